From an optimization exercise on the open Yosys and OpenROAD flow, aimed at a short achievable clock period and few clock cycles; shortcuts taken in it are not production practice. At most, simulation tests tie the RTL to the original design; equivalence was not proved. Order is by start time. A run may have started before the one above it ended, and the first run may already hold edits. Some runs may be left out. An edit can pass the tests and still lose a function that they never use. The RTL of run 2 was laid out without a check of its function. No activity file was given, so power comes from the tool's default toggle rates.

==> design/flow/design.v <==
package mipsPkg;
	typedef logic [31:0] dataT;     
	typedef logic [4:0]  regAddrT;  
	localparam logic [5:0] opRtype = 6'b000000;
	localparam logic [5:0] opBeq   = 6'b000100;
	localparam logic [5:0] opLw    = 6'b100011;
	localparam logic [5:0] opSw    = 6'b101011;
	localparam logic [5:0] fnAdd = 6'b100000;
	localparam logic [5:0] fnSub = 6'b100010;
	localparam logic [5:0] fnAnd = 6'b100100;
	localparam logic [5:0] fnOr  = 6'b100101;
	localparam logic [5:0] fnSlt = 6'b101010;
endpackage
`timescale 1ns/1ps
module regFile
(
	input  logic    Clk,
	input  logic    arstN,
	input  mipsPkg::regAddrT rdAddrA,
	input  mipsPkg::regAddrT rdAddrB,
	input  logic    wrEn,
	input  mipsPkg::regAddrT wrAddr,
	input  mipsPkg::dataT    wrData,
	output mipsPkg::dataT    rdDataA,
	output mipsPkg::dataT    rdDataB
);
	mipsPkg::dataT regs [32];
	function automatic mipsPkg::dataT readPort(mipsPkg::regAddrT addr);
		if (addr == '0)
			readPort = '0;
		else if (wrEn && wrAddr == addr)
			readPort = wrData;
		else
			readPort = regs[addr];
	endfunction
	always_ff @(posedge Clk or negedge arstN)
	begin
		if (!arstN)
		begin
			for (int i = 0; i < 32; i++)
				regs[i] <= '0;
		end
		else if (wrEn && wrAddr != '0)
			regs[wrAddr] <= wrData;
	end
	assign rdDataA = readPort(rdAddrA);
	assign rdDataB = readPort(rdAddrB);
endmodule
`timescale 1ns/1ps
module hazardUnit
(
	input  mipsPkg::regAddrT rs,
	input  mipsPkg::regAddrT rt,
	input  logic    exRegWrite,
	input  logic    exMemRead,
	input  mipsPkg::regAddrT exDest,
	output logic    fwdAAlu,
	output logic    fwdALoad,
	output logic    fwdBAlu,
	output logic    fwdBLoad
);
	logic hitA;
	logic hitB;
	assign hitA = exRegWrite && exDest == rs;
	assign hitB = exRegWrite && exDest == rt;
	assign fwdAAlu  = hitA && !exMemRead;
	assign fwdALoad = hitA && exMemRead;
	assign fwdBAlu  = hitB && !exMemRead;
	assign fwdBLoad = hitB && exMemRead;
endmodule
`timescale 1ns/1ps
module fetchStage
(
	input  logic    Clk,
	input  logic    arstN,
	input  mipsPkg::dataT    imemData,
	input  logic    predTaken,
	input  logic    redirect,
	input  mipsPkg::dataT    redirectPc,
	output mipsPkg::dataT    imemAddr,
	output mipsPkg::dataT    altPc       
);
	mipsPkg::dataT pc;
	mipsPkg::dataT pcPlus4;
	mipsPkg::dataT target;
	mipsPkg::dataT nextPc;
	logic [18:0]   lowSum;
	logic [13:0]   hiBase;
	logic [13:0]   hiInc;
	logic [13:0]   hiDec;
	assign imemAddr = pc;
	assign pcPlus4  = pc + 32'd4;
	assign lowSum = {1'b0, pcPlus4[17:0]} + {1'b0, imemData[15:0], 2'b00};
	assign hiBase = pcPlus4[31:18];
	assign hiInc  = hiBase + 14'd1;
	assign hiDec  = hiBase - 14'd1;
	always_comb
	begin
		case ({imemData[15], lowSum[18]})
			2'b01:   target[31:18] = hiInc;
			2'b10:   target[31:18] = hiDec;
			default: target[31:18] = hiBase;
		endcase
		target[17:0] = lowSum[17:0];
	end
	assign altPc  = predTaken ? pcPlus4 : target;
	assign nextPc = redirect ? redirectPc : (predTaken ? target : pcPlus4);
	always_ff @(posedge Clk or negedge arstN)
	begin
		if (!arstN)
			pc <= '0;
		else
			pc <= nextPc;
	end
endmodule
`timescale 1ns/1ps
module decodeStage
(
	input  mipsPkg::dataT    instr,
	output logic    isBeq,
	output logic    predTaken,  
	output logic    regWrite,   
	output logic    memRead,
	output logic    memWrite,
	output mipsPkg::regAddrT dest,
	output logic    useImm,
	output logic    selAdd,     
	output logic    selSub,
	output logic    selAnd,
	output logic    selOr,
	output logic    selSlt
);
	logic [5:0] op;
	logic [5:0] fn;
	logic isR;
	assign op  = instr[31:26];
	assign fn  = instr[5:0];
	assign isR = op == mipsPkg::opRtype;
	assign isBeq     = op == mipsPkg::opBeq;
	assign predTaken = isBeq && (instr[25:21] == instr[20:16] || instr[15]);
	assign memRead   = op == mipsPkg::opLw;
	assign memWrite  = op == mipsPkg::opSw;
	assign useImm    = memRead || memWrite;
	assign selAdd = useImm || (isR && fn == mipsPkg::fnAdd);
	assign selSub = isR && fn == mipsPkg::fnSub;
	assign selAnd = isR && fn == mipsPkg::fnAnd;
	assign selOr  = isR && fn == mipsPkg::fnOr;
	assign selSlt = isR && fn == mipsPkg::fnSlt;
	assign dest     = isR ? instr[15:11] : instr[20:16];
	assign regWrite = dest != '0 && (memRead || (isR && (selAdd || selSub || selAnd || selOr || selSlt)));
endmodule
`timescale 1ns/1ps
module executeStage
(
	input  logic    Clk,
	input  logic    arstN,
	input  mipsPkg::dataT    feA,
	input  mipsPkg::dataT    feB,
	input  mipsPkg::dataT    feImm,
	input  mipsPkg::regAddrT feDest,
	input  logic    feRegWrite,
	input  logic    feMemRead,
	input  logic    feMemWrite,
	input  logic    feIsBeq,
	input  logic    fePredTaken,
	input  logic    feUseImm,
	input  logic    feSelAdd,
	input  logic    feSelSub,
	input  logic    feSelAnd,
	input  logic    feSelOr,
	input  logic    feSelSlt,
	input  logic    feFwdAAlu,
	input  logic    feFwdALoad,
	input  logic    feFwdBAlu,
	input  logic    feFwdBLoad,
	input  mipsPkg::dataT    dmemRdata,
	output logic    mispredict,
	output mipsPkg::dataT    emResult,
	output mipsPkg::dataT    emAddr,
	output mipsPkg::dataT    emStoreData,
	output mipsPkg::regAddrT emDest,
	output logic    emRegWrite,
	output logic    emMemRead,
	output logic    emMemWrite
);
	mipsPkg::dataT opA;
	mipsPkg::dataT opB;
	mipsPkg::dataT addB;
	mipsPkg::dataT sumRes;
	mipsPkg::dataT subRes;
	mipsPkg::dataT aluResult;
	logic          lessThan;
	assign opA = feFwdALoad ? dmemRdata : (feFwdAAlu ? emResult : feA);
	assign opB = feFwdBLoad ? dmemRdata : (feFwdBAlu ? emResult : feB);
	assign addB   = feUseImm ? feImm : opB;
	assign sumRes = opA + addB;
	assign subRes = opA - opB;
	assign lessThan = (opA[31] != opB[31]) ? opA[31] : subRes[31];
	always_comb
	begin
		aluResult = '0;
		if (feSelAdd) aluResult = aluResult | sumRes;
		if (feSelSub) aluResult = aluResult | subRes;
		if (feSelAnd) aluResult = aluResult | (opA & opB);
		if (feSelOr)  aluResult = aluResult | (opA | opB);
		if (feSelSlt) aluResult = aluResult | {31'b0, lessThan};
	end
	assign mispredict = feIsBeq && ((opA == opB) != fePredTaken);
	always_ff @(posedge Clk or negedge arstN)
	begin
		if (!arstN)
		begin
			emRegWrite <= 1'b0;
			emMemRead  <= 1'b0;
			emMemWrite <= 1'b0;
		end
		else
		begin
			emRegWrite <= feRegWrite;
			emMemRead  <= feMemRead;
			emMemWrite <= feMemWrite;
		end
	end
	always_ff @(posedge Clk)
	begin
		emResult    <= aluResult;
		emStoreData <= opB;
		emDest      <= feDest;
		if (feMemRead || feMemWrite)
			emAddr <= sumRes;  
	end
endmodule
`timescale 1ns/1ps
module memWbStage
(
	input  logic    Clk,
	input  logic    arstN,
	input  mipsPkg::dataT    emResult,
	input  mipsPkg::dataT    emAddr,
	input  mipsPkg::dataT    emStoreData,
	input  mipsPkg::regAddrT emDest,
	input  logic    emRegWrite,
	input  logic    emMemRead,
	input  logic    emMemWrite,
	input  mipsPkg::dataT    dmemRdata,
	output mipsPkg::dataT    dmemAddr,
	output mipsPkg::dataT    dmemWdata,
	output logic    dmemWe,
	output mipsPkg::dataT    memValue,   
	output logic    wbEn,
	output mipsPkg::regAddrT wbReg,
	output mipsPkg::dataT    wbData
);
	assign dmemAddr  = emAddr;
	assign dmemWdata = emStoreData;
	assign dmemWe    = emMemWrite;
	assign memValue  = emMemRead ? dmemRdata : emResult;
	always_ff @(posedge Clk or negedge arstN)
	begin
		if (!arstN)
			wbEn <= 1'b0;
		else
			wbEn <= emRegWrite;
	end
	always_ff @(posedge Clk)
	begin
		wbReg  <= emDest;
		wbData <= memValue;
	end
endmodule
`timescale 1ns/1ps
module mipsPipeCore
#(
	parameter mipsPkg::dataT ResetPc = '0
)
(
	input  logic    Clk,
	input  logic    arstN,
	output mipsPkg::dataT    imemAddr,
	input  mipsPkg::dataT    imemData,
	output mipsPkg::dataT    dmemAddr,
	output mipsPkg::dataT    dmemWdata,
	output logic    dmemWe,
	input  mipsPkg::dataT    dmemRdata,
	output logic    wbEn,
	output mipsPkg::regAddrT wbReg,
	output mipsPkg::dataT    wbData
);
	logic    dIsBeq;
	logic    dPredTaken;
	logic    dRegWrite;
	logic    dMemRead;
	logic    dMemWrite;
	mipsPkg::regAddrT dDest;
	logic    dUseImm;
	logic    dSelAdd;
	logic    dSelSub;
	logic    dSelAnd;
	logic    dSelOr;
	logic    dSelSlt;
	mipsPkg::dataT    rdDataA;
	mipsPkg::dataT    rdDataB;
	mipsPkg::dataT    altPc;
	logic    dFwdAAlu;
	logic    dFwdALoad;
	logic    dFwdBAlu;
	logic    dFwdBLoad;
	mipsPkg::dataT    feA;
	mipsPkg::dataT    feB;
	mipsPkg::dataT    feImm;
	mipsPkg::dataT    feAltPc;
	mipsPkg::regAddrT feDest;
	logic    feRegWrite;
	logic    feMemRead;
	logic    feMemWrite;
	logic    feIsBeq;
	logic    fePredTaken;
	logic    feUseImm;
	logic    feSelAdd;
	logic    feSelSub;
	logic    feSelAnd;
	logic    feSelOr;
	logic    feSelSlt;
	logic    feFwdAAlu;
	logic    feFwdALoad;
	logic    feFwdBAlu;
	logic    feFwdBLoad;
	logic    mispredict;
	mipsPkg::dataT    emResult;
	mipsPkg::dataT    emAddr;
	mipsPkg::dataT    emStoreData;
	mipsPkg::regAddrT emDest;
	logic    emRegWrite;
	logic    emMemRead;
	logic    emMemWrite;
	mipsPkg::dataT    memValue;
	decodeStage decodeStage_i
	(
		.instr     (imemData),
		.isBeq     (dIsBeq),
		.predTaken (dPredTaken),
		.regWrite  (dRegWrite),
		.memRead   (dMemRead),
		.memWrite  (dMemWrite),
		.dest      (dDest),
		.useImm    (dUseImm),
		.selAdd    (dSelAdd),
		.selSub    (dSelSub),
		.selAnd    (dSelAnd),
		.selOr     (dSelOr),
		.selSlt    (dSelSlt)
	);
	fetchStage fetchStage_i
	(
		.Clk        (Clk),
		.arstN      (arstN),
		.imemData   (imemData),
		.predTaken  (dPredTaken),
		.redirect   (mispredict),
		.redirectPc (feAltPc),
		.imemAddr   (imemAddr),
		.altPc      (altPc)
	);
	regFile regFile_i
	(
		.Clk     (Clk),
		.arstN   (arstN),
		.rdAddrA (imemData[25:21]),
		.rdAddrB (imemData[20:16]),
		.wrEn    (emRegWrite),
		.wrAddr  (emDest),
		.wrData  (memValue),
		.rdDataA (rdDataA),
		.rdDataB (rdDataB)
	);
	hazardUnit hazardUnit_i
	(
		.rs         (imemData[25:21]),
		.rt         (imemData[20:16]),
		.exRegWrite (feRegWrite),
		.exMemRead  (feMemRead),
		.exDest     (feDest),
		.fwdAAlu    (dFwdAAlu),
		.fwdALoad   (dFwdALoad),
		.fwdBAlu    (dFwdBAlu),
		.fwdBLoad   (dFwdBLoad)
	);
	always_ff @(posedge Clk or negedge arstN)
	begin
		if (!arstN)
		begin
			feRegWrite  <= 1'b0;
			feMemRead   <= 1'b0;
			feMemWrite  <= 1'b0;
			feIsBeq     <= 1'b0;
		end
		else
		begin
			feRegWrite  <= dRegWrite && !mispredict;
			feMemRead   <= dMemRead && !mispredict;
			feMemWrite  <= dMemWrite && !mispredict;
			feIsBeq     <= dIsBeq && !mispredict;
		end
	end
	always_ff @(posedge Clk)
	begin
		feA         <= rdDataA;
		feB         <= rdDataB;
		feImm       <= {{16{imemData[15]}}, imemData[15:0]};
		feAltPc     <= altPc;
		feDest      <= dDest;
		fePredTaken <= dPredTaken;
		feUseImm    <= dUseImm;
		feSelAdd    <= dSelAdd;
		feSelSub    <= dSelSub;
		feSelAnd    <= dSelAnd;
		feSelOr     <= dSelOr;
		feSelSlt    <= dSelSlt;
		feFwdAAlu   <= dFwdAAlu;
		feFwdALoad  <= dFwdALoad;
		feFwdBAlu   <= dFwdBAlu;
		feFwdBLoad  <= dFwdBLoad;
	end
	executeStage executeStage_i
	(
		.Clk         (Clk),
		.arstN       (arstN),
		.feA         (feA),
		.feB         (feB),
		.feImm       (feImm),
		.feDest      (feDest),
		.feRegWrite  (feRegWrite),
		.feMemRead   (feMemRead),
		.feMemWrite  (feMemWrite),
		.feIsBeq     (feIsBeq),
		.fePredTaken (fePredTaken),
		.feUseImm    (feUseImm),
		.feSelAdd    (feSelAdd),
		.feSelSub    (feSelSub),
		.feSelAnd    (feSelAnd),
		.feSelOr     (feSelOr),
		.feSelSlt    (feSelSlt),
		.feFwdAAlu   (feFwdAAlu),
		.feFwdALoad  (feFwdALoad),
		.feFwdBAlu   (feFwdBAlu),
		.feFwdBLoad  (feFwdBLoad),
		.dmemRdata   (dmemRdata),
		.mispredict  (mispredict),
		.emResult    (emResult),
		.emAddr      (emAddr),
		.emStoreData (emStoreData),
		.emDest      (emDest),
		.emRegWrite  (emRegWrite),
		.emMemRead   (emMemRead),
		.emMemWrite  (emMemWrite)
	);
	memWbStage memWbStage_i
	(
		.Clk         (Clk),
		.arstN       (arstN),
		.emResult    (emResult),
		.emAddr      (emAddr),
		.emStoreData (emStoreData),
		.emDest      (emDest),
		.emRegWrite  (emRegWrite),
		.emMemRead   (emMemRead),
		.emMemWrite  (emMemWrite),
		.dmemRdata   (dmemRdata),
		.dmemAddr    (dmemAddr),
		.dmemWdata   (dmemWdata),
		.dmemWe      (dmemWe),
		.memValue    (memValue),
		.wbEn        (wbEn),
		.wbReg       (wbReg),
		.wbData      (wbData)
	);
endmodule
==> design/flow/run.sh <==
#!/bin/bash
# synth_recipe.tcl (not shown) runs the flow's synth.tcl, then flattens the netlist and writes it again
# the make line also repeats each setting of config.mk as NAME=value (left out here)
make -C /OpenROAD-flow-scripts/flow DESIGN_CONFIG=/design/flow/config.mk WORK_HOME=/design/flow/orfs CLKGATE_MAP_FILE= SYNTH_SCRIPT=/design/flow/synth_recipe.tcl finish
==> design/flow/config.mk <==
export PLATFORM = sky130hd
export DESIGN_NAME = mipsPipeCore
export DESIGN_NICKNAME = mipsPipeCore
export VERILOG_FILES = /design/flow/design.v
export SDC_FILE = /design/flow/constraint.sdc
export NUM_CORES = 4
export LEC_CHECK = 0
export ABC_CLOCK_PERIOD_IN_PS = 2500
export CAP_MARGIN = 20
export CELL_PAD_IN_SITES_DETAIL_PLACEMENT = 1
export CELL_PAD_IN_SITES_GLOBAL_PLACEMENT = 2
export CORE_MARGIN = 2
export CORE_UTILIZATION = 40
export PLACE_DENSITY = 0.6
export SETUP_SLACK_MARGIN = 5
export SLEW_MARGIN = 20
export TNS_END_PERCENT = 100
==> design/flow/constraint.sdc <==
create_clock -name core_clock -period 8.5 [get_ports {Clk}]
set_input_delay 1.7000 -clock core_clock [delete_from_list [all_inputs] [get_ports {Clk}]]
set_output_delay 1.7000 -clock core_clock [all_outputs]
set_load 0.01 [all_outputs]
==> results of run 1 <==
-- timing repair --
action	in CTS	in global routing
setup endpoints to repair	278	278
pin swaps	227	246
gates resized for setup	696	374
cloned	13	9
setup buffers	286	116
-- cells in the mapped netlist (57+ instances only) --
master / count / area (um2)
dfrtp_1: 1032 / 25820
nor2_1: 981 / 3682
a21oi_1: 875 / 4379
a22oi_1: 573 / 4302
nand2_1: 559 / 2098
clkbuf_1: 530 / 1989
o21ai_0: 508 / 2542
dfxtp_1: 234 / 4684
inv_1: 158 / 593.1
nand4_1: 154 / 963.4
ha_1: 151 / 1889
a221oi_1: 134 / 1174
a22o_1: 130 / 1139
nor3_1: 126 / 630.6
nand3_1: 119 / 595.6
mux2i_1: 105 / 1051
xnor2_1: 84 / 735.7
a222oi_1: 65 / 650.6
xor2_1: 62 / 543.0
buf_1: 57 / 214.0
-- path summary, 6_finish.rpt --
path / to / slack, ns / cells after the start
worst min register to register: executeStage_i.emMemWrite / 0.38 / 0
min in group asynchronous: regFile_i.regs[23][6] / 0.90 / 1
worst max register to register: fetchStage_i.pc[29] / 3.39 / 31
max in group asynchronous: regFile_i.regs[31][25] / 5.68 / 3
worst max-delay path: fetchStage_i.pc[29] / 3.14 / 30
worst min-delay path: executeStage_i.emMemWrite / 0.38 / 0
-- flip-flops by register name (all words and copies together), names as in the netlist, 5 cells and up --
| register | count |
|---|---|
| executeStage_i.emStoreData | 32 |
| regFile_i.regs | 992 |
| memWbStage_i.wbReg | 5 |
| feA | 32 |
| feAltPc | 32 |
| executeStage_i.emDest | 5 |
| feImm | 16 |
| feDest | 5 |
| memWbStage_i.wbData | 32 |
| executeStage_i.emAddr | 32 |
| fetchStage_i.pc | 32 |
| executeStage_i.emResult | 32 |
| feB | 32 |
-- power breakdown --
part	switching, mW	internal [mW]	leakage, nW
combinational	3.06	2.37	18.8
sequential	0.314	6.61	11.5
clock	2.89	4.12	2.59
-- cell type report --
cell class	count	share of cell area, %
multi-input cells	4989	41.51
flip-flops and latches	1298	38.04
repair buffers	844	10.21
clock buffers	216	5.422
well taps	2072	3.128
clock inverters	63	0.9118
inverters	159	0.7578
diodes	8	0.02415
-- routing by layer --
layer | track usage [%] | up-vias | share of wire (%)
met4 | 27.27 | 16 | 7.6
met1 | 57.04 | 32930 | 39
li1 | - | 26290 | -
met3 | 11.58 | 1365 | 11
met5 | 0 | - | 0.027
met2 | 63.55 | 4356 | 42
-- metrics by stage --
step | worst slack (ns) | cell area [um2] | cells
finish | 3.144 | 82890 | 9649
global route | 3.031 | 82870 | 9641
CTS | 3.229 | 79750 | 9508
detailed placement | 1.267 | 69730 | 8930
global placement | 1.284 | 69590 | 8923
floorplan | 2.854 | 64440 | 7024
-- cell families (layout without fill, tap and decap cells) --
| logic type | after synthesis | in the layout |
|---|---|---|
| AOI/OAI and AO/OA | 2453 | 2453 |
| and+or+nand+nor | 2102 | 2115 |
| DFF | 1298 | 1298 |
| buffers and inverters | 750 | 1282 |
| adders and majority gates | 155 | 155 |
| xor gates and xnor gates | 148 | 148 |
| muxes | 118 | 118 |
| other | 0 | 8 |
==> results.txt, run 1 <==
Critical Path Most Common Cell=o21ai_2; CP Capture Type=register; main flop type after synthesis=dfrtp_1; share of post-route cells with drive strength above 1=22.02%; simple-gate portion of the synthesized area=14.35%; final hold violation count=0; Max clock buf depth=3; final hold slack=0.3830 ns; crit-path max FO=4; commonest cells after routing, fill and taps aside=1014 x dfrtp_1, 876 x nor2_1, 790 x a21oi_1; Congestion Overflow GR=0; layout check failures=capacitance limit, slew limit; commonest non-fill, non-tap cell in the layout=dfrtp_1; crit path buf inv count=6; Clock Sinks=1298; Avg Inst Size Synth=9.035 um2; Mapped Nets=7245; Worst-Skew Late Latency=0.82 ns; Setup TNS=0 ns; Worst setup startpoint=imemData[0]; reg-to-reg startpoint=fetchStage_i.pc[2]; Hold Path Class=reg -> reg; CTS root buf=clkbuf_16; initial antenna violation count=18; Worst VDD drop=0.0001787 V; core area=158000 um2; worst endpoint required time=9.19 ns; WP data arrival=6.05 ns; die footprint=161800 um2; Initial Utilization=40.16%; EDFF count, synth=32; compound-gate portion of the synthesized area=24.53%; fin util=52.45%; slew of the pin with the lowest slew margin=1.600 ns; Worst-path clk slew=0.06 ns; nets=7665; Synth Instances=7024; GRT Resource Usage Total=43.45%; Detailed Routing Iterations Pass 1=9; RSZ-0062 raised after global routing=yes; first-pass GRT wire length=499100 um; Max Cap Viol=1; minimum clock period=5.356 ns; slowest CP cell=fa_2; Final period util=63.02%; FP Rows=146; CP Class=in -> reg; Chip Width=402.3 um; DR WL/cell=38.27 um; CTS buffer count=152; H-tree depth=4; Top Ports=201; largest net degree at the start of global routing=154; CTS tree=done; skew final=0.02637 ns; xor and xnor area share after synthesis=2.094%; CP max stage delay=0.35 ns; run status=complete, but fails checks; mux cell area share after synthesis=1.887%; fill cell count=17240; sequential share of the synthesized area=49.59%; Mapped Area=63460 um2; die span in y=402.3 um; DR vias/cell=6.731; Power Density=233.6 nW/um2; Vias=64950; Final HPWL DP=211400 um; FF/Latch Area=31530 um2; Detailed Route WL=369300 um; final setup vio count=0; total power draw=19.36 mW; post-route ant nets=0; hold_buf cts=0; post-synthesis register bit count=1298; number of port buffers=200; ys async rst share=79.51%; Iter 0 DRT Violations=9186; delay-heaviest family, CP=compound AO/OA/AOI/OAI gates; Startpoint Class=primary input; fmax=0.1867 GHz; Slew Viols, Final=14; area of the multi-input gates=34410 um2; Pleak=32.91 nW; Area Growth Syn to Fin=30.61%; Remaining DRCs=0; Ys Warns=6; vias in the first global route=63520; post-synthesis adder-cell area fraction=3.103%; largest family of logic cells by synthesized area=compound AO/OA/AOI/OAI gates; Cell variety after synth=94; Hold Path Origin=feMemWrite; Placer Congestion=0.9447; relative slew slack=-6.770%
Testbench counts, summed over its fixed seeds: cycles 23,359.
==> run 2: changes to the inputs <==
--- a/design/flow/design.v
+++ b/design/flow/design.v
@@ -18,31 +18,39 @@
 	input  logic    arstN,
 	input  mipsPkg::regAddrT rdAddrA,
 	input  mipsPkg::regAddrT rdAddrB,
-	input  logic    wrEn,
+	input  logic    wrEn,       
 	input  mipsPkg::regAddrT wrAddr,
 	input  mipsPkg::dataT    wrData,
 	output mipsPkg::dataT    rdDataA,
 	output mipsPkg::dataT    rdDataB
 );
 	mipsPkg::dataT regs [32];
-	function automatic mipsPkg::dataT readPort(mipsPkg::regAddrT addr);
-		if (addr == '0)
-			readPort = '0;
-		else if (wrEn && wrAddr == addr)
-			readPort = wrData;
-		else
-			readPort = regs[addr];
-	endfunction
+	logic [31:0]   valid;
+	logic [31:0]   wrSel;
+	assign wrSel = wrEn ? (32'd1 << wrAddr) : '0;
 	always_ff @(posedge Clk or negedge arstN)
 	begin
 		if (!arstN)
+			valid[31:1] <= '0;
+		else
+			valid[31:1] <= valid[31:1] | wrSel[31:1];
+	end
+	assign valid[0] = 1'b0;
+	assign regs[0] = '0;
+	for (genvar r = 1; r < 32; r++)
+	begin : gReg
+		always_ff @(posedge Clk)
 		begin
-			for (int i = 0; i < 32; i++)
-				regs[i] <= '0;
+			if (wrSel[r])
+				regs[r] <= wrData;
 		end
-		else if (wrEn && wrAddr != '0)
-			regs[wrAddr] <= wrData;
 	end
+	function automatic mipsPkg::dataT readPort(mipsPkg::regAddrT addr);
+		if (wrEn && wrAddr == addr)
+			readPort = wrData;
+		else
+			readPort = regs[addr] & {32{valid[addr]}};
+	endfunction
 	assign rdDataA = readPort(rdAddrA);
 	assign rdDataB = readPort(rdAddrB);
 endmodule
@@ -84,27 +92,46 @@
 	mipsPkg::dataT pcPlus4;
 	mipsPkg::dataT target;
 	mipsPkg::dataT nextPc;
-	logic [18:0]   lowSum;
+	logic [15:0]   lowSum;
+	logic          lowCarry;
+	logic          takeTgt;
+	mipsPkg::dataT otherPc;
 	logic [13:0]   hiBase;
 	logic [13:0]   hiInc;
 	logic [13:0]   hiDec;
+	function automatic logic [13:0] incr14(logic [13:0] x);
+		logic [13:0] allOnes;
+		allOnes[0] = 1'b1;
+		for (int i = 1; i < 14; i++)
+			allOnes[i] = allOnes[i-1] & x[i-1];
+		incr14 = x ^ allOnes;
+	endfunction
 	assign imemAddr = pc;
 	assign pcPlus4  = pc + 32'd4;
-	assign lowSum = {1'b0, pcPlus4[17:0]} + {1'b0, imemData[15:0], 2'b00};
+	ksAdder #(.W(16)) lowAdd
+	(
+		.a    (pcPlus4[17:2]),
+		.b    (imemData[15:0]),
+		.cin  (1'b0),
+		.sum  (lowSum),
+		.cout (lowCarry)
+	);
 	assign hiBase = pcPlus4[31:18];
-	assign hiInc  = hiBase + 14'd1;
-	assign hiDec  = hiBase - 14'd1;
+	assign hiInc  = incr14(hiBase);
+	assign hiDec  = ~incr14(~hiBase);  
 	always_comb
 	begin
-		case ({imemData[15], lowSum[18]})
+		case ({imemData[15], lowCarry})
 			2'b01:   target[31:18] = hiInc;
 			2'b10:   target[31:18] = hiDec;
 			default: target[31:18] = hiBase;
 		endcase
-		target[17:0] = lowSum[17:0];
+		target[17:0] = {lowSum, pcPlus4[1:0]};
 	end
-	assign altPc  = predTaken ? pcPlus4 : target;
-	assign nextPc = redirect ? redirectPc : (predTaken ? target : pcPlus4);
+	assign altPc     = predTaken ? pcPlus4 : target;
+	assign takeTgt   = predTaken && !redirect;
+	assign otherPc   = redirect ? redirectPc : pcPlus4;
+	assign nextPc    = takeTgt ? target : otherPc;
 	always_ff @(posedge Clk or negedge arstN)
 	begin
 		if (!arstN)
@@ -150,6 +177,47 @@
 	assign regWrite = dest != '0 && (memRead || (isR && (selAdd || selSub || selAnd || selOr || selSlt)));
 endmodule
 `timescale 1ns/1ps
+module ksAdder
+#(
+	parameter int W = 32
+)
+(
+	input  logic [W-1:0] a,
+	input  logic [W-1:0] b,
+	input  logic         cin,
+	output logic [W-1:0] sum,
+	output logic         cout
+);
+	localparam int L = $clog2(W);
+	logic [W-1:0] g [L+1];
+	logic [W-1:0] p [L+1];
+	logic [W-1:0] t;
+	assign t = a ^ b;
+	always_comb
+	begin
+		g[0] = a & b;
+		p[0] = a | b;
+		g[0][0] = g[0][0] | (p[0][0] & cin);
+		for (int l = 0; l < L; l++)
+		begin
+			for (int j = 0; j < W; j++)
+			begin
+				if (j >= (1 << l))
+				begin
+					g[l+1][j] = g[l][j] | (p[l][j] & g[l][j - (1 << l)]);
+					p[l+1][j] = p[l][j] & p[l][j - (1 << l)];
+				end
+				else
+				begin
+					g[l+1][j] = g[l][j];
+					p[l+1][j] = p[l][j];
+				end
+			end
+		end
+	end
+	assign sum  = t ^ {g[L][W-2:0], cin};
+	assign cout = g[L][W-1];
+endmodule
 module executeStage
 (
 	input  logic    Clk,
@@ -189,22 +257,20 @@
 	mipsPkg::dataT sumRes;
 	mipsPkg::dataT subRes;
 	mipsPkg::dataT aluResult;
+	logic          sumCout;
+	logic          subCout;
 	logic          lessThan;
 	assign opA = feFwdALoad ? dmemRdata : (feFwdAAlu ? emResult : feA);
 	assign opB = feFwdBLoad ? dmemRdata : (feFwdBAlu ? emResult : feB);
-	assign addB   = feUseImm ? feImm : opB;
-	assign sumRes = opA + addB;
-	assign subRes = opA - opB;
+	assign addB = feUseImm ? feImm : opB;
+	ksAdder #(.W(32)) addU (.a(opA), .b(addB), .cin(1'b0), .sum(sumRes), .cout(sumCout));
+	ksAdder #(.W(32)) subU (.a(opA), .b(~opB), .cin(1'b1), .sum(subRes), .cout(subCout));
 	assign lessThan = (opA[31] != opB[31]) ? opA[31] : subRes[31];
-	always_comb
-	begin
-		aluResult = '0;
-		if (feSelAdd) aluResult = aluResult | sumRes;
-		if (feSelSub) aluResult = aluResult | subRes;
-		if (feSelAnd) aluResult = aluResult | (opA & opB);
-		if (feSelOr)  aluResult = aluResult | (opA | opB);
-		if (feSelSlt) aluResult = aluResult | {31'b0, lessThan};
-	end
+	assign aluResult = ({32{feSelAdd}} & sumRes)
+	                 | ({32{feSelSub}} & subRes)
+	                 | ({32{feSelAnd}} & (opA & opB))
+	                 | ({32{feSelOr}}  & (opA | opB))
+	                 | {31'b0, feSelSlt & lessThan};
 	assign mispredict = feIsBeq && ((opA == opB) != fePredTaken);
 	always_ff @(posedge Clk or negedge arstN)
 	begin
==> design/flow/flow/run.sh (new file) <==
#!/bin/bash
# Own layout flow: the standard ORFS layout, with two synthesis changes that
# leave the registers as the standard synthesis makes them:
#  - no full/half adder extraction (ADDER_MAP_FILE empty), which turns the
#    design's prefix adders back into ripple chains;
#  - ABC maps for delay (map -D) instead of the area-recovering default script.
# Each tool's output is kept in the logs under orfs/logs and in the *.log here.
set -euo pipefail
WORK=$(pwd)
rm -rf "$WORK/scripts_mod"
cp -r "$FLOW_HOME/scripts" "$WORK/scripts_mod"
cp "$WORK/flow/abc_speed.script" "$WORK/scripts_mod/abc_speed.script"
bash standard.sh SCRIPTS_DIR="$WORK/scripts_mod" ADDER_MAP_FILE= synth > "$WORK/flow_synth.log" 2>&1
bash standard.sh SCRIPTS_DIR="$WORK/scripts_mod" ADDER_MAP_FILE= finish > "$WORK/flow_layout.log" 2>&1
test -s "$WORK/out/final.def"
==> design/flow/flow/abc_speed.script (new file) <==
strash
dch -f
map -D 10
topo
buffer -c
upsize -c
dnsize -c
==> design/flow/standard.sh (new file) <==
#!/bin/bash
# synth_recipe.tcl (not shown) runs the flow's synth.tcl, then flattens the netlist and writes it again
# the make line also repeats each setting of config.mk as NAME=value (left out here)
make -C /OpenROAD-flow-scripts/flow DESIGN_CONFIG=/design/flow/config.mk WORK_HOME=/design/flow/orfs CLKGATE_MAP_FILE= SYNTH_SCRIPT=/design/flow/synth_recipe.tcl "${@:-finish}"
removed: design/flow/run.sh
==> run 2 against run 1 <==
The run now finishes clean. Worst hold slack worse by 0.057 ns. Register-to-register slack better by 1.6 ns. Combinational power down 47%. First-iteration DRC count down 0.13%. Clock skew up 0.046 ns. Routed wire length down 2.3%. Final cell count down 6.3%. Critical endpoint is now feA[6].
==> results.txt, run 2 <==
run status=complete, no violations; Critical Path Most Common Cell=buf_4; hold depth=0; Placer Congestion=0.9663; first-pass GRT wire length=480500 um; Hold Path Class=reg -> reg; crit path capture=feA[6]; Worst setup startpoint=imemData[25]; total power draw=16.81 mW; cell area after layout=81500 um2; FF/Latch Area=37260 um2; reg-to-reg startpoint=feFwdBLoad; CTS root buf=clkbuf_16; Placed Area=69780 um2; GRT Resource Usage Total=42.46%; Max clock buf depth=3; sequential share of the synthesized area=58.20%; skew final=0.07239 ns; Slew Viols, Final=0; Worst-Skew Late Latency=0.84 ns; slew of the pin with the lowest slew margin=1.268 ns; Final period util=43.38%; final hold violation count=0; final setup vio count=0; R2R cell count=13; FP Rows=146; EDFF count, synth=1024; Detailed Routing Iterations Pass 1=8; reg2reg end=executeStage_i.emResult[28]; Congestion Overflow GR=0; Final HPWL DP=230000 um; Max Cap Viol=0; delay-heaviest family, CP=compound AO/OA/AOI/OAI gates; Worst VDD drop=0.0001987 V; Startpoint Class=primary input; r2r setup slk=5.02 ns; RSZ-0062 raised after global routing=yes; die footprint=163100 um2; CP Capture Type=register; commonest cells after routing, fill and taps aside=1024 x edfxtp_1, 890 x nand2_1, 538 x inv_1; path length in cells of the critical path=9; Post-synth top cells=1024 x edfxtp_1, 1000 x nand2_1, 611 x inv_1; CTS tree=done; post-route ant nets=0; Power Density=206.3 nW/um2; H-tree depth=4; Chip Width=403.8 um; crit path buf inv count=5; CP cell instances=buf_4 -> bufbuf_16 -> nand3_1 -> buf_6 -> clkinvlp_4 -> buf_4 -> a221oi_1 -> nand4_1 -> a22o_1; Top reg by flops=regFile_i.regs; core area=158600 um2; Ys Warns=13; DR vias/cell=6.774; fill cell count=16770; fmax=0.2712 GHz; CP Class=in -> reg; CP max stage delay=0.97 ns; Top Ports=201; Pleak=30.49 nW; Area Growth Syn to Fin=27.47%; Synth Instances=6244; Worst-path clk slew=0.06 ns; main flop type after synthesis=edfxtp_1; Post-Layout Cell Count=9037; Vias=61220; largest net degree at the start of global routing=67; Avg Inst Size Synth=10.24 um2; Cell variety after synth=83; worst endpoint required time=9.23 ns; crit-path max FO=13; top cell type's share of synthesized area=48.09%; ys async rst share=5.342%; area of the multi-input gates=26800 um2; Setup TNS=0 ns; post-synthesis register bit count=1329; vias in the first global route=59170; Detailed Route WL=360800 um; Mapped Area=63940 um2; Clock Sinks=1329; nets=6887; most common cell in the netlist=edfxtp_1; minimum clock period=3.687 ns; slowest CP cell=a221oi_1; Placed Instances=8415; relative slew slack=15.47%; fin util=51.40%; DR WL/cell=39.93 um; number of port buffers=200; Iter 0 DRT Violations=9174; max reg flops=992; WP data arrival=4.42 ns; Initial Utilization=40.32%; die span in y=403.8 um; Mapped Nets=6310; commonest non-fill, non-tap cell in the layout=edfxtp_1; CTS buffer count=152; worst setup margin=4.813 ns; Place WS=2.167 ns; Remaining DRCs=0; cell accounting for the most synthesized area=edfxtp_1; final hold slack=0.3264 ns; initial antenna violation count=30; share of post-route cells with drive strength above 1=21.57%; top post-synthesis cells by area=edfxtp_1 48%, dfxtp_1 7.3%, a22oi_1 6.2%
==> run 2: cell count changes after synthesis, moves of 281 or more <==
cell / delta
edfxtp_1: +992
dfrtp_1: -961
a21oi_1: -674
nor2_1: -618
inv_1: +453
nand2_1: +441
clkbuf_1: -339
o21ai_0: -281
==> run 2: how the worst min path moves through the flow <==
| stage | startpoint | to | slack, ns |
|---|---|---|---|
| finish | feDest[1] | executeStage_i.emDest[1] | 0.33 |
| detailed placement | feDest[2] | executeStage_i.emDest[2] | 0.34 |
| floorplan | executeStage_i.emDest[0] | memWbStage_i.wbReg[0] | 0.33 |
| global placement | feDest[2] | executeStage_i.emDest[2] | 0.34 |
| global route | feDest[1] | executeStage_i.emDest[1] | 0.33 |
| CTS | feDest[1] | executeStage_i.emDest[1] | 0.32 |
==> run 2: cell type report <==
cell class | count | area share [%]
tap | 2072 | 3.181
clock buffer | 207 | 5.109
sequential | 1329 | 45.72
inverter | 637 | 3.333
multi-input combinational | 4010 | 32.89
timing repair buffer | 691 | 8.677
clock inverter | 72 | 1.033
antenna | 19 | 0.05834
==> run 2: cells by family (layout without fill, tap and decap cells) <==
group | Yosys count | after routing | share of synthesized area (%)
AND/OR/NAND/NOR | 2146 | 2152 | 15.18
XOR/XNOR | 36 | 36 | 0.4932
buffers and inverters | 911 | 1607 | 5.673
flip-flops | 1329 | 1329 | 58.20
other | 0 | 19 | 0
multiplexers | 1 | 1 | 0.01566
AO/OA/AOI/OAI | 1821 | 1821 | 20.43
==> run 2: power breakdown <==
part	switching (mW)	internal, mW
sequential	0.141	7.12
clock	2.95	3.73
combinational	1.89	0.982
==> run 2: per-layer routing <==
layer | global-route usage, % | share of wire (%) | vias up
met1 | 56.80 | 38 | 30970
met5 | 0 | 0.056 | -
li1 | - | - | 24740
met3 | 11.78 | 13 | 1044
met2 | 61.73 | 42 | 4435
met4 | 24.34 | 7.1 | 30
==> run 2: what timing repair did <==
action                     4_1_cts  5_1_grt
cloned                          11        8
resized for setup              668      380
hold buffers                     0        0
setup endpoints to repair      231      161
pin swaps                       71      118
setup buffers                  174      124
==> run 3: changes to the inputs <==
--- a/design/flow/design.v
+++ b/design/flow/design.v
@@ -1,6 +1,7 @@
 package mipsPkg;
 	typedef logic [31:0] dataT;     
 	typedef logic [4:0]  regAddrT;  
+	localparam int PredBits = 8;  
 	localparam logic [5:0] opRtype = 6'b000000;
 	localparam logic [5:0] opBeq   = 6'b000100;
 	localparam logic [5:0] opLw    = 6'b100011;
@@ -85,6 +86,11 @@
 	input  logic    predTaken,
 	input  logic    redirect,
 	input  mipsPkg::dataT    redirectPc,
+	input  logic    updEn,       
+	input  logic [mipsPkg::PredBits-1:0] updIdx,
+	input  logic    updTaken,
+	output logic    dynTaken,
+	output logic [mipsPkg::PredBits-1:0] pcIdx,
 	output mipsPkg::dataT    imemAddr,
 	output mipsPkg::dataT    altPc       
 );
@@ -139,12 +145,24 @@
 		else
 			pc <= nextPc;
 	end
+	logic [(1 << mipsPkg::PredBits)-1:0] lastTaken;
+	assign pcIdx    = pc[mipsPkg::PredBits+1:2];
+	assign dynTaken = lastTaken[pcIdx];
+	always_ff @(posedge Clk or negedge arstN)
+	begin
+		if (!arstN)
+			lastTaken <= '0;
+		else if (updEn)
+			lastTaken[updIdx] <= updTaken;
+	end
 endmodule
 `timescale 1ns/1ps
 module decodeStage
 (
 	input  mipsPkg::dataT    instr,
+	input  logic    dynTaken,   
 	output logic    isBeq,
+	output logic    isCond,     
 	output logic    predTaken,  
 	output logic    regWrite,   
 	output logic    memRead,
@@ -164,7 +182,8 @@
 	assign fn  = instr[5:0];
 	assign isR = op == mipsPkg::opRtype;
 	assign isBeq     = op == mipsPkg::opBeq;
-	assign predTaken = isBeq && (instr[25:21] == instr[20:16] || instr[15]);
+	assign isCond    = isBeq && instr[25:21] != instr[20:16] && !instr[15];
+	assign predTaken = isBeq && (instr[25:21] == instr[20:16] || instr[15] || dynTaken);
 	assign memRead   = op == mipsPkg::opLw;
 	assign memWrite  = op == mipsPkg::opSw;
 	assign useImm    = memRead || memWrite;
@@ -188,7 +207,7 @@
 	output logic [W-1:0] sum,
 	output logic         cout
 );
-	localparam int L = $clog2(W);
+	localparam int L = (W > 16) ? 5 : (W > 8) ? 4 : (W > 4) ? 3 : (W > 2) ? 2 : 1;  
 	logic [W-1:0] g [L+1];
 	logic [W-1:0] p [L+1];
 	logic [W-1:0] t;
@@ -243,6 +262,7 @@
 	input  logic    feFwdBLoad,
 	input  mipsPkg::dataT    dmemRdata,
 	output logic    mispredict,
+	output logic    brEqual,
 	output mipsPkg::dataT    emResult,
 	output mipsPkg::dataT    emAddr,
 	output mipsPkg::dataT    emStoreData,
@@ -271,7 +291,8 @@
 	                 | ({32{feSelAnd}} & (opA & opB))
 	                 | ({32{feSelOr}}  & (opA | opB))
 	                 | {31'b0, feSelSlt & lessThan};
-	assign mispredict = feIsBeq && ((opA == opB) != fePredTaken);
+	assign brEqual    = opA == opB;
+	assign mispredict = feIsBeq && (brEqual != fePredTaken);
 	always_ff @(posedge Clk or negedge arstN)
 	begin
 		if (!arstN)
@@ -353,6 +374,9 @@
 	output mipsPkg::dataT    wbData
 );
 	logic    dIsBeq;
+	logic    dIsCond;
+	logic    dynTaken;
+	logic [mipsPkg::PredBits-1:0] pcIdx;
 	logic    dPredTaken;
 	logic    dRegWrite;
 	logic    dMemRead;
@@ -380,6 +404,8 @@
 	logic    feMemRead;
 	logic    feMemWrite;
 	logic    feIsBeq;
+	logic    feIsCond;
+	logic [mipsPkg::PredBits-1:0] fePcIdx;
 	logic    fePredTaken;
 	logic    feUseImm;
 	logic    feSelAdd;
@@ -392,6 +418,10 @@
 	logic    feFwdBAlu;
 	logic    feFwdBLoad;
 	logic    mispredict;
+	logic    brEqual;
+	logic    updEn;
+	logic [mipsPkg::PredBits-1:0] updIdx;
+	logic    updTaken;
 	mipsPkg::dataT    emResult;
 	mipsPkg::dataT    emAddr;
 	mipsPkg::dataT    emStoreData;
@@ -403,7 +433,9 @@
 	decodeStage decodeStage_i
 	(
 		.instr     (imemData),
+		.dynTaken  (dynTaken),
 		.isBeq     (dIsBeq),
+		.isCond    (dIsCond),
 		.predTaken (dPredTaken),
 		.regWrite  (dRegWrite),
 		.memRead   (dMemRead),
@@ -424,6 +456,11 @@
 		.predTaken  (dPredTaken),
 		.redirect   (mispredict),
 		.redirectPc (feAltPc),
+		.updEn      (updEn),
+		.updIdx     (updIdx),
+		.updTaken   (updTaken),
+		.dynTaken   (dynTaken),
+		.pcIdx      (pcIdx),
 		.imemAddr   (imemAddr),
 		.altPc      (altPc)
 	);
@@ -459,6 +496,7 @@
 			feMemRead   <= 1'b0;
 			feMemWrite  <= 1'b0;
 			feIsBeq     <= 1'b0;
+			feIsCond    <= 1'b0;
 		end
 		else
 		begin
@@ -466,6 +504,7 @@
 			feMemRead   <= dMemRead && !mispredict;
 			feMemWrite  <= dMemWrite && !mispredict;
 			feIsBeq     <= dIsBeq && !mispredict;
+			feIsCond    <= dIsCond && !mispredict;
 		end
 	end
 	always_ff @(posedge Clk)
@@ -474,6 +513,7 @@
 		feB         <= rdDataB;
 		feImm       <= {{16{imemData[15]}}, imemData[15:0]};
 		feAltPc     <= altPc;
+		fePcIdx     <= pcIdx;
 		feDest      <= dDest;
 		fePredTaken <= dPredTaken;
 		feUseImm    <= dUseImm;
@@ -512,6 +552,7 @@
 		.feFwdBLoad  (feFwdBLoad),
 		.dmemRdata   (dmemRdata),
 		.mispredict  (mispredict),
+		.brEqual     (brEqual),
 		.emResult    (emResult),
 		.emAddr      (emAddr),
 		.emStoreData (emStoreData),
@@ -520,6 +561,18 @@
 		.emMemRead   (emMemRead),
 		.emMemWrite  (emMemWrite)
 	);
+	always_ff @(posedge Clk or negedge arstN)
+	begin
+		if (!arstN)
+			updEn <= 1'b0;
+		else
+			updEn <= feIsCond;
+	end
+	always_ff @(posedge Clk)
+	begin
+		updIdx   <= fePcIdx;
+		updTaken <= brEqual;
+	end
 	memWbStage memWbStage_i
 	(
 		.Clk         (Clk),
==> run 3 against run 2 <==
Still clean. Clock-buffer cell count grew 44. Routed wire length grew 17%. Worst hold slack is essentially flat. Via count grew 26%. Critical endpoint is now feB[17]. Largest cell class unchanged.
==> results.txt, run 3 <==
run status=complete, no violations; Cell variety after synth=82; fmax=0.2558 GHz; post-synthesis register bit count=1604; Remaining DRCs=0; Avg Inst Size Synth=9.475 um2; nets=8877; Area Growth Syn to Fin=24.35%; Power Density=235.0 nW/um2; minimum clock period=3.909 ns; Hold Path Class=reg -> reg; Regs by FF count=regFile_i.regs (992), fetchStage_i.lastTaken (256); commonest cells after routing, fill and taps aside=1241 x nand2_1, 1024 x edfxtp_1, 666 x o21ai_0; Post-synth top cells=1352 x nand2_1, 1024 x edfxtp_1, 696 x o21ai_0; H-tree depth=4; Worst-path clk slew=0.06 ns; Placed Instances=10930; Mapped Nets=8401; max reg flops=992; crit path buf inv count=4; skew final=0.09729 ns; CP cell instances=buf_16 -> clkinv_8 -> nand2_8 -> buf_4 -> nor3_2 -> buf_12 -> a22o_4 -> a221oi_4 -> nand4_1 -> a2111oi_4 -> nand4_1 -> a22o_1; Worst VDD drop=0.0002204 V; slowest CP cell=a2111oi_4; Clock Sinks=1604; die span in y=448.4 um; Ys Warns=13; DR WL/cell=36.37 um; Chip Width=448.4 um; Post-Layout Cell Count=11620; delay-heaviest family, CP=compound AO/OA/AOI/OAI gates; Final period util=45.98%; number of port buffers=200; Slew Viols, Final=0; Max Cap Viol=0; Synth Instances=8335; first-pass GRT wire length=578600 um; final setup vio count=0; RSZ-0062 raised after global routing=yes; CTS root buf=clkbuf_16; main flop type after synthesis=edfxtp_1; Vias=76870; Mapped Area=78980 um2; Placer Congestion=1.007; crit-path max FO=21; slew of the pin with the lowest slew margin=1.191 ns; largest net degree at the start of global routing=137; hold_buf cts=0; worst endpoint required time=9.19 ns; final hold violation count=0; CP Capture Type=register; Iter 0 DRT Violations=10100; top cell type's share of synthesized area=38.93%; share of post-route cells with drive strength above 1=18.54%; Max clock buf depth=3; Worst-Skew Late Latency=0.89 ns; Initial Utilization=40.13%; die footprint=201000 um2; initial antenna violation count=24; DR vias/cell=6.615; Top Ports=201; relative slew slack=20.62%; Top reg by flops=regFile_i.regs; Congestion Overflow GR=0; Critical Path Most Common Cell=nand4_1; commonest non-fill, non-tap cell in the layout=nand2_1; GRT Resource Usage Total=40.73%; Final HPWL DP=276000 um; post-route ant nets=0; WP data arrival=4.60 ns; ys async rst share=20.51%; vias in the first global route=74580; r2r setup slk=5.00 ns; cell accounting for the most synthesized area=edfxtp_1; Startpoint Class=primary input; Detailed Routing Iterations Pass 1=6; core area=196800 um2; sequential share of the synthesized area=55.72%; CTS buffer count=181; CP max stage delay=0.61 ns; most common cell in the netlist=nand2_1; FP Rows=163; top post-synthesis cells by area=edfxtp_1 39%, dfrtp_1 10%, nand2_1 6.4%; CP Class=in -> reg; EDFF count, synth=1024; CTS tree=done; Detailed Route WL=422600 um; Pleak=37.14 nW; Setup TNS=0 ns
-- run 3: cell types whose count changed after synthesis, moves of 39 or more --
cell | previous run | this run
o211ai_1 | 66 | 115
a221oi_1 | 120 | 81
inv_1 | 611 | 658
nand4_1 | 234 | 296
nor3_1 | 102 | 149
o21ai_0 | 227 | 696
nand2_1 | 1000 | 1352
a21oi_1 | 201 | 296
clkbuf_1 | 191 | 337
nand3_1 | 307 | 492
dfrtp_1 | 71 | 329
nor2_1 | 363 | 614
-- run 3: layer usage --
metal  GRT usage, %  share of wire [%]
met2          62.13                 44
met1          53.51                 40
met4          24.88                7.3
met5              0              0.028
met3          7.921                9.4
-- run 3: cell type report --
type / instances / area (um2)
diodes: 9 / 22.52
clock buffers: 251 / 5105
clock inverters: 92 / 1284
fillers: 21490 / 98600
inverters: 693 / 2898
multi-input cells: 5589 / 34280
flip-flops and latches: 1604 / 44080
well taps: 2640 / 3303
repair buffers: 739 / 7212
repair inverters: 3 / 21.27
-- run 3: kinds of logic after synthesis --
| group | after synthesis | synth area share (%) |
|---|---|---|
| simple gates | 3070 | 17.33 |
| compound gates | 2489 | 20.90 |
| flops | 1604 | 55.72 |
| buf+inv | 1147 | 5.767 |
| xor+xnor | 23 | 0.2551 |
| mux | 2 | 0.02851 |
-- run 3: path summary, 6_finish.rpt --
kind | cells past startpoint | startpoint | to
max in group asynchronous | 2 | arstN | executeStage_i.emMemRead
min | 0 | fePcIdx[0] | updIdx[0]
min reg2reg | 0 | fePcIdx[0] | updIdx[0]
max reg2reg | 15 | fetchStage_i.pc[3] | fetchStage_i.pc[28]
min in group asynchronous | 1 | arstN | fetchStage_i.lastTaken[217]
max | 12 | imemData[17] | feB[17]
-- run 3: repair_timing --
item | 4_1_cts | 5_1_grt
pin swaps | 84 | 98
resized for setup | 748 | 344
hold endpoints to repair | 0 | 0
cloned | 18 | 4
endpoints found under the setup margin | 469 | 269
setup buffers | 197 | 112
-- run 3: per-stage QoR --
stage                     utilization, %  total power [mW]  hold WS (ns)  cell area [um2]  worst slack, ns
after floorplan                        -             11.66        0.3096            79320            4.974
after global placement             43.20             13.66        0.3104            85010            1.758
after detailed placement           43.22             13.70        0.3132            85050            1.886
after CTS                          48.70             22.72        0.3266            95840            4.792
after global routing               49.89             23.72        0.3342            98200            4.718
final                              49.90             23.08        0.3260            98210            4.591
-- run 3: power by group --
group	switching (mW)	internal [mW]	leakage (nW)	total [mW]
combinational	4.16	1.75	18.2	5.92
clock	3.58	4.86	3.11	8.44
sequential	0.225	8.49	15.9	8.72
Testbench counts for the RTL of run 3, summed over its fixed seeds: cycles 22,958.
==> run 4: changes to the inputs <==
==> design/flow/flow/run.sh (replaced) <==
#!/bin/bash
# Own layout flow: the standard ORFS layout, with two synthesis changes that
# leave the registers as the standard synthesis makes them:
#  - no full/half adder extraction (ADDER_MAP_FILE empty), which turns the
#    design's prefix adders back into ripple chains;
#  - ABC maps for delay (map -D) instead of the area-recovering default script.
# And two layout changes:
#  - the port buffers are buf_8 cells rather than the slow delay-cell buffer
#    buffer_ports picks by default;
set -euo pipefail
WORK=$(pwd)
rm -rf "$WORK/scripts_mod"
cp -r "$FLOW_HOME/scripts" "$WORK/scripts_mod"
cp "$WORK/flow/abc_speed.script" "$WORK/scripts_mod/abc_speed.script"
KNOBS=(SCRIPTS_DIR="$WORK/scripts_mod" ADDER_MAP_FILE= "BUFFER_PORTS_ARGS=-buffer_cell sky130_fd_sc_hd__buf_8" SETUP_SLACK_MARGIN=5.8)
bash standard.sh "${KNOBS[@]}" synth > "$WORK/flow_synth.log" 2>&1
bash standard.sh "${KNOBS[@]}" finish > "$WORK/flow_layout.log" 2>&1
test -s "$WORK/out/final.def"
==> run 4 against run 3 <==
Critical path depth grew 4. Global-route usage is 5.4 points higher. Clock skew rose by 0.0066 ns. Fmax is 5.2% higher. Clock-buffer cell count fell by 4. Largest cell class unchanged. Combinational power increased by 44%. Sequential share of layout area is 7.2 points lower. Final cell count increased by 7.4%. Clock power down 2%. Critical endpoint is now feB[6]. Still clean.
==> results.txt, run 4 <==
Mapped Area=78980 um2; commonest non-fill, non-tap cell in the layout=nand2_1; Detailed Routing Iterations Pass 1=8; RSZ-0062 raised after global routing=yes; Final HPWL DP=272200 um; main flop type after synthesis=edfxtp_1; fin util=59.61%; Power Density=217.6 nW/um2; Detailed Route WL=499400 um; CP Class=in -> reg; crit-path max FO=8; top post-synthesis cells by area=edfxtp_1 39%, dfrtp_1 10%, nand2_1 6.4%; Clock Sinks=1604; H-tree depth=4; EDFF count, synth=1024; Chip Width=448.4 um; Ys Warns=13; final setup vio count=0; die span in y=448.4 um; Max clock buf depth=3; sequential power share=34.3%; Final period util=43.70%; Remaining DRCs=0; Placer Congestion=0.9919; Post-synth top cells=1352 x nand2_1, 1024 x edfxtp_1, 696 x o21ai_0; ys async rst share=20.51%; commonest cells after routing, fill and taps aside=1044 x nand2_1, 1024 x edfxtp_1, 805 x buf_4; DR vias/cell=6.846; cell accounting for the most synthesized area=edfxtp_1; max reg flops=992; Iter 0 DRT Violations=11670; final hold violation count=0; fmax=0.2692 GHz; sequential share of the synthesized area=55.72%; largest net degree at the start of global routing=142; Worst-path clk slew=0.07 ns; core area=196800 um2; Worst-Skew Late Latency=0.91 ns; hold_buf cts=0; Top reg by flops=regFile_i.regs; post-route ant nets=0; CTS root buf=clkbuf_16; Startpoint Class=primary input; total power draw=25.52 mW; Max Cap Viol=0; die footprint=201000 um2; Pleak=45.23 nW; Setup TNS=0 ns; CP Capture Type=register; Regs by FF count=regFile_i.regs (992), fetchStage_i.lastTaken (256); CTS buffer count=180; initial antenna violation count=56; Switching Fraction=36.64%; GRT Resource Usage Total=46.16%; Congestion Overflow GR=0; post-synthesis register bit count=1604; first-pass GRT wire length=649700 um; run status=complete, no violations; share of post-route cells with drive strength above 1=37.00%; Slew Viols, Final=0; number of port buffers=200; Int Pwr=16.17 mW; CTS tree=done; Mapped Nets=8401; minimum clock period=3.714 ns; DR WL/cell=40.03 um; Area Growth Syn to Fin=48.55%; FP Rows=163; vias in the first global route=82680; Synth Instances=8335; relative slew slack=19.86%; Vias=85410; worst endpoint required time=9.34 ns; logic gate share of total power=33.4%; WP data arrival=4.55 ns; Cell variety after synth=82; slew of the pin with the lowest slew margin=1.202 ns; Psw=9.352 mW; nets=9719; skew final=0.1039 ns; top cell type's share of synthesized area=38.93%; Avg Inst Size Synth=9.475 um2; Initial Utilization=40.13%; Clock power frac=32.3%; Worst VDD drop=0.0002213 V; Hold Path Class=reg -> reg; most common cell in the netlist=nand2_1; Top Ports=201
[run 4: changes by cell type in the layout (fill, tap and decap cells not counted), sizes merged, moves of 9 or more]
| cell | before | now |
|---|---|---|
| clkinv | 88 | 111 |
| clkdlybuf4s15 | 13 | 0 |
| bufbuf | 8 | 25 |
| dlygate4sd2 | 56 | 0 |
| clkdlybuf4s50 | 102 | 0 |
| diode | 9 | 26 |
| buf | 538 | 1513 |
| inv | 644 | 634 |
| dlymetal6s2s | 9 | 0 |
[run 4: timing repair]
item	CTS	global route
resized for setup	1963	719
setup buffers	768	312
gates cloned	96	25
endpoints found under the setup margin	1048	1374
pin swaps	528	525
[run 4: area by class of cell]
class | count | area (um2)
Clock inverter | 92 | 1130
Antenna cell | 26 | 65.06
Sequential cell | 1604 | 44210
Clock buffer | 247 | 4979
Tap cell | 2640 | 3303
Fill cell | 20200 | 79490
Multi-Input combinational cell | 5602 | 41000
Timing Repair inverter | 16 | 231.5
Timing Repair Buffer | 1556 | 18950
Inverter | 693 | 3452
[run 4: final timing paths]
check	startpoint	endpoint	slack (ns)	cells after the start
worst max-delay path	imemData[17]	feB[6]	4.79	16
worst min-delay path	fePcIdx[2]	updIdx[2]	0.33	0
worst min register to register	fePcIdx[2]	updIdx[2]	0.33	0
max in group asynchronous	arstN	executeStage_i.emMemRead	6.14	2
worst max register to register	feFwdBLoad	fetchStage_i.pc[26]	5.05	15
min in group asynchronous	arstN	fetchStage_i.lastTaken[205]	0.83	1
[run 4: cells by family (layout without fill, tap and decap cells)]
group / Yosys count / after routing / synth area share (%)
other: 0 / 26 / 0
buffers and inverters: 1147 / 2604 / 5.767
and+or+nand+nor: 3070 / 3083 / 17.33
AOI/OAI and AO/OA: 2489 / 2494 / 20.90
DFF: 1604 / 1604 / 55.72
xor gates and xnor gates: 23 / 23 / 0.2551
muxes: 2 / 2 / 0.02851
[run 4: power by group through the flow]
stage	clock network, mW	logic, mW	registers, mW
after CTS	8.17	7.26	8.71
after global placement	0	4.95	9.00
after detailed placement	0	4.97	9.00
final	8.25	8.53	8.74
after global routing	8.50	8.72	8.75
after floorplan	0	3.03	8.79
[run 4: routing by layer]
metal | GRT usage [%] | part of all wire [%]
met1 | 55.53 | 35
met2 | 70.05 | 43
met3 | 12.09 | 11
met4 | 36.81 | 10
met5 | 0.6253 | 0.042
[run 4: per-stage QoR]
step           worst slack, ns  area (um2)  hold WS [ns]  instances
3_5_place_dp             2.970       87420        0.3135      10900
6_report                 4.786      117300        0.3284      12480
3_3_place_gp             2.933       87400        0.3099      10900
5_1_grt                  4.827      117300        0.3371      12450
4_1_cts                  5.133      110900        0.3278      12110
2_1_floorplan            5.021       81840        0.3096       8335
[run 4: critical path, cell delays in order]
cell,delay [ns]
buf_16,0.12
clkinv_8,0.07
nor2_4,0.21
buf_8,0.17
buf_4,0.11
buf_6,0.11
buf_4,0.13
buf_6,0.11
a22oi_1,0.12
a21oi_1,0.29
a221oi_2,0.11
a311oi_4,0.52
buf_12,0.24
buf_6,0.14
buf_16,0.17
a22o_1,0.19
==> run 5: changes to the inputs <==
--- a/design/flow/design.v
+++ b/design/flow/design.v
@@ -84,6 +84,7 @@
 	input  logic    arstN,
 	input  mipsPkg::dataT    imemData,
 	input  logic    predTaken,
+	input  logic    stall,       
 	input  logic    redirect,
 	input  mipsPkg::dataT    redirectPc,
 	input  logic    updEn,       
@@ -112,7 +113,10 @@
 			allOnes[i] = allOnes[i-1] & x[i-1];
 		incr14 = x ^ allOnes;
 	endfunction
-	assign imemAddr = pc;
+	mipsPkg::dataT pcOut;
+	always_ff @(posedge Clk)
+		pcOut <= arstN ? nextPc : '0;
+	assign imemAddr = pcOut;
 	assign pcPlus4  = pc + 32'd4;
 	ksAdder #(.W(16)) lowAdd
 	(
@@ -135,8 +139,8 @@
 		target[17:0] = {lowSum, pcPlus4[1:0]};
 	end
 	assign altPc     = predTaken ? pcPlus4 : target;
-	assign takeTgt   = predTaken && !redirect;
-	assign otherPc   = redirect ? redirectPc : pcPlus4;
+	assign takeTgt   = predTaken && !redirect && !stall;
+	assign otherPc   = redirect ? redirectPc : (stall ? pc : pcPlus4);
 	assign nextPc    = takeTgt ? target : otherPc;
 	always_ff @(posedge Clk or negedge arstN)
 	begin
@@ -241,25 +245,25 @@
 (
 	input  logic    Clk,
 	input  logic    arstN,
-	input  mipsPkg::dataT    feA,
-	input  mipsPkg::dataT    feB,
-	input  mipsPkg::dataT    feImm,
-	input  mipsPkg::regAddrT feDest,
-	input  logic    feRegWrite,
-	input  logic    feMemRead,
-	input  logic    feMemWrite,
-	input  logic    feIsBeq,
-	input  logic    fePredTaken,
-	input  logic    feUseImm,
-	input  logic    feSelAdd,
-	input  logic    feSelSub,
-	input  logic    feSelAnd,
-	input  logic    feSelOr,
-	input  logic    feSelSlt,
-	input  logic    feFwdAAlu,
-	input  logic    feFwdALoad,
-	input  logic    feFwdBAlu,
-	input  logic    feFwdBLoad,
+	input  mipsPkg::dataT    deA,
+	input  mipsPkg::dataT    deB,
+	input  mipsPkg::dataT    deImm,
+	input  mipsPkg::regAddrT deDest,
+	input  logic    deRegWrite,
+	input  logic    deMemRead,
+	input  logic    deMemWrite,
+	input  logic    deIsBeq,
+	input  logic    dePredTaken,
+	input  logic    deUseImm,
+	input  logic    deSelAdd,
+	input  logic    deSelSub,
+	input  logic    deSelAnd,
+	input  logic    deSelOr,
+	input  logic    deSelSlt,
+	input  logic    deFwdAAlu,
+	input  logic    deFwdALoad,
+	input  logic    deFwdBAlu,
+	input  logic    deFwdBLoad,
 	input  mipsPkg::dataT    dmemRdata,
 	output logic    mispredict,
 	output logic    brEqual,
@@ -280,19 +284,23 @@
 	logic          sumCout;
 	logic          subCout;
 	logic          lessThan;
-	assign opA = feFwdALoad ? dmemRdata : (feFwdAAlu ? emResult : feA);
-	assign opB = feFwdBLoad ? dmemRdata : (feFwdBAlu ? emResult : feB);
-	assign addB = feUseImm ? feImm : opB;
+	assign opA = deFwdALoad ? dmemRdata : (deFwdAAlu ? emResult : deA);
+	assign opB = deFwdBLoad ? dmemRdata : (deFwdBAlu ? emResult : deB);
+	assign addB = deUseImm ? deImm : opB;
 	ksAdder #(.W(32)) addU (.a(opA), .b(addB), .cin(1'b0), .sum(sumRes), .cout(sumCout));
 	ksAdder #(.W(32)) subU (.a(opA), .b(~opB), .cin(1'b1), .sum(subRes), .cout(subCout));
 	assign lessThan = (opA[31] != opB[31]) ? opA[31] : subRes[31];
-	assign aluResult = ({32{feSelAdd}} & sumRes)
-	                 | ({32{feSelSub}} & subRes)
-	                 | ({32{feSelAnd}} & (opA & opB))
-	                 | ({32{feSelOr}}  & (opA | opB))
-	                 | {31'b0, feSelSlt & lessThan};
-	assign brEqual    = opA == opB;
-	assign mispredict = feIsBeq && (brEqual != fePredTaken);
+	assign aluResult = ({32{deSelAdd}} & sumRes)
+	                 | ({32{deSelSub}} & subRes)
+	                 | ({32{deSelAnd}} & (opA & opB))
+	                 | ({32{deSelOr}}  & (opA | opB))
+	                 | {31'b0, deSelSlt & lessThan};
+	mipsPkg::dataT brA;
+	mipsPkg::dataT brB;
+	assign brA = deFwdAAlu ? emResult : deA;
+	assign brB = deFwdBAlu ? emResult : deB;
+	assign brEqual    = brA == brB;
+	assign mispredict = deIsBeq && (brEqual != dePredTaken);
 	always_ff @(posedge Clk or negedge arstN)
 	begin
 		if (!arstN)
@@ -303,17 +311,17 @@
 		end
 		else
 		begin
-			emRegWrite <= feRegWrite;
-			emMemRead  <= feMemRead;
-			emMemWrite <= feMemWrite;
+			emRegWrite <= deRegWrite;
+			emMemRead  <= deMemRead;
+			emMemWrite <= deMemWrite;
 		end
 	end
 	always_ff @(posedge Clk)
 	begin
 		emResult    <= aluResult;
 		emStoreData <= opB;
-		emDest      <= feDest;
-		if (feMemRead || feMemWrite)
+		emDest      <= deDest;
+		if (deMemRead || deMemWrite)
 			emAddr <= sumRes;  
 	end
 endmodule
@@ -373,11 +381,18 @@
 	output mipsPkg::regAddrT wbReg,
 	output mipsPkg::dataT    wbData
 );
+	logic    fIsBeq;
+	logic    fPredTaken;
+	mipsPkg::dataT    ifInstr;
+	logic    ifValid;
+	logic    ifPredTaken;
+	mipsPkg::dataT    ifAltPc;
+	logic [mipsPkg::PredBits-1:0] ifPcIdx;
+	logic    stall;
 	logic    dIsBeq;
 	logic    dIsCond;
 	logic    dynTaken;
 	logic [mipsPkg::PredBits-1:0] pcIdx;
-	logic    dPredTaken;
 	logic    dRegWrite;
 	logic    dMemRead;
 	logic    dMemWrite;
@@ -395,28 +410,28 @@
 	logic    dFwdALoad;
 	logic    dFwdBAlu;
 	logic    dFwdBLoad;
-	mipsPkg::dataT    feA;
-	mipsPkg::dataT    feB;
-	mipsPkg::dataT    feImm;
-	mipsPkg::dataT    feAltPc;
-	mipsPkg::regAddrT feDest;
-	logic    feRegWrite;
-	logic    feMemRead;
-	logic    feMemWrite;
-	logic    feIsBeq;
-	logic    feIsCond;
-	logic [mipsPkg::PredBits-1:0] fePcIdx;
-	logic    fePredTaken;
-	logic    feUseImm;
-	logic    feSelAdd;
-	logic    feSelSub;
-	logic    feSelAnd;
-	logic    feSelOr;
-	logic    feSelSlt;
-	logic    feFwdAAlu;
-	logic    feFwdALoad;
-	logic    feFwdBAlu;
-	logic    feFwdBLoad;
+	mipsPkg::dataT    deA;
+	mipsPkg::dataT    deB;
+	mipsPkg::dataT    deImm;
+	mipsPkg::dataT    deAltPc;
+	mipsPkg::regAddrT deDest;
+	logic    deRegWrite;
+	logic    deMemRead;
+	logic    deMemWrite;
+	logic    deIsBeq;
+	logic    deIsCond;
+	logic [mipsPkg::PredBits-1:0] dePcIdx;
+	logic    dePredTaken;
+	logic    deUseImm;
+	logic    deSelAdd;
+	logic    deSelSub;
+	logic    deSelAnd;
+	logic    deSelOr;
+	logic    deSelSlt;
+	logic    deFwdAAlu;
+	logic    deFwdALoad;
+	logic    deFwdBAlu;
+	logic    deFwdBLoad;
 	logic    mispredict;
 	logic    brEqual;
 	logic    updEn;
@@ -430,32 +445,33 @@
 	logic    emMemRead;
 	logic    emMemWrite;
 	mipsPkg::dataT    memValue;
-	decodeStage decodeStage_i
+	decodeStage fetchDecode_i
 	(
 		.instr     (imemData),
 		.dynTaken  (dynTaken),
-		.isBeq     (dIsBeq),
-		.isCond    (dIsCond),
-		.predTaken (dPredTaken),
-		.regWrite  (dRegWrite),
-		.memRead   (dMemRead),
-		.memWrite  (dMemWrite),
-		.dest      (dDest),
-		.useImm    (dUseImm),
-		.selAdd    (dSelAdd),
-		.selSub    (dSelSub),
-		.selAnd    (dSelAnd),
-		.selOr     (dSelOr),
-		.selSlt    (dSelSlt)
+		.isBeq     (fIsBeq),
+		.isCond    (),
+		.predTaken (fPredTaken),
+		.regWrite  (),
+		.memRead   (),
+		.memWrite  (),
+		.dest      (),
+		.useImm    (),
+		.selAdd    (),
+		.selSub    (),
+		.selAnd    (),
+		.selOr     (),
+		.selSlt    ()
 	);
 	fetchStage fetchStage_i
 	(
 		.Clk        (Clk),
 		.arstN      (arstN),
 		.imemData   (imemData),
-		.predTaken  (dPredTaken),
+		.predTaken  (fPredTaken),
+		.stall      (stall),
 		.redirect   (mispredict),
-		.redirectPc (feAltPc),
+		.redirectPc (deAltPc),
 		.updEn      (updEn),
 		.updIdx     (updIdx),
 		.updTaken   (updTaken),
@@ -464,12 +480,47 @@
 		.imemAddr   (imemAddr),
 		.altPc      (altPc)
 	);
+	always_ff @(posedge Clk or negedge arstN)
+	begin
+		if (!arstN)
+			ifValid <= 1'b0;
+		else
+			ifValid <= !mispredict;
+	end
+	always_ff @(posedge Clk)
+	begin
+		if (!stall)
+		begin
+			ifInstr     <= imemData;
+			ifPredTaken <= fPredTaken;
+			ifAltPc     <= altPc;
+			ifPcIdx     <= pcIdx;
+		end
+	end
+	decodeStage decodeStage_i
+	(
+		.instr     (ifInstr),
+		.dynTaken  (1'b0),
+		.isBeq     (dIsBeq),
+		.isCond    (dIsCond),
+		.predTaken (),
+		.regWrite  (dRegWrite),
+		.memRead   (dMemRead),
+		.memWrite  (dMemWrite),
+		.dest      (dDest),
+		.useImm    (dUseImm),
+		.selAdd    (dSelAdd),
+		.selSub    (dSelSub),
+		.selAnd    (dSelAnd),
+		.selOr     (dSelOr),
+		.selSlt    (dSelSlt)
+	);
 	regFile regFile_i
 	(
 		.Clk     (Clk),
 		.arstN   (arstN),
-		.rdAddrA (imemData[25:21]),
-		.rdAddrB (imemData[20:16]),
+		.rdAddrA (ifInstr[25:21]),
+		.rdAddrB (ifInstr[20:16]),
 		.wrEn    (emRegWrite),
 		.wrAddr  (emDest),
 		.wrData  (memValue),
@@ -478,78 +529,79 @@
 	);
 	hazardUnit hazardUnit_i
 	(
-		.rs         (imemData[25:21]),
-		.rt         (imemData[20:16]),
-		.exRegWrite (feRegWrite),
-		.exMemRead  (feMemRead),
-		.exDest     (feDest),
+		.rs         (ifInstr[25:21]),
+		.rt         (ifInstr[20:16]),
+		.exRegWrite (deRegWrite),
+		.exMemRead  (deMemRead),
+		.exDest     (deDest),
 		.fwdAAlu    (dFwdAAlu),
 		.fwdALoad   (dFwdALoad),
 		.fwdBAlu    (dFwdBAlu),
 		.fwdBLoad   (dFwdBLoad)
 	);
+	assign stall = ifValid && dIsBeq && (dFwdALoad || dFwdBLoad);
 	always_ff @(posedge Clk or negedge arstN)
 	begin
 		if (!arstN)
 		begin
-			feRegWrite  <= 1'b0;
-			feMemRead   <= 1'b0;
-			feMemWrite  <= 1'b0;
-			feIsBeq     <= 1'b0;
-			feIsCond    <= 1'b0;
+			deRegWrite  <= 1'b0;
+			deMemRead   <= 1'b0;
+			deMemWrite  <= 1'b0;
+			deIsBeq     <= 1'b0;
+			deIsCond    <= 1'b0;
 		end
 		else
 		begin
-			feRegWrite  <= dRegWrite && !mispredict;
-			feMemRead   <= dMemRead && !mispredict;
-			feMemWrite  <= dMemWrite && !mispredict;
-			feIsBeq     <= dIsBeq && !mispredict;
-			feIsCond    <= dIsCond && !mispredict;
+			deRegWrite  <= dRegWrite && ifValid && !mispredict && !stall;
+			deMemRead   <= dMemRead && ifValid && !mispredict && !stall;
+			deMemWrite  <= dMemWrite && ifValid && !mispredict && !stall;
+			deIsBeq     <= dIsBeq && ifValid && !mispredict && !stall;
+			deIsCond    <= dIsCond && ifValid && !mispredict && !stall;
 		end
 	end
 	always_ff @(posedge Clk)
 	begin
-		feA         <= rdDataA;
-		feB         <= rdDataB;
-		feImm       <= {{16{imemData[15]}}, imemData[15:0]};
-		feAltPc     <= altPc;
-		fePcIdx     <= pcIdx;
-		feDest      <= dDest;
-		fePredTaken <= dPredTaken;
-		feUseImm    <= dUseImm;
-		feSelAdd    <= dSelAdd;
-		feSelSub    <= dSelSub;
-		feSelAnd    <= dSelAnd;
-		feSelOr     <= dSelOr;
-		feSelSlt    <= dSelSlt;
-		feFwdAAlu   <= dFwdAAlu;
-		feFwdALoad  <= dFwdALoad;
-		feFwdBAlu   <= dFwdBAlu;
-		feFwdBLoad  <= dFwdBLoad;
+		deA         <= rdDataA;
+		deB         <= rdDataB;
+		deImm       <= {{16{ifInstr[15]}}, ifInstr[15:0]};
+		deAltPc     <= ifAltPc;
+		dePcIdx     <= ifPcIdx;
+		deDest      <= dDest;
+		dePredTaken <= ifPredTaken;
+		deUseImm    <= dUseImm;
+		deSelAdd    <= dSelAdd;
+		deSelSub    <= dSelSub;
+		deSelAnd    <= dSelAnd;
+		deSelOr     <= dSelOr;
+		deSelSlt    <= dSelSlt;
+		deFwdAAlu   <= dFwdAAlu;
+		deFwdALoad  <= dFwdALoad;
+		deFwdBAlu   <= dFwdBAlu;
+		deFwdBLoad  <= dFwdBLoad;
 	end
 	executeStage executeStage_i
 	(
 		.Clk         (Clk),
 		.arstN       (arstN),
-		.feA         (feA),
-		.feB         (feB),
-		.feImm       (feImm),
-		.feDest      (feDest),
-		.feRegWrite  (feRegWrite),
-		.feMemRead   (feMemRead),
-		.feMemWrite  (feMemWrite),
-		.feIsBeq     (feIsBeq),
-		.fePredTaken (fePredTaken),
-		.feUseImm    (feUseImm),
-		.feSelAdd    (feSelAdd),
-		.feSelSub    (feSelSub),
-		.feSelAnd    (feSelAnd),
-		.feSelOr     (feSelOr),
-		.feSelSlt    (feSelSlt),
-		.feFwdAAlu   (feFwdAAlu),
-		.feFwdALoad  (feFwdALoad),
-		.feFwdBAlu   (feFwdBAlu),
-		.feFwdBLoad  (feFwdBLoad),
+		.deA         (deA),
+		.deB         (deB),
+		.deImm       (deImm),
+		.deDest      (deDest),
+		.deRegWrite  (deRegWrite),
+		.deMemRead   (deMemRead),
+		.deMemWrite  (deMemWrite),
+		.deIsBeq     (deIsBeq),
+		.dePredTaken (dePredTaken),
+		.deUseImm    (deUseImm),
+		.deSelAdd    (deSelAdd),
+		.deSelSub    (deSelSub),
+		.deSelAnd    (deSelAnd),
+		.deSelOr     (deSelOr),
+		.deSelSlt    (deSelSlt),
+		.deFwdAAlu   (deFwdAAlu),
+		.deFwdALoad  (deFwdALoad),
+		.deFwdBAlu   (deFwdBAlu),
+		.deFwdBLoad  (deFwdBLoad),
 		.dmemRdata   (dmemRdata),
 		.mispredict  (mispredict),
 		.brEqual     (brEqual),
@@ -566,11 +618,11 @@
 		if (!arstN)
 			updEn <= 1'b0;
 		else
-			updEn <= feIsCond;
+			updEn <= deIsCond;
 	end
 	always_ff @(posedge Clk)
 	begin
-		updIdx   <= fePcIdx;
+		updIdx   <= dePcIdx;
 		updTaken <= brEqual;
 	end
 	memWbStage memWbStage_i
==> run 5 against run 4 <==
Global-route usage fell by 0.32 points. Utilization is 1.2 points lower. Synthesized cell count grew 1.7%. Area after synthesis is 3.3% higher. First-iteration DRC count grew 12%. Cell area increased by 0.85%. Clock power grew 6.5%. Clock-buffer cell count up 19. Sequential cell count is 106 higher. Die area up 3.3%. Setup slack improved by 0.032 ns. Routed wire length is 1.7% higher. Critical path type is now reg -> reg.
==> results.txt, run 5 <==
main flop type after synthesis=edfxtp_1; Cell variety after synth=74; Setup TNS=0 ns; Placed Area=89420 um2; crit path buf inv count=4; total power draw=26.53 mW; post-synthesis register bit count=1710; RSZ-0062 raised after global routing=yes; WP data arrival=4.42 ns; fin util=58.42%; die footprint=207600 um2; CP cell instances=buf_4 -> buf_6 -> nor2_2 -> buf_6 -> nand2_4 -> nor2_4 -> buf_12 -> a22o_1 -> a21oi_2 -> nand4_1 -> a2111oi_4 -> o2111ai_2 -> a22o_1; xor and xnor area share after synthesis=0.4830%; Hold Path Class=reg -> reg; Post-synth top cells=1258 x nand2_1, 1097 x edfxtp_1, 822 x o21ai_0; CTS buffer count=190; Max clock buf depth=3; Congestion Overflow GR=0; worst setup margin=4.817 ns; largest net degree at the start of global routing=112; commonest non-fill, non-tap cell in the layout=edfxtp_1; Avg Inst Size Synth=9.623 um2; Area Growth Syn to Fin=44.99%; GRT Resource Usage Total=45.85%; slew of the pin with the lowest slew margin=1.272 ns; DR vias/cell=6.882; Final HPWL DP=283300 um; Vias=86080; Top Ports=201; initial antenna violation count=38; fmax=0.2715 GHz; Post-Layout Cell Count=12510; Power Density=224.3 nW/um2; FP Rows=165; Mapped Area=81600 um2; max reg flops=992; final setup vio count=0; H-tree depth=4; nets=9719; compound-gate portion of the synthesized area=20.69%; CP max stage delay=0.89 ns; Detailed Route WL=507700 um; sequential share of the synthesized area=57.43%; CTS root buf=clkbuf_16; Startpoint Class=register; Initial Utilization=40.29%; top cell type's share of synthesized area=40.37%; mux cell area share after synthesis=0.01227%; Pleak=45.09 nW; slowest CP cell=a2111oi_4; core area=202500 um2; crit-path max FO=4; share of post-route cells with drive strength above 1=34.79%; relative slew slack=14.53%; Detailed Routing Iterations Pass 1=9; Worst VDD drop=0.0002415 V; Synth Instances=8480; Slew Viols, Final=0; DR WL/cell=40.59 um; post-route ant nets=0; largest family of logic cells by synthesized area=compound AO/OA/AOI/OAI gates; CTS tree=done; ys async rst share=19.30%; Placed Instances=11130; minimum clock period=3.683 ns; Top reg by flops=regFile_i.regs; CP Class=reg -> reg; simple-gate portion of the synthesized area=15.89%; Clock Sinks=1710; Place WS=3.340 ns; first-pass GRT wire length=670100 um; top post-synthesis cells by area=edfxtp_1 40%, dfrtp_1 10%, dfxtp_1 6.9%; most common cell in the netlist=nand2_1; CP Capture Type=register; Worst-path clk slew=0.06 ns; Ys Warns=13; Chip Width=455.7 um; Max Cap Viol=0; Mapped Nets=8546; Iter 0 DRT Violations=13020; commonest cells after routing, fill and taps aside=1097 x edfxtp_1, 1018 x nand2_1, 656 x buf_4; number of port buffers=200; post-synthesis adder-cell area fraction=0%; worst endpoint required time=9.24 ns; Remaining DRCs=0; Regs by FF count=regFile_i.regs (992), fetchStage_i.lastTaken (256); die span in y=455.7 um; delay-heaviest family, CP=compound AO/OA/AOI/OAI gates; vias in the first global route=83320; EDFF count, synth=1097; Worst-Skew Late Latency=0.91 ns; Placer Congestion=0.9572; final hold slack=0.3167 ns; run status=complete, no violations; cell accounting for the most synthesized area=edfxtp_1; Final period util=43.32%; final hold violation count=0; skew final=0.1138 ns; cell area after layout=118300 um2
==> run 5: cell count changes after synthesis, moves of 27 or more <==
cell / previous run / this run
o21a_1: 47 / 83
o21ai_0: 696 / 822
a21oi_1: 296 / 365
nand3_1: 492 / 395
nor2_1: 614 / 707
edfxtp_1: 1024 / 1097
a2111oi_0: 59 / 28
nand4_1: 296 / 259
nand2_1: 1352 / 1258
dfxtp_1: 251 / 283
a22oi_1: 549 / 499
a221oi_1: 81 / 132
o211ai_1: 115 / 68
nor3_1: 149 / 122
==> run 5: cells by family after synthesis <==
group,Yosys count
compound gates,2630
xor+xnor,45
buf+inv,1156
flops,1710
mux,1
simple gates,2938
==> run 5: what timing repair did <==
item                                    in CTS  in global routing
resized for setup                         2295                541
setup buffers                              668                204
cloned                                      96                 26
hold endpoints to repair                     0                  0
endpoints found under the setup margin    1389               1047
pin swaps                                  577                416
hold buffers                                 0                  0
==> run 5: path summary, 6_finish.rpt <==
| path | startpoint | end | slack (ns) | cells past startpoint |
|---|---|---|---|---|
| hold / removal | dePcIdx[3] | updIdx[3] | 0.32 | 0 |
| setup / recovery | ifInstr[21] | deA[10] | 4.82 | 13 |
| max in group asynchronous | arstN | regFile_i.valid[13] | 5.95 | 3 |
| setup reg to reg | ifInstr[21] | deA[10] | 4.82 | 13 |
| min in group asynchronous | arstN | fetchStage_i.pc[9] | 0.81 | 1 |
| hold reg to reg | dePcIdx[3] | updIdx[3] | 0.32 | 0 |
==> run 5: routing by layer <==
metal  global-route usage, %  up-vias  part of all wire, %
met5                  0.3674        -                 0.10
met4                   27.33       36                  7.4
met2                   65.43     7007                   41
met1                   57.76    43440                   36
li1                        -    33700                    -
met3                   19.11     1898                   15
==> run 5: cell type report <==
class | count | area, um2
timing repair buffer | 1395 | 17710
multi-input combinational | 5640 | 40240
antenna | 16 | 40.04
tap | 2672 | 3343
clock buffer | 266 | 5414
fill | 20750 | 84210
clock inverter | 92 | 1112
timing repair inverter | 6 | 51.30
inverter | 710 | 3271
sequential | 1710 | 47120
==> run 5: where the power goes <==
| part | internal (mW) | switching (mW) |
|---|---|---|
| sequential | 9.21 | 0.358 |
| combinational | 2.75 | 5.43 |
| clock | 4.93 | 3.86 |
Testbench counts for the RTL of run 5, summed over its fixed seeds: cycles 23,602.
==> run 6: changes to the inputs <==
--- a/design/flow/design.v
+++ b/design/flow/design.v
@@ -1,7 +1,7 @@
 package mipsPkg;
 	typedef logic [31:0] dataT;     
 	typedef logic [4:0]  regAddrT;  
-	localparam int PredBits = 8;  
+	localparam int PredBits = 6;  
 	localparam logic [5:0] opRtype = 6'b000000;
 	localparam logic [5:0] opBeq   = 6'b000100;
 	localparam logic [5:0] opLw    = 6'b100011;
@@ -17,8 +17,8 @@
 (
 	input  logic    Clk,
 	input  logic    arstN,
-	input  mipsPkg::regAddrT rdAddrA,
-	input  mipsPkg::regAddrT rdAddrB,
+	input  logic [31:0] rdSelA,    
+	input  logic [31:0] rdSelB,
 	input  logic    wrEn,       
 	input  mipsPkg::regAddrT wrAddr,
 	input  mipsPkg::dataT    wrData,
@@ -46,14 +46,17 @@
 				regs[r] <= wrData;
 		end
 	end
-	function automatic mipsPkg::dataT readPort(mipsPkg::regAddrT addr);
-		if (wrEn && wrAddr == addr)
-			readPort = wrData;
-		else
-			readPort = regs[addr] & {32{valid[addr]}};
+	logic [31:0] readable;
+	assign readable = valid & ~wrSel;
+	function automatic mipsPkg::dataT readPort(logic [31:0] selOneHot);
+		logic [31:0] sel;
+		sel = selOneHot & readable;
+		readPort = (|(selOneHot & wrSel)) ? wrData : '0;
+		for (int r = 1; r < 32; r++)
+			readPort = readPort | (regs[r] & {32{sel[r]}});
 	endfunction
-	assign rdDataA = readPort(rdAddrA);
-	assign rdDataB = readPort(rdAddrB);
+	assign rdDataA = readPort(rdSelA);
+	assign rdDataB = readPort(rdSelB);
 endmodule
 `timescale 1ns/1ps
 module hazardUnit
@@ -93,7 +96,7 @@
 	output logic    dynTaken,
 	output logic [mipsPkg::PredBits-1:0] pcIdx,
 	output mipsPkg::dataT    imemAddr,
-	output mipsPkg::dataT    altPc       
+	output mipsPkg::dataT    pcPlus4Out  
 );
 	mipsPkg::dataT pc;
 	mipsPkg::dataT pcPlus4;
@@ -138,7 +141,7 @@
 		endcase
 		target[17:0] = {lowSum, pcPlus4[1:0]};
 	end
-	assign altPc     = predTaken ? pcPlus4 : target;
+	assign pcPlus4Out = pcPlus4;
 	assign takeTgt   = predTaken && !redirect && !stall;
 	assign otherPc   = redirect ? redirectPc : (stall ? pc : pcPlus4);
 	assign nextPc    = takeTgt ? target : otherPc;
@@ -261,6 +264,8 @@
 	input  logic    deSelOr,
 	input  logic    deSelSlt,
 	input  logic    deFwdAAlu,
+	input  logic    deBrFwdA,    
+	input  logic    deBrFwdB,
 	input  logic    deFwdALoad,
 	input  logic    deFwdBAlu,
 	input  logic    deFwdBLoad,
@@ -295,11 +300,21 @@
 	                 | ({32{deSelAnd}} & (opA & opB))
 	                 | ({32{deSelOr}}  & (opA | opB))
 	                 | {31'b0, deSelSlt & lessThan};
-	mipsPkg::dataT brA;
-	mipsPkg::dataT brB;
-	assign brA = deFwdAAlu ? emResult : deA;
-	assign brB = deFwdBAlu ? emResult : deB;
-	assign brEqual    = brA == brB;
+	logic eqRegs;
+	logic eqFwdA;
+	logic eqFwdB;
+	assign eqRegs = deA == deB;
+	assign eqFwdA = emResult == deB;
+	assign eqFwdB = deA == emResult;
+	always_comb
+	begin
+		case ({deBrFwdA, deBrFwdB})
+			2'b11:   brEqual = 1'b1;  
+			2'b10:   brEqual = eqFwdA;
+			2'b01:   brEqual = eqFwdB;
+			default: brEqual = eqRegs;
+		endcase
+	end
 	assign mispredict = deIsBeq && (brEqual != dePredTaken);
 	always_ff @(posedge Clk or negedge arstN)
 	begin
@@ -386,7 +401,9 @@
 	mipsPkg::dataT    ifInstr;
 	logic    ifValid;
 	logic    ifPredTaken;
-	mipsPkg::dataT    ifAltPc;
+	mipsPkg::dataT    ifPcPlus4;
+	logic [31:0]      ifRsSel;    
+	logic [31:0]      ifRtSel;
 	logic [mipsPkg::PredBits-1:0] ifPcIdx;
 	logic    stall;
 	logic    dIsBeq;
@@ -405,7 +422,9 @@
 	logic    dSelSlt;
 	mipsPkg::dataT    rdDataA;
 	mipsPkg::dataT    rdDataB;
-	mipsPkg::dataT    altPc;
+	mipsPkg::dataT    fPcPlus4;
+	mipsPkg::dataT    dTarget;
+	mipsPkg::dataT    dAltPc;
 	logic    dFwdAAlu;
 	logic    dFwdALoad;
 	logic    dFwdBAlu;
@@ -429,6 +448,8 @@
 	logic    deSelOr;
 	logic    deSelSlt;
 	logic    deFwdAAlu;
+	logic    deBrFwdA;
+	logic    deBrFwdB;
 	logic    deFwdALoad;
 	logic    deFwdBAlu;
 	logic    deFwdBLoad;
@@ -478,7 +499,7 @@
 		.dynTaken   (dynTaken),
 		.pcIdx      (pcIdx),
 		.imemAddr   (imemAddr),
-		.altPc      (altPc)
+		.pcPlus4Out (fPcPlus4)
 	);
 	always_ff @(posedge Clk or negedge arstN)
 	begin
@@ -493,7 +514,9 @@
 		begin
 			ifInstr     <= imemData;
 			ifPredTaken <= fPredTaken;
-			ifAltPc     <= altPc;
+			ifPcPlus4   <= fPcPlus4;
+			ifRsSel     <= 32'd1 << imemData[25:21];
+			ifRtSel     <= 32'd1 << imemData[20:16];
 			ifPcIdx     <= pcIdx;
 		end
 	end
@@ -519,8 +542,8 @@
 	(
 		.Clk     (Clk),
 		.arstN   (arstN),
-		.rdAddrA (ifInstr[25:21]),
-		.rdAddrB (ifInstr[20:16]),
+		.rdSelA  (ifRsSel),
+		.rdSelB  (ifRtSel),
 		.wrEn    (emRegWrite),
 		.wrAddr  (emDest),
 		.wrData  (memValue),
@@ -539,6 +562,8 @@
 		.fwdBAlu    (dFwdBAlu),
 		.fwdBLoad   (dFwdBLoad)
 	);
+	assign dTarget = ifPcPlus4 + {{14{ifInstr[15]}}, ifInstr[15:0], 2'b00};
+	assign dAltPc  = ifPredTaken ? ifPcPlus4 : dTarget;
 	assign stall = ifValid && dIsBeq && (dFwdALoad || dFwdBLoad);
 	always_ff @(posedge Clk or negedge arstN)
 	begin
@@ -564,7 +589,7 @@
 		deA         <= rdDataA;
 		deB         <= rdDataB;
 		deImm       <= {{16{ifInstr[15]}}, ifInstr[15:0]};
-		deAltPc     <= ifAltPc;
+		deAltPc     <= dAltPc;
 		dePcIdx     <= ifPcIdx;
 		deDest      <= dDest;
 		dePredTaken <= ifPredTaken;
@@ -575,6 +600,8 @@
 		deSelOr     <= dSelOr;
 		deSelSlt    <= dSelSlt;
 		deFwdAAlu   <= dFwdAAlu;
+		deBrFwdA    <= dFwdAAlu && dIsBeq;
+		deBrFwdB    <= dFwdBAlu && dIsBeq;
 		deFwdALoad  <= dFwdALoad;
 		deFwdBAlu   <= dFwdBAlu;
 		deFwdBLoad  <= dFwdBLoad;
@@ -599,6 +626,8 @@
 		.deSelOr     (deSelOr),
 		.deSelSlt    (deSelSlt),
 		.deFwdAAlu   (deFwdAAlu),
+		.deBrFwdA    (deBrFwdA),
+		.deBrFwdB    (deBrFwdB),
 		.deFwdALoad  (deFwdALoad),
 		.deFwdBAlu   (deFwdBAlu),
 		.deFwdBLoad  (deFwdBLoad),
==> run 6 against run 5 <==
Still clean. Synthesized cell count is 13% lower. Sequential share of layout area is 1.7 points higher. Routed wire length is 11% lower. First-iteration DRC count is 3.0% higher. Combinational power is 41% lower. Cell area is 10% lower. Global-route usage is 2.7 points lower. Sequential cell count is 132 lower. Clock-buffer cell count is 45 lower. Die area is 8.5% lower. Critical endpoint is now deA[29]. Largest power group unchanged.
==> results.txt, run 6 <==
die footprint=189900 um2; cell accounting for the most synthesized area=edfxtp_1; Final period util=39.00%; Setup TNS=0 ns; worst endpoint required time=9.14 ns; CP Capture Type=register; run status=complete, no violations; Switching Fraction=31.67%; share of post-route cells with drive strength above 1=36.65%; DR vias/cell=7.003; Post-Layout Cell Count=11030; CTS root buf=clkbuf_16; slew of the pin with the lowest slew margin=1.354 ns; Slew Viols, Final=0; Worst-path clk slew=0.06 ns; commonest non-fill, non-tap cell in the layout=edfxtp_1; Synth Instances=7405; R2R cell count=18; die span in y=435.8 um; max reg flops=992; Worst VDD drop=0.0001836 V; top cell type's share of synthesized area=46.67%; Int Pwr=15.15 mW; Chip Width=435.8 um; post-synthesis register bit count=1578; minimum clock period=3.315 ns; WP data arrival=3.95 ns; Vias=77250; core area=185200 um2; Startpoint Class=register; Placer Congestion=0.9472; Remaining DRCs=0; hold_buf cts=0; number of port buffers=200; Regs by FF count=regFile_i.regs (992), fetchStage_i.lastTaken (64); sequential power share=40.9%; crit-path max FO=8; Final HPWL DP=235200 um; Detailed Route WL=451900 um; FP Rows=158; sequential share of the synthesized area=58.85%; largest net degree at the start of global routing=79; DR WL/cell=40.97 um; final hold violation count=0; most common cell in the netlist=nand2_1; GRT Resource Usage Total=43.15%; Top Ports=201; Mapped Area=74570 um2; Mapped Nets=7471; main flop type after synthesis=edfxtp_1; Psw=7.023 mW; Cell variety after synth=70; fin util=57.38%; Worst-Skew Late Latency=0.90 ns; post-route ant nets=0; Ys Warns=13; Hold Path Class=reg -> reg; Clock power frac=37.3%; ys async rst share=8.745%; CP Class=reg -> reg; CTS buffer count=175; Placed Instances=9887; vias in the first global route=72370; Area Growth Syn to Fin=42.54%; logic gate share of total power=21.8%; Top reg by flops=regFile_i.regs; Congestion Overflow GR=0; final setup vio count=0; relative slew slack=9.733%; Iter 0 DRT Violations=13420; RSZ-0062 raised after global routing=yes; fmax=0.3016 GHz; Detailed Routing Iterations Pass 1=9; first-pass GRT wire length=577200 um; Max Cap Viol=0; initial antenna violation count=28; commonest cells after routing, fill and taps aside=1159 x edfxtp_1, 896 x nand2_1, 852 x a22oi_1; Initial Utilization=40.26%; Power Density=208.6 nW/um2; nets=8438; Clock Sinks=1578; Avg Inst Size Synth=10.07 um2; Pleak=39.83 nW; Post-synth top cells=1253 x nand2_1, 1159 x edfxtp_1, 957 x a22oi_1; top post-synthesis cells by area=edfxtp_1 47%, a22oi_1 9.6%, dfxtp_1 7.5%; skew final=0.09683 ns; Max clock buf depth=3; H-tree depth=4; CTS tree=done; EDFF count, synth=1159; hold depth=0
## run 6: timing repair
item                                     CTS  global route
cloned                                    66            35
resized for setup                       1677           833
pin swaps                                372           430
endpoints found under the hold margin      0             0
setup buffers                            416           271
endpoints found under the setup margin   668           421
## run 6: logic make-up after synthesis
family                    after synthesis  synth area share [%]
and+or+nand+nor                      2767                 16.75
AOI/OAI and AO/OA                    2080                 18.81
DFF                                  1578                 58.85
buffers and inverters                 902                 4.680
xor gates and xnor gates               78                0.9161
## run 6: per-layer routing
| layer | track usage, % | part of all wire (%) |
|---|---|---|
| met1 | 57.58 | 37 |
| met2 | 61.30 | 40 |
| met3 | 14.12 | 15 |
| met4 | 24.48 | 7.7 |
| met5 | 0.4788 | 0.090 |
## run 6: layout make-up
type	instances	area [um2]
clock buffer	221	4703
timing repair buffer	1122	14050
antenna	27	67.56
timing repair inverter	3	30.03
inverter	543	2480
tap	2480	3103
clock inverter	107	1411
multi-input combinational	4949	36290
sequential	1578	44150
fill	18950	78940
## run 6: power groups by stage
stage	registers [mW]	clock network [mW]	logic (mW)
6_report	9.08	8.27	4.83
5_1_grt	9.10	8.52	5.14
4_1_cts	9.05	8.22	4.35
3_5_place_dp	9.19	0	3.30
3_3_place_gp	9.19	0	3.27
2_1_floorplan	8.94	0	2.19
## run 6: metrics by stage
stage / worst slack [ns] / hold slack [ns] / cell area, um2 / total power, mW
after floorplan: 5.102 / 0.3096 / 75870 / 11.13
after global placement: 3.697 / 0.3116 / 81920 / 12.46
after detailed placement: 3.629 / 0.3150 / 81930 / 12.49
after CTS: 5.356 / 0.3295 / 99650 / 21.62
after global routing: 5.239 / 0.3210 / 106200 / 22.76
final: 5.185 / 0.2931 / 106300 / 22.18
## run 6: worst paths after layout
check,startpoint,to,slack [ns]
min,dePcIdx[4],updIdx[4],0.29
max reg2reg,executeStage_i.emRegWrite,deA[29],5.18
max,executeStage_i.emRegWrite,deA[29],5.18
max in group asynchronous,arstN,fetchStage_i.lastTaken[53],6.27
min in group asynchronous,arstN,regFile_i.valid[29],0.76
min reg2reg,dePcIdx[4],updIdx[4],0.29
## run 6: critical path, stage by stage (launching register included)
cell,delay [ns]
dfrtp_1,0.40
inv_2,0.08
nor2_2,0.04
buf_6,0.12
clkinvlp_4,0.10
buf_6,0.12
buf_6,0.09
nor2_4,0.04
buf_12,0.13
buf_6,0.11
a22oi_2,0.10
o211ai_1,0.21
a2111oi_4,0.45
nand4_1,0.22
buf_6,0.19
buf_16,0.18
buf_4,0.17
nand2_1,0.09
nand2_4,0.18
Testbench counts for the RTL of run 6, summed over its fixed seeds: cycles 23,672.
==> run 7: changes to the inputs <==
--- a/design/flow/design.v
+++ b/design/flow/design.v
@@ -1,7 +1,7 @@
 package mipsPkg;
 	typedef logic [31:0] dataT;     
 	typedef logic [4:0]  regAddrT;  
-	localparam int PredBits = 6;  
+	localparam int PredBits = 8;  
 	localparam logic [5:0] opRtype = 6'b000000;
 	localparam logic [5:0] opBeq   = 6'b000100;
 	localparam logic [5:0] opLw    = 6'b100011;
@@ -17,8 +17,8 @@
 (
 	input  logic    Clk,
 	input  logic    arstN,
-	input  logic [31:0] rdSelA,    
-	input  logic [31:0] rdSelB,
+	input  mipsPkg::regAddrT rdAddrA,
+	input  mipsPkg::regAddrT rdAddrB,
 	input  logic    wrEn,       
 	input  mipsPkg::regAddrT wrAddr,
 	input  mipsPkg::dataT    wrData,
@@ -46,17 +46,14 @@
 				regs[r] <= wrData;
 		end
 	end
-	logic [31:0] readable;
-	assign readable = valid & ~wrSel;
-	function automatic mipsPkg::dataT readPort(logic [31:0] selOneHot);
-		logic [31:0] sel;
-		sel = selOneHot & readable;
-		readPort = (|(selOneHot & wrSel)) ? wrData : '0;
-		for (int r = 1; r < 32; r++)
-			readPort = readPort | (regs[r] & {32{sel[r]}});
+	function automatic mipsPkg::dataT readPort(mipsPkg::regAddrT addr);
+		if (wrEn && wrAddr == addr)
+			readPort = wrData;
+		else
+			readPort = regs[addr] & {32{valid[addr]}};
 	endfunction
-	assign rdDataA = readPort(rdSelA);
-	assign rdDataB = readPort(rdSelB);
+	assign rdDataA = readPort(rdAddrA);
+	assign rdDataB = readPort(rdAddrB);
 endmodule
 `timescale 1ns/1ps
 module hazardUnit
@@ -87,7 +84,6 @@
 	input  logic    arstN,
 	input  mipsPkg::dataT    imemData,
 	input  logic    predTaken,
-	input  logic    stall,       
 	input  logic    redirect,
 	input  mipsPkg::dataT    redirectPc,
 	input  logic    updEn,       
@@ -96,7 +92,7 @@
 	output logic    dynTaken,
 	output logic [mipsPkg::PredBits-1:0] pcIdx,
 	output mipsPkg::dataT    imemAddr,
-	output mipsPkg::dataT    pcPlus4Out  
+	output mipsPkg::dataT    altPc       
 );
 	mipsPkg::dataT pc;
 	mipsPkg::dataT pcPlus4;
@@ -141,9 +137,9 @@
 		endcase
 		target[17:0] = {lowSum, pcPlus4[1:0]};
 	end
-	assign pcPlus4Out = pcPlus4;
-	assign takeTgt   = predTaken && !redirect && !stall;
-	assign otherPc   = redirect ? redirectPc : (stall ? pc : pcPlus4);
+	assign altPc     = predTaken ? pcPlus4 : target;
+	assign takeTgt   = predTaken && !redirect;
+	assign otherPc   = redirect ? redirectPc : pcPlus4;
 	assign nextPc    = takeTgt ? target : otherPc;
 	always_ff @(posedge Clk or negedge arstN)
 	begin
@@ -264,8 +260,6 @@
 	input  logic    deSelOr,
 	input  logic    deSelSlt,
 	input  logic    deFwdAAlu,
-	input  logic    deBrFwdA,    
-	input  logic    deBrFwdB,
 	input  logic    deFwdALoad,
 	input  logic    deFwdBAlu,
 	input  logic    deFwdBLoad,
@@ -300,21 +294,7 @@
 	                 | ({32{deSelAnd}} & (opA & opB))
 	                 | ({32{deSelOr}}  & (opA | opB))
 	                 | {31'b0, deSelSlt & lessThan};
-	logic eqRegs;
-	logic eqFwdA;
-	logic eqFwdB;
-	assign eqRegs = deA == deB;
-	assign eqFwdA = emResult == deB;
-	assign eqFwdB = deA == emResult;
-	always_comb
-	begin
-		case ({deBrFwdA, deBrFwdB})
-			2'b11:   brEqual = 1'b1;  
-			2'b10:   brEqual = eqFwdA;
-			2'b01:   brEqual = eqFwdB;
-			default: brEqual = eqRegs;
-		endcase
-	end
+	assign brEqual    = opA == opB;
 	assign mispredict = deIsBeq && (brEqual != dePredTaken);
 	always_ff @(posedge Clk or negedge arstN)
 	begin
@@ -401,11 +381,8 @@
 	mipsPkg::dataT    ifInstr;
 	logic    ifValid;
 	logic    ifPredTaken;
-	mipsPkg::dataT    ifPcPlus4;
-	logic [31:0]      ifRsSel;    
-	logic [31:0]      ifRtSel;
+	mipsPkg::dataT    ifAltPc;
 	logic [mipsPkg::PredBits-1:0] ifPcIdx;
-	logic    stall;
 	logic    dIsBeq;
 	logic    dIsCond;
 	logic    dynTaken;
@@ -422,9 +399,7 @@
 	logic    dSelSlt;
 	mipsPkg::dataT    rdDataA;
 	mipsPkg::dataT    rdDataB;
-	mipsPkg::dataT    fPcPlus4;
-	mipsPkg::dataT    dTarget;
-	mipsPkg::dataT    dAltPc;
+	mipsPkg::dataT    altPc;
 	logic    dFwdAAlu;
 	logic    dFwdALoad;
 	logic    dFwdBAlu;
@@ -448,8 +423,6 @@
 	logic    deSelOr;
 	logic    deSelSlt;
 	logic    deFwdAAlu;
-	logic    deBrFwdA;
-	logic    deBrFwdB;
 	logic    deFwdALoad;
 	logic    deFwdBAlu;
 	logic    deFwdBLoad;
@@ -490,7 +463,6 @@
 		.arstN      (arstN),
 		.imemData   (imemData),
 		.predTaken  (fPredTaken),
-		.stall      (stall),
 		.redirect   (mispredict),
 		.redirectPc (deAltPc),
 		.updEn      (updEn),
@@ -499,7 +471,7 @@
 		.dynTaken   (dynTaken),
 		.pcIdx      (pcIdx),
 		.imemAddr   (imemAddr),
-		.pcPlus4Out (fPcPlus4)
+		.altPc      (altPc)
 	);
 	always_ff @(posedge Clk or negedge arstN)
 	begin
@@ -510,15 +482,10 @@
 	end
 	always_ff @(posedge Clk)
 	begin
-		if (!stall)
-		begin
-			ifInstr     <= imemData;
-			ifPredTaken <= fPredTaken;
-			ifPcPlus4   <= fPcPlus4;
-			ifRsSel     <= 32'd1 << imemData[25:21];
-			ifRtSel     <= 32'd1 << imemData[20:16];
-			ifPcIdx     <= pcIdx;
-		end
+		ifInstr     <= imemData;
+		ifPredTaken <= fPredTaken;
+		ifAltPc     <= altPc;
+		ifPcIdx     <= pcIdx;
 	end
 	decodeStage decodeStage_i
 	(
@@ -542,8 +509,8 @@
 	(
 		.Clk     (Clk),
 		.arstN   (arstN),
-		.rdSelA  (ifRsSel),
-		.rdSelB  (ifRtSel),
+		.rdAddrA (ifInstr[25:21]),
+		.rdAddrB (ifInstr[20:16]),
 		.wrEn    (emRegWrite),
 		.wrAddr  (emDest),
 		.wrData  (memValue),
@@ -562,9 +529,6 @@
 		.fwdBAlu    (dFwdBAlu),
 		.fwdBLoad   (dFwdBLoad)
 	);
-	assign dTarget = ifPcPlus4 + {{14{ifInstr[15]}}, ifInstr[15:0], 2'b00};
-	assign dAltPc  = ifPredTaken ? ifPcPlus4 : dTarget;
-	assign stall = ifValid && dIsBeq && (dFwdALoad || dFwdBLoad);
 	always_ff @(posedge Clk or negedge arstN)
 	begin
 		if (!arstN)
@@ -577,11 +541,11 @@
 		end
 		else
 		begin
-			deRegWrite  <= dRegWrite && ifValid && !mispredict && !stall;
-			deMemRead   <= dMemRead && ifValid && !mispredict && !stall;
-			deMemWrite  <= dMemWrite && ifValid && !mispredict && !stall;
-			deIsBeq     <= dIsBeq && ifValid && !mispredict && !stall;
-			deIsCond    <= dIsCond && ifValid && !mispredict && !stall;
+			deRegWrite  <= dRegWrite && ifValid && !mispredict;
+			deMemRead   <= dMemRead && ifValid && !mispredict;
+			deMemWrite  <= dMemWrite && ifValid && !mispredict;
+			deIsBeq     <= dIsBeq && ifValid && !mispredict;
+			deIsCond    <= dIsCond && ifValid && !mispredict;
 		end
 	end
 	always_ff @(posedge Clk)
@@ -589,7 +553,7 @@
 		deA         <= rdDataA;
 		deB         <= rdDataB;
 		deImm       <= {{16{ifInstr[15]}}, ifInstr[15:0]};
-		deAltPc     <= dAltPc;
+		deAltPc     <= ifAltPc;
 		dePcIdx     <= ifPcIdx;
 		deDest      <= dDest;
 		dePredTaken <= ifPredTaken;
@@ -600,8 +564,6 @@
 		deSelOr     <= dSelOr;
 		deSelSlt    <= dSelSlt;
 		deFwdAAlu   <= dFwdAAlu;
-		deBrFwdA    <= dFwdAAlu && dIsBeq;
-		deBrFwdB    <= dFwdBAlu && dIsBeq;
 		deFwdALoad  <= dFwdALoad;
 		deFwdBAlu   <= dFwdBAlu;
 		deFwdBLoad  <= dFwdBLoad;
@@ -626,8 +588,6 @@
 		.deSelOr     (deSelOr),
 		.deSelSlt    (deSelSlt),
 		.deFwdAAlu   (deFwdAAlu),
-		.deBrFwdA    (deBrFwdA),
-		.deBrFwdB    (deBrFwdB),
 		.deFwdALoad  (deFwdALoad),
 		.deFwdBAlu   (deFwdBAlu),
 		.deFwdBLoad  (deFwdBLoad),
==> run 7 against run 6 <==
Die area is 7.1% higher. Critical endpoint is now fetchStage_i.pcOut[2]. Largest power group unchanged. Via count is 6.5% higher. Area after synthesis is 7.2% higher. Largest cell class unchanged. Clock-buffer cell count is 54 higher. Still clean on timing, DRC and antenna. Sequential share of layout area is 0.62 points lower. Cell area is 6.7% higher. Non-clock buffer count is 178 higher. Critical path type unchanged. Highest routed layer unchanged. Combinational power is 72% higher. First-iteration DRC count is 7.8% lower. Sequential cell count is 132 higher.
==> results.txt, run 7 <==
run status=complete, no violations; Clock power frac=33.4%; CP cell instances=o211ai_1 -> o21ai_2 -> inv_2 -> nand2_2 -> nand4_1 -> nor2_2 -> nand4_1 -> o21bai_4 -> buf_12 -> nand3_4 -> buf_8 -> buf_16 -> o211ai_1 -> a21oi_1; nets=9383; first-pass GRT wire length=638600 um; post-synthesis register bit count=1710; delay-heaviest family, CP=compound AO/OA/AOI/OAI gates; Slew Viols, Final=0; Worst-Skew Late Latency=0.90 ns; most common cell in the netlist=nand2_1; Int Pwr=17.22 mW; CTS tree=done; Cell variety after synth=77; Clock Sinks=1710; CP max stage delay=0.87 ns; initial antenna violation count=49; final setup vio count=0; core area=199200 um2; hold depth=0; crit-path max FO=6; sequential power share=35.6%; ys async rst share=19.30%; total power draw=26.84 mW; CTS root buf=clkbuf_16; Switching Fraction=35.86%; DR WL/cell=39.84 um; Vias=82270; CP Class=reg -> reg; fmax=0.2867 GHz; slew of the pin with the lowest slew margin=1.234 ns; fin util=56.94%; CTS buffer count=194; reg2reg end=fetchStage_i.pcOut[2]; r2r setup slk=5.01 ns; Final period util=41.03%; top cell type's share of synthesized area=38.47%; Top Ports=201; Avg Inst Size Synth=9.685 um2; Startpoint Class=register; Placer Congestion=0.9938; worst setup margin=5.012 ns; number of port buffers=200; Mapped Nets=8319; cell area after layout=113400 um2; Mapped Area=79930 um2; area of the multi-input gates=37590 um2; crit path buf inv count=4; Detailed Routing Iterations Pass 1=8; Psw=9.626 mW; final hold slack=0.3211 ns; Place WS=3.079 ns; reg-to-reg startpoint=deA[24]; max reg flops=992; Congestion Overflow GR=0; relative slew slack=17.73%; die footprint=203400 um2; Setup TNS=0 ns; Regs by FF count=regFile_i.regs (992), fetchStage_i.lastTaken (256); Ys Warns=13; GRT Resource Usage Total=44.75%; slowest CP cell=dfxtp_1; share of post-route cells with drive strength above 1=33.65%; Area Growth Syn to Fin=41.94%; die span in y=451.0 um; Max Cap Viol=0; cell accounting for the most synthesized area=edfxtp_1; main flop type after synthesis=edfxtp_1; Initial Utilization=40.11%; largest net degree at the start of global routing=130; Worst VDD drop=0.0002485 V; commonest cells after routing, fill and taps aside=1024 x edfxtp_1, 945 x nand2_1, 658 x buf_4; top post-synthesis cells by area=edfxtp_1 38%, dfrtp_1 10%, dfxtp_1 8.9%; commonest non-fill, non-tap cell in the layout=edfxtp_1; Detailed Route WL=484900 um; Max clock buf depth=3; Synth Instances=8253; FP Rows=164; Placed Area=88050 um2; Power Density=236.6 nW/um2; RSZ-0062 raised after global routing=yes; R2R cell count=14; Hold Path Class=reg -> reg; Post-synth top cells=1159 x nand2_1, 1024 x edfxtp_1, 772 x o21ai_0; final hold violation count=0; Post-Layout Cell Count=12170; Placed Instances=10920; minimum clock period=3.488 ns; WP data arrival=4.22 ns; worst endpoint required time=9.23 ns; CP Capture Type=register; Remaining DRCs=0; Iter 0 DRT Violations=12360; fill cell count=20690; vias in the first global route=79100; FF/Latch Area=46420 um2; Chip Width=451.0 um; Worst-path clk slew=0.06 ns; Worst Hold Path EP=deAltPc[30]; Final HPWL DP=279000 um; sequential share of the synthesized area=57.72%; H-tree depth=4; logic gate share of total power=31.0%; EDFF count, synth=1024; skew final=0.07209 ns; post-route ant nets=0; Hold Path Origin=ifAltPc[30]; Top reg by flops=regFile_i.regs; Pleak=43.24 nW; DR vias/cell=6.760
run 7: cells by family after synthesis:
family,count (synthesis),share of synthesized area [%]
flip-flops,1710,57.72
XOR/XNOR,41,0.4493
multiplexers,2,0.02818
AO/OA/AOI/OAI,2549,20.65
buffers and inverters,1131,5.554
AND/OR/NAND/NOR,2820,15.60
run 7: timing repair:
item                                    in CTS  in global routing
setup buffers                              566                210
pin swaps                                  379                341
resized for setup                         1791                654
hold buffers                                 0                  0
endpoints found under the setup margin    1462                770
gates cloned                                62                 18
run 7: area by class of cell:
class | count | share of cell area, %
flip-flops and latches | 1710 | 40.92
multi-input cells | 5417 | 33.13
repair buffers | 1300 | 14.09
clock buffers | 275 | 4.936
well taps | 2656 | 2.929
inverters | 684 | 2.842
clock inverters | 93 | 0.9959
repair inverters | 10 | 0.09485
diodes | 26 | 0.05735
run 7: worst max path at each step:
stage                                        end              start  cells past startpoint
final                      fetchStage_i.pcOut[2]            deA[24]                     14
after global routing       fetchStage_i.pcOut[2]       dmemRdata[4]                     15
after CTS                                   wbEn  memWbStage_i.wbEn                      1
after detailed placement   fetchStage_i.pcOut[8]         deFwdBLoad                     14
after global placement    fetchStage_i.pcOut[12]         deFwdBLoad                     14
after floorplan            fetchStage_i.pcOut[9]       dmemRdata[6]                     13
run 7: metal layers:
metal / global-route usage (%) / wire [um] / part of all wire (%)
met5: 0.9470 / 309 / 0.064
met4: 32.83 / 46100 / 9.5
met3: 14.40 / 61220 / 13
met2: 65.80 / 204400 / 42
met1: 54.94 / 172900 / 36
run 7: worst reg2reg max path, delay by kind of cell, from the launching register on:
| family | cells | cell delay (ns) |
|---|---|---|
| compound gates | 5 | 0.97 |
| flops | 1 | 0.87 |
| buf+inv | 4 | 0.61 |
| simple gates | 5 | 0.89 |
run 7: power groups by stage:
stage               Sequential [mW]  Combinational, mW  Clock (mW)
detailed placement             9.74               5.24           0
floorplan                      9.50               3.15           0
global placement               9.73               5.20           0
finish                         9.57               8.32        8.96
global route                   9.59               8.59        9.26
CTS                            9.54               7.16        8.92
Testbench counts for the RTL of run 7, summed over its fixed seeds: cycles 23,501.

[separate check: timing with driven ports]
How much do the figures lean on ideal ports? The routed layouts below were timed once more, with nothing changed but the port constraints.
Step 1, drivers: a clkbuf_16 drives Clk and a buf_2 each remaining input, both assumed.
Step 2 times the ports against the registers' clock, not the clock port: input delays grow and output delays shrink by t, the midpoint of the rising clock arrivals with the driver on.
Slacks: ideal / step 1 / step 2; pairs: ideal / step 1.
| run | shift t [ns] | setup slack, ns | hold WS [ns] | slew at the worst register clock pin (ns) | cell pins on the clock port's net |
|---|---|---|---|---|---|
| run 1 | 0.883 | 3.144 / 3.145 / 2.262 | 0.383 / 0.383 / 0.383 | 0.07 / 0.07 | 1 |
| run 2 | 0.887 | 4.813 / 4.852 / 3.965 | 0.326 / 0.326 / 0.326 | 0.07 / 0.07 | 1 |
| run 3 | 0.941 | 4.591 / 4.596 / 3.655 | 0.326 / 0.326 / 0.326 | 0.07 / 0.07 | 1 |
| run 4 | 0.962 | 4.786 / 4.747 / 3.785 | 0.328 / 0.328 / 0.328 | 0.08 / 0.08 | 1 |
| run 5 | 0.947 | 4.817 / 4.817 / 4.233 | 0.317 / 0.317 / 0.317 | 0.07 / 0.07 | 1 |
| run 6 | 0.933 | 5.185 / 5.185 / 4.497 | 0.293 / 0.293 / 0.293 | 0.08 / 0.08 | 1 |
| run 7 | 0.971 | 5.012 / 5.012 / 4.101 | 0.321 / 0.321 / 0.321 | 0.08 / 0.08 | 1 |
The setup slack of run 4, which loses most, moves by -0.039 ns with the drivers and by -1.001 ns with both steps.
